What follows belongs to an exercise in optimizing a design on an open flow for small area; a production flow would make more cautious choices.
RTL that was checked went through simulation tests only; none was proved equivalent to the original.
Runs are listed by start time; runs that overlapped did not see each other's results, and the first one shown may already differ from the original design.
The series may have gaps, and a smaller design here may also do less where the tests do not look.
The RTL of run 1 was laid out without a check of its function.

$ cat design.v
module eth_pkt_buffer #(
    parameter int unsigned DEPTH      = 64,
    parameter logic [31:0] PORTA_ADDR = 32'h0000_ABCD,
    parameter logic [31:0] PORTB_ADDR = 32'h0000_BEEF
) (
    input  logic        clk,
    input  logic        reset,
    input  logic        inWrEn,
    input  logic [33:0] inData,
    output logic        outValid,
    input  logic        outReady,
    output logic [33:0] outData,
    output logic        outPort,
    output logic [15:0] dropCount,
    output logic [15:0] pktCount
);
    localparam int unsigned AW = $clog2(DEPTH);
    localparam int unsigned PW = AW + 1;
    localparam int unsigned WW = 35;
    typedef enum logic [1:0] {
        W_IDLE = 2'd0,
        W_PKT  = 2'd1,
        W_DROP = 2'd2
    } wstate_e;
    logic [WW-1:0] mem [DEPTH];
    wstate_e       state_q, state_d;
    logic [PW-1:0] wr_ptr_q, wr_ptr_d;
    logic [PW-1:0] commit_ptr_q, commit_ptr_d;
    logic [PW-1:0] rd_ptr_q;
    logic          port_q, port_d;
    logic          out_valid_q;
    logic [33:0]   out_data_q;
    logic          out_port_q;
    logic          mem_we_c;
    logic [AW-1:0] mem_waddr_c;
    logic [WW-1:0] mem_wdata_c;
    logic [1:0]    drop_inc_c;
    logic          pkt_inc_c;
    logic          in_sop_c, in_eop_c, addr_hit_c, addr_b_c;
    logic          full_sop_c, full_pkt_c, rd_load_c;
    assign in_eop_c   = inData[33];
    assign in_sop_c   = inData[32];
    assign addr_b_c   = (inData[31:0] == PORTB_ADDR);
    assign addr_hit_c = (inData[31:0] == PORTA_ADDR) || addr_b_c;
    assign full_sop_c = ((commit_ptr_q - rd_ptr_q) == PW'(DEPTH));
    assign full_pkt_c = ((wr_ptr_q - rd_ptr_q) == PW'(DEPTH));
    assign rd_load_c  = (rd_ptr_q != commit_ptr_q) && (!out_valid_q || outReady);
    always_comb begin
        state_d      = state_q;
        wr_ptr_d     = wr_ptr_q;
        commit_ptr_d = commit_ptr_q;
        port_d       = port_q;
        mem_we_c     = 1'b0;
        mem_waddr_c  = wr_ptr_q[AW-1:0];
        mem_wdata_c  = {port_q, inData};
        drop_inc_c   = 2'd0;
        pkt_inc_c    = 1'b0;
        if (inWrEn) begin
            if (in_sop_c) begin
                if (state_q == W_PKT) begin
                    wr_ptr_d   = commit_ptr_q;
                    drop_inc_c = 2'd1;
                end
                if (!addr_hit_c || full_sop_c) begin
                    drop_inc_c = drop_inc_c + 2'd1;
                    wr_ptr_d   = commit_ptr_q;
                    state_d    = in_eop_c ? W_IDLE : W_DROP;
                end else begin
                    port_d      = addr_b_c;
                    mem_we_c    = 1'b1;
                    mem_waddr_c = commit_ptr_q[AW-1:0];
                    mem_wdata_c = {addr_b_c, inData};
                    wr_ptr_d    = commit_ptr_q + PW'(1);
                    if (in_eop_c) begin
                        commit_ptr_d = commit_ptr_q + PW'(1);
                        pkt_inc_c    = 1'b1;
                        state_d      = W_IDLE;
                    end else begin
                        state_d = W_PKT;
                    end
                end
            end else begin
                case (state_q)
                    W_PKT: begin
                        if (full_pkt_c) begin
                            wr_ptr_d   = commit_ptr_q;
                            drop_inc_c = 2'd1;
                            state_d    = in_eop_c ? W_IDLE : W_DROP;
                        end else begin
                            mem_we_c = 1'b1;
                            wr_ptr_d = wr_ptr_q + PW'(1);
                            if (in_eop_c) begin
                                commit_ptr_d = wr_ptr_q + PW'(1);
                                pkt_inc_c    = 1'b1;
                                state_d      = W_IDLE;
                            end
                        end
                    end
                    W_DROP: begin
                        if (in_eop_c) state_d = W_IDLE;
                    end
                    default: ;
                endcase
            end
        end
    end
    always_ff @(posedge clk or posedge reset) begin
        if (reset) begin
            state_q      <= W_IDLE;
            wr_ptr_q     <= '0;
            commit_ptr_q <= '0;
            port_q       <= 1'b0;
        end else begin
            state_q      <= state_d;
            wr_ptr_q     <= wr_ptr_d;
            commit_ptr_q <= commit_ptr_d;
            port_q       <= port_d;
        end
    end
    always_ff @(posedge clk) begin
        if (mem_we_c) mem[mem_waddr_c] <= mem_wdata_c;
    end
    always_ff @(posedge clk or posedge reset) begin
        if (reset) begin
            rd_ptr_q    <= '0;
            out_valid_q <= 1'b0;
            out_data_q  <= '0;
            out_port_q  <= 1'b0;
        end else if (rd_load_c) begin
            rd_ptr_q    <= rd_ptr_q + PW'(1);
            out_valid_q <= 1'b1;
            out_data_q  <= mem[rd_ptr_q[AW-1:0]][33:0];
            out_port_q  <= mem[rd_ptr_q[AW-1:0]][34];
        end else if (outReady) begin
            out_valid_q <= 1'b0;
        end
    end
    assign outValid = out_valid_q;
    assign outData  = out_data_q;
    assign outPort  = out_port_q;
    logic [15:0] drop_cnt_q;
    logic [15:0] pkt_cnt_q;
    logic [16:0] drop_sum_c;
    assign drop_sum_c = {1'b0, drop_cnt_q} + 17'(drop_inc_c);
    always_ff @(posedge clk or posedge reset) begin
        if (reset) begin
            drop_cnt_q <= '0;
            pkt_cnt_q  <= '0;
        end else begin
            drop_cnt_q <= drop_sum_c[16] ? 16'hFFFF : drop_sum_c[15:0];
            pkt_cnt_q  <= pkt_cnt_q + 16'(pkt_inc_c);
        end
    end
    assign dropCount = drop_cnt_q;
    assign pktCount  = pkt_cnt_q;
endmodule
$ cat config.mk
export PLATFORM = sky130hd
export DESIGN_NAME = eth_pkt_buffer
export DESIGN_NICKNAME = eth_pkt_buffer
export VERILOG_FILES = /design/flow/design.v
export SDC_FILE = /design/flow/constraint.sdc
export NUM_CORES = 4
export LEC_CHECK = 0
export CAP_MARGIN = 20
export CORE_MARGIN = 2
export CORE_UTILIZATION = 40
export SLEW_MARGIN = 20
$ cat run.sh
#!/bin/bash
# synth_recipe.tcl (not shown) runs the flow's synth.tcl, then flattens the netlist and writes it again
# the make line also repeats each setting of config.mk as NAME=value (left out here)
make -C /OpenROAD-flow-scripts/flow DESIGN_CONFIG=/design/flow/config.mk WORK_HOME=/design/flow/orfs CLKGATE_MAP_FILE= SYNTH_SCRIPT=/design/flow/synth_recipe.tcl finish
$ cat constraint.sdc
create_clock -name core_clock -period 8.0 [get_ports {clk}]
set_input_delay 1.6000 -clock core_clock [delete_from_list [all_inputs] [get_ports {clk}]]
set_output_delay 1.6000 -clock core_clock [all_outputs]
set_load 0.01 [all_outputs]
==> out/summary.txt, run 1 <==
run status = complete, no violations
relative slew slack = 31.92%
total number of placement rows = 174
Die X-Extent = 478.9 um
via count of the first global-routing pass = 42,240
largest fanout of any net on the critical path = 27
worst slack at placement = 1249 ps
PortBufs = 105
sequential cell area fraction in the yosys report = 77.13%
post-CTS clock slew at the launch and capture registers of the worst setup and hold paths = 60 ps
Resize count post-CTS = 0
initial antenna violation count = 5
leading cell types in the layout, fill and taps excluded = sky130_fd_sc_hd__edfxtp_1 (2,240), sky130_fd_sc_hd__mux4_2 (696), sky130_fd_sc_hd__clkbuf_16 (221), sky130_fd_sc_hd__buf_4 (154), sky130_fd_sc_hd__nand2_1 (152)
Setup violations, final = 0
core footprint = 224,500 um2
post-placement cell area = 95,630 um2
Root Driver = sky130_fd_sc_hd__clkbuf_16
final hold violations = 0
Final Wtd Congestion = 0.8551
Area Overhead vs Synth = 13.56%
TritonCTS clock tree = done
share of the synthesized netlist area taken by xor and xnor gates = 0.4273%
global-route congestion overflow total = 0
fraction of the mapped netlist area in compound gates = 1.341%
largest net degree at the start of global routing = 127
initial drt markers = 4,658
area share of and/or/nand/nor cells after synthesis = 1.942%
type of destination of the critical path = register
# IOs = 106
Post-synth EDFFs = 2,240
worst slew pin tran = 992.8 ps
wire length per cell = 30.36 um
post-detail-place hpwl = 129.0 mm
die area = 229,300 um2
vertical die dimension = 478.9 um
via-per-instance ratio = 5.721
total number of vias = 42,070
most common cell type on the critical path = sky130_fd_sc_hd__buf_4
startpoint types = input pin
Post-Syn Instances = 3,913
post-synthesis register bit count = 2,332
final net count = 4,242
met3 routed WL = 13.35 mm
final design utilization = 45.63%
share of synthesized registers carrying an async set or reset = 3.945%
area share of fa/ha/maj cells after synthesis = 0.2996%
worst stage delay on the critical path = 770 ps
data required time of the worst path = 8480 ps
clock tree sinks = 2,332
number of CTS-inserted buffers = 218
clock latency at the later pin of the worst-skew pair = 850 ps
Tot GR Track Use = 19.46%
synth warn = 1
commonest register cell after synthesis = sky130_fd_sc_hd__edfxtp_1
iteration count of the initial detailed-routing pass = 5
worst path arrival time = 6390 ps
mux share of post-synthesis cell area = 17.78%
Design Area, Final = 102,400 um2
Hold Buf Count CTS = 0
Post-CTS Setup Inserts = 0
RSZ-0062 raised after global routing = false
Worst Path Buf+Inv = 4
H-Tree Level Count = 4
cell type group with the largest total delay on the critical path = simple AND/OR/NAND/NOR gates
met2 WL post-DR = 109.5 mm
global-route wire length before repair = 320.1 mm
share of layout cells above drive strength 1 = 29.37%
post-synth design cell area = 90,190 um2
wire length the detailed router placed on met1 = 94.18 mm
path class of the lowest-slack min-delay path = reg2reg
mean post-synth cell area = 23.05 um2
ratio of final minimum period to clock period = 73.81%
Highest Signal Layer = met5
CP Cell Sequence = buf_2 -> nor4_1 -> and3_1 -> o211ai_4 -> a41oi_4 -> and3_1 -> buf_4 -> mux2i_2 -> buf_4 -> nor3_2 -> buf_4
most frequent standard cell in the layout excluding fill and tap cells = sky130_fd_sc_hd__edfxtp_1
clk buf depth = 3
starting density of the core = 40.18%
Final Critical Period = 5905 ps
final worst clock skew = 32.55 ps
main combinational cell family by area after synthesis = multiplexers
aggregate routed wire length = 223.3 mm
final slew viol count = 0
count of cell types in the netlist = 63
Peak Freq = 169.4 MHz
Post-DRT Antenna Nets = 0
count of max-cap constraint violations = 0
cell with the biggest individual delay on the critical path = sky130_fd_sc_hd__and3_1
post-route setup TNS = 0 ps
worst path setup slack after routing = 2095 ps
# DRC = 0
worst setup path category = in2reg
## per-stage QoR
step,cells,hold slack [ps]
2_1_floorplan,3913,485.9
3_3_place_gp,6954,465.9
3_5_place_dp,6955,466.3
4_1_cts,7353,473.9
5_1_grt,7353,490.6
6_report,7354,475.0
## synth_stat cells (17+ instances only)
| cell type | count | share of area (%) |
|---|---|---|
| sky130_fd_sc_hd__buf_2 | 19 | 0.11 |
| sky130_fd_sc_hd__xor2_1 | 23 | 0.22 |
| sky130_fd_sc_hd__a21oi_1 | 40 | 0.22 |
| sky130_fd_sc_hd__nor3_1 | 79 | 0.44 |
| sky130_fd_sc_hd__o22ai_1 | 68 | 0.47 |
| sky130_fd_sc_hd__ha_1 | 20 | 0.28 |
| sky130_fd_sc_hd__nor2_1 | 34 | 0.14 |
| sky130_fd_sc_hd__dfrtp_1 | 92 | 2.6 |
| sky130_fd_sc_hd__nand3_1 | 24 | 0.13 |
| sky130_fd_sc_hd__mux2i_1 | 20 | 0.22 |
| sky130_fd_sc_hd__xnor2_1 | 21 | 0.20 |
| sky130_fd_sc_hd__clkbuf_1 | 141 | 0.59 |
| sky130_fd_sc_hd__inv_1 | 23 | 0.096 |
| sky130_fd_sc_hd__buf_1 | 49 | 0.20 |
| sky130_fd_sc_hd__o21ai_0 | 17 | 0.094 |
| sky130_fd_sc_hd__mux4_2 | 696 | 17 |
| sky130_fd_sc_hd__nand2_1 | 155 | 0.65 |
| sky130_fd_sc_hd__edfxtp_1 | 2240 | 75 |
## routing by layer
layer	track usage, %	vias to the layer above
li1	-	17250
met1	27.61	22980
met2	31.65	1552
met3	2.675	291
met4	5.567	2
met5	0	-
## logic make-up after synthesis
kind of cell | Yosys count
mux | 729
buf+inv | 240
flops | 2332
simple gates | 367
compound gates | 180
xor+xnor | 44
fa+ha+maj | 21
## state kept, by name, indices dropped and copies added, names as in the netlist
signal	count
mem	2240
out_port_q	1
port_q	1
commit_ptr_q	7
out_data_q	34
rd_ptr_q	7
wr_ptr_q	7
pkt_cnt_q	16
state_q	2
out_valid_q	1
drop_cnt_q	16
## cell type report
class | instances | area, um2
Fill cell | 18380 | 122000
Sequential cell | 2332 | 69580
Multi-Input combinational cell | 1341 | 20020
Clock buffer | 275 | 5743
Tap cell | 2992 | 3744
Timing Repair Buffer | 265 | 2180
Clock inverter | 123 | 1045
Inverter | 25 | 106.4
Antenna cell | 1 | 2.502
## final timing paths
kind | start | to | slack [ps] | depth (start not counted)
max | inData[18] | mem[4][8]$_DFFE_PP_ | 2100 | 11
min | pkt_cnt_q[15]$_DFF_PP0_ | pkt_cnt_q[15]$_DFF_PP0_ | 480 | 1
max reg2reg | rd_ptr_q[1]$_DFFE_PP0P_ | drop_cnt_q[6]$_DFF_PP0_ | 2200 | 18
min reg2reg | pkt_cnt_q[15]$_DFF_PP0_ | pkt_cnt_q[15]$_DFF_PP0_ | 480 | 1
max in group asynchronous | reset | rd_ptr_q[1]$_DFFE_PP0P_ | 5470 | 3
min in group asynchronous | reset | drop_cnt_q[3]$_DFF_PP0_ | 1310 | 2
Power of run 1 is not shown: the default activity estimate is doubtful for this run.
==> inputs of run 2 (changes only) <==
--- a/design.v
+++ b/design.v
@@ -17,5 +17,14 @@
     localparam int unsigned AW = $clog2(DEPTH);
     localparam int unsigned PW = AW + 1;
-    localparam int unsigned WW = 35;
+    localparam int unsigned WW = 33;
+    function automatic integer port_bit(input integer unused);
+        integer b;
+        begin
+            port_bit = 0;
+            for (b = 31; b >= 0; b = b - 1)
+                if (PORTA_ADDR[b] != PORTB_ADDR[b]) port_bit = b;
+        end
+    endfunction
+    localparam int unsigned PB = port_bit(0);
     typedef enum logic [1:0] {
         W_IDLE = 2'd0,
@@ -28,7 +37,7 @@
     logic [PW-1:0] commit_ptr_q, commit_ptr_d;
     logic [PW-1:0] rd_ptr_q;
-    logic          port_q, port_d;
     logic          out_valid_q;
-    logic [33:0]   out_data_q;
+    logic [31:0]   out_pay_q;
+    logic          out_eop_q, out_sop_q;
     logic          out_port_q;
     logic          mem_we_c;
@@ -37,21 +46,19 @@
     logic [1:0]    drop_inc_c;
     logic          pkt_inc_c;
-    logic          in_sop_c, in_eop_c, addr_hit_c, addr_b_c;
+    logic          in_sop_c, in_eop_c, addr_hit_c;
     logic          full_sop_c, full_pkt_c, rd_load_c;
-    assign in_eop_c   = inData[33];
-    assign in_sop_c   = inData[32];
-    assign addr_b_c   = (inData[31:0] == PORTB_ADDR);
-    assign addr_hit_c = (inData[31:0] == PORTA_ADDR) || addr_b_c;
-    assign full_sop_c = ((commit_ptr_q - rd_ptr_q) == PW'(DEPTH));
-    assign full_pkt_c = ((wr_ptr_q - rd_ptr_q) == PW'(DEPTH));
-    assign rd_load_c  = (rd_ptr_q != commit_ptr_q) && (!out_valid_q || outReady);
+    assign in_eop_c    = inData[33];
+    assign in_sop_c    = inData[32];
+    assign addr_hit_c  = (inData[31:0] == PORTA_ADDR) || (inData[31:0] == PORTB_ADDR);
+    assign full_sop_c  = (commit_ptr_q[AW-1:0] == rd_ptr_q[AW-1:0]) && (commit_ptr_q[AW] != rd_ptr_q[AW]);
+    assign full_pkt_c  = (wr_ptr_q[AW-1:0] == rd_ptr_q[AW-1:0]) && (wr_ptr_q[AW] != rd_ptr_q[AW]);
+    assign rd_load_c   = (rd_ptr_q != commit_ptr_q) && (!out_valid_q || outReady);
+    assign mem_wdata_c = {inData[33], inData[31:0]};
     always_comb begin
         state_d      = state_q;
         wr_ptr_d     = wr_ptr_q;
         commit_ptr_d = commit_ptr_q;
-        port_d       = port_q;
         mem_we_c     = 1'b0;
         mem_waddr_c  = wr_ptr_q[AW-1:0];
-        mem_wdata_c  = {port_q, inData};
         drop_inc_c   = 2'd0;
         pkt_inc_c    = 1'b0;
@@ -67,8 +74,6 @@
                     state_d    = in_eop_c ? W_IDLE : W_DROP;
                 end else begin
-                    port_d      = addr_b_c;
                     mem_we_c    = 1'b1;
                     mem_waddr_c = commit_ptr_q[AW-1:0];
-                    mem_wdata_c = {addr_b_c, inData};
                     wr_ptr_d    = commit_ptr_q + PW'(1);
                     if (in_eop_c) begin
@@ -110,10 +115,8 @@
             wr_ptr_q     <= '0;
             commit_ptr_q <= '0;
-            port_q       <= 1'b0;
         end else begin
             state_q      <= state_d;
             wr_ptr_q     <= wr_ptr_d;
             commit_ptr_q <= commit_ptr_d;
-            port_q       <= port_d;
         end
     end
@@ -121,21 +124,35 @@
         if (mem_we_c) mem[mem_waddr_c] <= mem_wdata_c;
     end
+    logic [DEPTH-1:0] rd_sel_c;
+    logic [WW-1:0]    rd_word_c;
+    always_comb begin
+        rd_word_c = '0;
+        for (int i = 0; i < DEPTH; i++) begin
+            rd_sel_c[i] = (rd_ptr_q[AW-1:0] == AW'(i));
+            rd_word_c   = rd_word_c | ({WW{rd_sel_c[i]}} & mem[i]);
+        end
+    end
     always_ff @(posedge clk or posedge reset) begin
         if (reset) begin
             rd_ptr_q    <= '0;
             out_valid_q <= 1'b0;
-            out_data_q  <= '0;
-            out_port_q  <= 1'b0;
+            out_eop_q   <= 1'b1;
         end else if (rd_load_c) begin
             rd_ptr_q    <= rd_ptr_q + PW'(1);
             out_valid_q <= 1'b1;
-            out_data_q  <= mem[rd_ptr_q[AW-1:0]][33:0];
-            out_port_q  <= mem[rd_ptr_q[AW-1:0]][34];
+            out_eop_q   <= rd_word_c[32];
         end else if (outReady) begin
             out_valid_q <= 1'b0;
         end
     end
+    always_ff @(posedge clk) begin
+        if (rd_load_c) begin
+            out_pay_q  <= rd_word_c[31:0];
+            out_sop_q  <= out_eop_q;
+            out_port_q <= out_eop_q ? (rd_word_c[PB] == PORTB_ADDR[PB]) : out_port_q;
+        end
+    end
     assign outValid = out_valid_q;
-    assign outData  = out_data_q;
+    assign outData  = {out_eop_q, out_sop_q, out_pay_q};
     assign outPort  = out_port_q;
     logic [15:0] drop_cnt_q;
--- a/config.mk
+++ b/config.mk
@@ -9,3 +9,6 @@
 export CORE_MARGIN = 2
 export CORE_UTILIZATION = 40
+export CTS_BUF_LIST = sky130_fd_sc_hd__clkbuf_8
+export CTS_CLUSTER_DIAMETER = 60
+export CTS_CLUSTER_SIZE = 15
 export SLEW_MARGIN = 20
==> run 2 against run 1 <==
Maximum frequency grew 1.2%; setup slack improved by 72 ps; first-iteration DRC count grew 150%.
==> out/summary.txt, run 2 <==
run status = complete, no violations
initial drt markers = 11,570
type of destination of the critical path = register
number of filler instances in the final layout = 17,390
initial antenna violation count = 23
post-route setup TNS = 0 ps
share of layout cells above drive strength 1 = 13.58%
die area = 206,600 um2
most numerous cell types in the synthesized netlist = sky130_fd_sc_hd__edfxtp_1 (2,146), sky130_fd_sc_hd__a22oi_1 (991), sky130_fd_sc_hd__nand2_1 (360)
source of the worst register-to-register timing path = rd_ptr_q[2]$_DFFE_PP0P_
share of the synthesized area in the top cell type = 79.38%
Post-DRT Antenna Nets = 0
H-Tree Level Count = 4
sequential cell area fraction in the yosys report = 81.14%
post-synth design cell area = 81,180 um2
relative slew slack = 16.26%
total number of placement rows = 165
TritonCTS clock tree = done
iteration count of the initial detailed-routing pass = 8
wire length per cell = 44.44 um
Final Wtd Congestion = 0.9415
core footprint = 201,900 um2
combined flip-flop and latch cell area = 65,870 um2
most common cell in the netlist = sky130_fd_sc_hd__edfxtp_1
final worst clock skew = 79.51 ps
starting density of the core = 40.21%
final net count = 4,982
flip-flop count of the largest register after layout = 2,112
total number of vias = 52,930
Min-Delay Endpoint = pkt_cnt_q[15]$_DFF_PP0_
data required time of the worst path = 8640 ps
Regs by FF count = mem: 2112 flops, out_pay_q: 32 flops
Peak Freq = 171.4 MHz
worst setup path category = in2reg
# IOs = 106
Setup violations, final = 0
RSZ-0062 raised after global routing = false
count of cell types in the netlist = 78
startpoint types = input pin
# DRC = 0
post-synthesis register bit count = 2,203
Hold Buf Count CTS = 0
ratio of final minimum period to clock period = 72.91%
worst slew pin tran = 1253 ps
cell type with the largest total area after synthesis = sky130_fd_sc_hd__edfxtp_1
worst path arrival time = 6470 ps
clk buf depth = 3
Final Critical Period = 5833 ps
share of synthesized registers carrying an async set or reset = 2.587%
number of CTS-inserted buffers = 177
commonest register cell after synthesis = sky130_fd_sc_hd__edfxtp_1
final hold violations = 0
Cell Count, Final, Fillers Out = 7,670
Largest Register = mem
mean post-synth cell area = 17.47 um2
capture instance of the worst register-to-register path = drop_cnt_q[1]$_DFF_PP0_
start point of the worst hold path = pkt_cnt_q[15]$_DFF_PP0_
post-detail-place hpwl = 192.0 mm
post-CTS clock slew at the launch and capture registers of the worst setup and hold paths = 100 ps
global-route congestion overflow total = 0
Post-synth EDFFs = 2,146
cells taking the most area after synthesis = sky130_fd_sc_hd__edfxtp_1 (79%), sky130_fd_sc_hd__a22oi_1 (9.2%), sky130_fd_sc_hd__dfrtp_1 (1.7%)
Resize count post-CTS = 0
Root Driver = sky130_fd_sc_hd__clkbuf_8
Die X-Extent = 454.5 um
Post-Syn Instances = 4,646
Area Overhead vs Synth = 11.21%
path class of the lowest-slack min-delay path = reg2reg
via count of the first global-routing pass = 49,270
PortBufs = 105
synth warn = 1
clock tree sinks = 2,203
count of max-cap constraint violations = 0
hold path cells = 1
instance count after placement with tap cells included = 7,425
most frequent standard cell in the layout excluding fill and tap cells = sky130_fd_sc_hd__edfxtp_1
final slew viol count = 0
leading cell types in the layout, fill and taps excluded = sky130_fd_sc_hd__edfxtp_1 (2,146), sky130_fd_sc_hd__a22oi_1 (991), sky130_fd_sc_hd__nand2_1 (360), sky130_fd_sc_hd__buf_4 (253), sky130_fd_sc_hd__clkbuf_8 (177)
aggregate routed wire length = 340.8 mm
vertical die dimension = 454.5 um
via-per-instance ratio = 6.901
largest net degree at the start of global routing = 71
Worst R2R Path Depth = 17
area of the multi-input gates = 15,120 um2
clock latency at the later pin of the worst-skew pair = 1060 ps
Post-CTS Setup Inserts = 0
largest fanout of any net on the critical path = 26
final design utilization = 44.71%
Tot GR Track Use = 32.54%
setup slack of the most critical reg-to-reg path = 3130 ps
global-route wire length before repair = 448.1 mm
==> run 2: cells by family (layout without fill, tap and decap cells) <==
family / Yosys count / count (layout) / synth area share (%)
compound gates: 1103 / 1103 / 10.17
xor+xnor: 51 / 51 / 0.5502
buf+inv: 269 / 608 / 1.296
mux: 37 / 37 / 0.5194
other cells: 0 / 13 / 0
fa+ha+maj: 12 / 12 / 0.1942
flops: 2203 / 2203 / 81.14
simple gates: 971 / 971 / 6.131
==> run 2: worst max-delay path: stages <==
cell	delay (ps)
sky130_fd_sc_hd__buf_2	270
sky130_fd_sc_hd__or4_1	730
sky130_fd_sc_hd__or4_4	720
sky130_fd_sc_hd__nor3_4	310
sky130_fd_sc_hd__nor3b_4	530
sky130_fd_sc_hd__buf_4	330
sky130_fd_sc_hd__mux2i_2	290
sky130_fd_sc_hd__nor3_2	780
sky130_fd_sc_hd__buf_4	850
==> run 2: worst max path at each step <==
stage / from / to / slack (ps)
finish: inData[27] / mem[13][12]$_DFFE_PP_ / 2170
detailed placement: inData[27] / drop_cnt_q[1]$_DFF_PP0_ / 1140
floorplan: inData[17] / mem[45][0]$_DFFE_PP_ / 1550
global placement: inData[27] / drop_cnt_q[6]$_DFF_PP0_ / 1070
global route: inData[27] / drop_cnt_q[6]$_DFF_PP0_ / 1940
CTS: inData[27] / drop_cnt_q[1]$_DFF_PP0_ / 2240
==> run 2: area by class of cell <==
class	count	share of cell area, %
Antenna cell	13	0.03604
Clock buffer	177	2.699
Clock inverter	55	0.6362
Inverter	15	0.06237
Multi-Input combinational cell	2174	16.75
Sequential cell	2203	72.97
Tap cell	2672	3.703
Timing Repair Buffer	361	3.152
==> run 2: per-stage QoR <==
stage | hold slack (ps) | instance area (um2) | setup WS (ps)
final | 483.3 | 90280 | 2167
after global routing | 518.1 | 90250 | 1941
after CTS | 489.9 | 90240 | 2241
after detailed placement | 476.1 | 87230 | 1139
after global placement | 464.8 | 87160 | 1074
after floorplan | 456.4 | 81180 | 1549
==> run 2: layer usage <==
metal | global-route usage (%) | part of all wire (%) | routed length, um | vias up
li1 | - | - | - | 19470
met1 | 42.43 | 34 | 116600 | 26940
met2 | 47.25 | 43 | 145600 | 5373
met3 | 10.59 | 16 | 53680 | 1122
met4 | 19.84 | 7.2 | 24680 | 24
met5 | 0.2332 | 0.071 | 242 | -
Power of run 2 is not shown: the default activity estimate is doubtful for this run.
==> inputs of run 3 (changes only) <==
--- a/design.v
+++ b/design.v
@@ -127,8 +127,8 @@
     logic [WW-1:0]    rd_word_c;
     always_comb begin
-        rd_word_c = '0;
+        rd_word_c = '1;
         for (int i = 0; i < DEPTH; i++) begin
-            rd_sel_c[i] = (rd_ptr_q[AW-1:0] == AW'(i));
-            rd_word_c   = rd_word_c | ({WW{rd_sel_c[i]}} & mem[i]);
+            rd_sel_c[i] = (rd_ptr_q[AW-1:0] != AW'(i));
+            rd_word_c   = rd_word_c & ({WW{rd_sel_c[i]}} | mem[i]);
         end
     end
==> run 3 against run 2 <==
Non-clock buffer count decreased by 2; hold slack improved by 15 ps; first-iteration DRC count up 11%; synthesized cell count is 2.6% higher; sequential share of layout area rose by 0.21 points; core utilization grew 0.38 points; sequential cell count did not move; synthesized area fell by 1.1%; critical endpoint is now drop_cnt_q[0]$_DFF_PP0_; still clean on timing, DRC and antenna; critical path depth grew 10.
==> out/summary.txt, run 3 <==
sequential cell area fraction in the yosys report = 82.00%
# IOs = 106
Root Driver = sky130_fd_sc_hd__clkbuf_8
count of max-cap constraint violations = 0
Regs by FF count = mem: 2112 flops, out_pay_q: 32 flops
mean post-synth cell area = 16.84 um2
count of cell types in the netlist = 72
global-route congestion overflow total = 0
H-Tree Level Count = 4
Tot GR Track Use = 33.89%
post-route setup TNS = 0 ps
vertical die dimension = 452.1 um
post-synth design cell area = 80,320 um2
Post-synth EDFFs = 2,146
initial drt markers = 12,790
# DRC = 0
number of CTS-inserted buffers = 176
data required time of the worst path = 8910 ps
Hold Buf Count CTS = 0
global-route wire length before repair = 462.2 mm
share of layout cells above drive strength 1 = 13.36%
Die X-Extent = 452.1 um
total number of vias = 55,130
PortBufs = 105
cell type with the largest total area after synthesis = sky130_fd_sc_hd__edfxtp_1
Post-Syn Instances = 4,769
synth warn = 1
ratio of final minimum period to clock period = 77.01%
worst slew pin tran = 1349 ps
run status = complete, no violations
Post-CTS Setup Inserts = 0
Resize count post-CTS = 0
initial antenna violation count = 21
via count of the first global-routing pass = 50,400
worst setup path category = in2reg
post-CTS clock slew at the launch and capture registers of the worst setup and hold paths = 80 ps
clock latency at the later pin of the worst-skew pair = 1060 ps
Final Critical Period = 6160 ps
final hold violations = 0
TritonCTS clock tree = done
die area = 204,400 um2
relative slew slack = 9.211%
most frequent standard cell in the layout excluding fill and tap cells = sky130_fd_sc_hd__edfxtp_1
Final Wtd Congestion = 0.9641
total number of placement rows = 164
clk buf depth = 3
via-per-instance ratio = 7.116
Setup violations, final = 0
clock tree sinks = 2,203
most numerous cell types in the synthesized netlist = sky130_fd_sc_hd__edfxtp_1 (2,146), sky130_fd_sc_hd__o22ai_1 (990), sky130_fd_sc_hd__nor2_1 (331)
aggregate routed wire length = 353.7 mm
core footprint = 199,700 um2
Area Overhead vs Synth = 12.07%
share of synthesized registers carrying an async set or reset = 2.587%
final worst clock skew = 97.69 ps
starting density of the core = 40.23%
type of destination of the critical path = register
largest fanout of any net on the critical path = 65
cells taking the most area after synthesis = sky130_fd_sc_hd__edfxtp_1 (80%), sky130_fd_sc_hd__o22ai_1 (7.7%), sky130_fd_sc_hd__dfrtp_1 (1.7%)
path class of the lowest-slack min-delay path = reg2reg
commonest register cell after synthesis = sky130_fd_sc_hd__edfxtp_1
iteration count of the initial detailed-routing pass = 7
Peak Freq = 162.3 MHz
Post-DRT Antenna Nets = 0
Largest Register = mem
wire length per cell = 45.66 um
worst path arrival time = 7070 ps
largest net degree at the start of global routing = 70
share of the synthesized area in the top cell type = 80.23%
most common cell in the netlist = sky130_fd_sc_hd__edfxtp_1
final slew viol count = 0
post-synthesis register bit count = 2,203
post-detail-place hpwl = 200.6 mm
final net count = 5,077
startpoint types = input pin
flip-flop count of the largest register after layout = 2,112
RSZ-0062 raised after global routing = false
leading cell types in the layout, fill and taps excluded = sky130_fd_sc_hd__edfxtp_1 (2,146), sky130_fd_sc_hd__o22ai_1 (990), sky130_fd_sc_hd__nor2_1 (330), sky130_fd_sc_hd__buf_4 (218), sky130_fd_sc_hd__nand3_1 (215)
==> run 3: cell type report <==
| type | count | area [um2] |
|---|---|---|
| antenna | 15 | 37.54 |
| clock inverter | 49 | 516.7 |
| tap | 2656 | 3323 |
| clock buffer | 178 | 2450 |
| inverter | 16 | 60.06 |
| sequential | 2203 | 65870 |
| timing repair buffer | 359 | 3258 |
| multi-input combinational | 2271 | 14510 |
| fill | 17070 | 109600 |
==> run 3: path summary, 6_finish.rpt <==
path                       slack, ps                 endpoint  cells past startpoint                    start
setup / recovery                1840  drop_cnt_q[0]$_DFF_PP0_                     19                inData[1]
hold / removal                   500   pkt_cnt_q[4]$_DFF_PP0_                      1   pkt_cnt_q[4]$_DFF_PP0_
setup reg to reg                2800   out_pay_q[5]$_DFFE_PP_                     10  rd_ptr_q[0]$_DFFE_PP0P_
hold reg to reg                  500   pkt_cnt_q[4]$_DFF_PP0_                      1   pkt_cnt_q[4]$_DFF_PP0_
max in group asynchronous       6320  wr_ptr_q[6]$_DFFE_PP0P_                      3                    reset
min in group asynchronous       1140  rd_ptr_q[4]$_DFFE_PP0P_                      3                    reset
==> run 3: cell families (layout without fill, tap and decap cells) <==
kind of cell	Yosys count	count (layout)	share of synthesized area [%]
DFF	2203	2203	82.00
AOI/OAI and AO/OA	1158	1158	9.074
and+or+nand+nor	1033	1033	6.444
buffers and inverters	295	602	1.508
xor gates and xnor gates	52	52	0.5670
muxes	16	16	0.2072
adders and majority gates	12	12	0.1963
other	0	15	0
==> run 3: metrics by stage <==
step / worst slack, ps / hold slack (ps) / instances / utilization, % / area [um2]
CTS: 2294 / 502.0 / 7732 / 45.07 / 89980
detailed placement: 1234 / 484.0 / 7505 / 43.58 / 87010
floorplan: 2702 / 457.9 / 4769 / - / 80320
global placement: 1072 / 461.5 / 7505 / 43.57 / 87000
global route: 1704 / 515.0 / 7736 / 45.07 / 89990
finish: 1840 / 498.0 / 7747 / 45.09 / 90020
==> run 3: worst max-delay path, cell delays in order <==
cell                       delay [ps]
sky130_fd_sc_hd__buf_2            310
sky130_fd_sc_hd__buf_4            670
sky130_fd_sc_hd__nand4b_1         170
sky130_fd_sc_hd__mux2i_1          810
sky130_fd_sc_hd__o2111a_2         450
sky130_fd_sc_hd__inv_2            130
sky130_fd_sc_hd__ha_1             290
sky130_fd_sc_hd__nand2_1           50
sky130_fd_sc_hd__o21ai_0          130
sky130_fd_sc_hd__and2_1           170
sky130_fd_sc_hd__ha_1             160
sky130_fd_sc_hd__inv_1             60
sky130_fd_sc_hd__fa_1             420
sky130_fd_sc_hd__and3b_1          280
sky130_fd_sc_hd__and4_1           290
sky130_fd_sc_hd__nand4_1          170
sky130_fd_sc_hd__nor2_1           240
sky130_fd_sc_hd__nand3_1          430
sky130_fd_sc_hd__nand2b_1         210
==> run 3: per-layer routing <==
layer / global-route usage [%] / up-vias / share of wire (%)
li1: - / 19980 / -
met1: 43.74 / 27830 / 33
met2: 48.52 / 5941 / 42
met4: 22.42 / 14 / 8.5
met3: 11.59 / 1356 / 16
met5: 0.1399 / - / 0.028
Power of run 3 is not shown: the default activity estimate is doubtful for this run.
==> inputs of run 4 (changes only) <==
--- a/design.v
+++ b/design.v
@@ -124,12 +124,17 @@
         if (mem_we_c) mem[mem_waddr_c] <= mem_wdata_c;
     end
-    logic [DEPTH-1:0] rd_sel_c;
-    logic [WW-1:0]    rd_word_c;
-    always_comb begin
-        rd_word_c = '1;
-        for (int i = 0; i < DEPTH; i++) begin
-            rd_sel_c[i] = (rd_ptr_q[AW-1:0] != AW'(i));
-            rd_word_c   = rd_word_c & ({WW{rd_sel_c[i]}} | mem[i]);
-        end
+    logic [DEPTH-1:0]   rd_ns_c;
+    logic [WW-1:0]      rd_word_c;
+    logic [DEPTH/2-1:0] rd_pair_c [WW];
+    eth_pkt_buffer_dec #(.AW(AW)) u_rd_dec (.a(rd_ptr_q[AW-1:0]), .ns(rd_ns_c));
+    for (genvar b = 0; b < WW; b++) begin : g_rd_bit
+        for (genvar k = 0; k < DEPTH/2; k++) begin : g_pair
+            eth_pkt_buffer_oai22 u_oai (
+                .a1(rd_ns_c[2*k]),   .a2(mem[2*k][b]),
+                .b1(rd_ns_c[2*k+1]), .b2(mem[2*k+1][b]),
+                .y(rd_pair_c[b][k])
+            );
+        end
+        eth_pkt_buffer_nor #(.N(DEPTH/2)) u_nor (.x(rd_pair_c[b]), .y(rd_word_c[b]));
     end
     always_ff @(posedge clk or posedge reset) begin
@@ -172,2 +177,29 @@
     assign pktCount  = pkt_cnt_q;
 endmodule
+module eth_pkt_buffer_dec #(
+    parameter int unsigned AW = 6
+) (
+    input  logic [AW-1:0]      a,
+    output logic [(1<<AW)-1:0] ns
+);
+    always_comb begin
+        for (int i = 0; i < (1 << AW); i++) ns[i] = (a != AW'(i));
+    end
+endmodule
+module eth_pkt_buffer_oai22 (
+    input  logic a1,
+    input  logic a2,
+    input  logic b1,
+    input  logic b2,
+    output logic y
+);
+    assign y = ~((a1 | a2) & (b1 | b2));
+endmodule
+module eth_pkt_buffer_nor #(
+    parameter int unsigned N = 32
+) (
+    input  logic [N-1:0] x,
+    output logic         y
+);
+    assign y = ~|x;
+endmodule
--- a/config.mk
+++ b/config.mk
@@ -12,3 +12,5 @@
 export CTS_CLUSTER_DIAMETER = 60
 export CTS_CLUSTER_SIZE = 15
+export PLACE_DENSITY = 0.7
 export SLEW_MARGIN = 20
+export SYNTH_HIERARCHICAL = 1
==> run 4 against run 3 <==
Clock skew down 18 ps; global-route usage is 12 points lower; largest cell class unchanged; synthesized area down 2.2%; maximum frequency rose by 3.5%; highest routed layer unchanged.
==> out/summary.txt, run 4 <==
run status = complete, no violations
final hold violations = 0
initial drt markers = 8,356
global-route wire length before repair = 316.6 mm
Final Critical Period = 5953 ps
count of cell types in the netlist = 76
# DRC = 0
worst slew pin tran = 1247 ps
via-per-instance ratio = 6.219
Root Driver = sky130_fd_sc_hd__clkbuf_8
post-CTS clock slew at the launch and capture registers of the worst setup and hold paths = 100 ps
most numerous cell types in the synthesized netlist = sky130_fd_sc_hd__edfxtp_1 (2,146), sky130_fd_sc_hd__o22ai_1 (1,057), sky130_fd_sc_hd__nor4_1 (239)
sequential cell area fraction in the yosys report = 83.85%
worst stage delay on the critical path = 680 ps
# IOs = 106
ratio of final minimum period to clock period = 74.41%
Peak Freq = 168.0 MHz
data required time of the worst path = 8880 ps
number of filler instances in the final layout = 16,550
RSZ-0062 raised after global routing = false
number of CTS-inserted buffers = 168
hold slack = 490.9 ps
Largest Register = mem
post-synthesis register bit count = 2,203
post-synth design cell area = 78,560 um2
clock tree sinks = 2,203
Worst Path Buf+Inv = 5
PortBufs = 105
flip-flop count of the largest register after layout = 2,112
aggregate routed wire length = 229.2 mm
mean post-synth cell area = 18.87 um2
worst slack at placement = 1022 ps
final net count = 4,652
TritonCTS clock tree = done
worst setup path category = in2reg
Post-CTS Setup Inserts = 0
total number of placement rows = 162
post-detail-place hpwl = 139.1 mm
clock latency at the later pin of the worst-skew pair = 970 ps
vertical die dimension = 447.2 um
iteration count of the initial detailed-routing pass = 6
most frequent standard cell in the layout excluding fill and tap cells = sky130_fd_sc_hd__edfxtp_1
CP Cell Sequence = buf_2 -> nor4_1 -> and3_1 -> nand3_4 -> nor2_1 -> buf_4 -> inv_1 -> ha_1 -> nand2_1 -> a21boi_0 -> buf_4 -> ha_1 -> inv_1 -> fa_1 -> nor3b_1 -> nand4_1 -> nor2_1 -> nand3_1 -> o21ai_0
wire length per cell = 31.42 um
global-route congestion overflow total = 0
cell type with the largest total area after synthesis = sky130_fd_sc_hd__edfxtp_1
most common cell in the netlist = sky130_fd_sc_hd__edfxtp_1
cell with the biggest individual delay on the critical path = sky130_fd_sc_hd__and3_1
instance count after placement with tap cells included = 7,059
cells taking the most area after synthesis = sky130_fd_sc_hd__edfxtp_1 (82%), sky130_fd_sc_hd__o22ai_1 (8.4%), sky130_fd_sc_hd__nor4_1 (1.9%)
via count of the first global-routing pass = 42,090
Post-Syn Instances = 4,163
total number of vias = 45,360
largest net degree at the start of global routing = 65
worst path setup slack after routing = 2047 ps
die area = 200,000 um2
synth warn = 9
starting density of the core = 40.29%
Hold Buf Count CTS = 0
startpoint types = input pin
share of layout cells above drive strength 1 = 13.87%
Cell Count, Final, Fillers Out = 7,294
Post-synth EDFFs = 2,146
final worst clock skew = 80.19 ps
Setup violations, final = 0
initial antenna violation count = 17
leading cell types in the layout, fill and taps excluded = sky130_fd_sc_hd__edfxtp_1 (2,146), sky130_fd_sc_hd__o22ai_1 (1,057), sky130_fd_sc_hd__buf_4 (211), sky130_fd_sc_hd__nor4_1 (189), sky130_fd_sc_hd__clkbuf_8 (170)
type of destination of the critical path = register
Post-DRT Antenna Nets = 0
Regs by FF count = mem: 2112 flops, out_pay_q: 32 flops
H-Tree Level Count = 4
largest fanout of any net on the critical path = 13
Area Overhead vs Synth = 11.27%
clk buf depth = 3
commonest register cell after synthesis = sky130_fd_sc_hd__edfxtp_1
path class of the lowest-slack min-delay path = reg2reg
Die X-Extent = 447.2 um
cell type group with the largest total delay on the critical path = simple AND/OR/NAND/NOR gates
share of the synthesized area in the top cell type = 82.03%
core footprint = 195,000 um2
final slew viol count = 0
relative slew slack = 16.10%
count of max-cap constraint violations = 0
Resize count post-CTS = 0
Final Wtd Congestion = 0.9441
Tot GR Track Use = 22.39%
share of synthesized registers carrying an async set or reset = 2.587%
worst path arrival time = 6830 ps
-- run 4: changes by cell type in the layout (fill, tap and decap cells not counted), sizes merged, moves of 43 or more --
| cell | previous run | this run |
|---|---|---|
| nand3 | 260 | 25 |
| a21oi | 72 | 13 |
| nor2 | 334 | 60 |
| o22ai | 990 | 1057 |
| nor4 | 127 | 273 |
| nor3 | 34 | 84 |
| buf | 287 | 244 |
-- run 4: area by class of cell --
type                    instances  area (um2)  area share [%]
diodes                         12       30.03         0.03435
clock buffers                 170        2340           2.677
clock inverters                53       346.6          0.3965
inverters                      12       45.04         0.05153
multi-input cells            1904       13030           14.90
flip-flops and latches       2203       65870           75.36
well taps                    2624        3283           3.756
repair buffers                316        2470           2.826
-- run 4: per-module statistics from Yosys, one instance, submodules excluded, a selection --
module / flip-flops and latches / cell area, um2 / times used / cells inside
eth_pkt_buffer_oai22: 0 / 6.256 / 1056 / 1
eth_pkt_buffer: 2203 / 68960 / 1 / 2649
-- run 4: path summary, 6_finish.rpt --
path / start / endpoint / slack [ps] / cells past startpoint
max in group asynchronous: reset / rd_ptr_q[0]$_DFFE_PP0P_ / 6170 / 3
max reg2reg: rd_ptr_q[3]$_DFFE_PP0P_ / drop_cnt_q[6]$_DFF_PP0_ / 2430 / 18
max: inData[22] / drop_cnt_q[6]$_DFF_PP0_ / 2050 / 19
min: pkt_cnt_q[10]$_DFF_PP0_ / pkt_cnt_q[10]$_DFF_PP0_ / 490 / 1
min reg2reg: pkt_cnt_q[10]$_DFF_PP0_ / pkt_cnt_q[10]$_DFF_PP0_ / 490 / 1
min in group asynchronous: reset / drop_cnt_q[14]$_DFF_PP0_ / 1200 / 3
-- run 4: per-layer routing --
layer  share of wire, %  vias up  global-route usage [%]
met5              0.029        -                       0
met4                4.5       10                   9.057
met3                 14      404                   5.969
met2                 44     3112                   33.18
met1                 37    23110                   31.44
li1                   -    18730                       -
-- run 4: through the flow --
| stage | TNS [ps] | area [um2] | utilization, % |
|---|---|---|---|
| floorplan | 0 | 78560 | - |
| global placement | -2013 | 84580 | 43.37 |
| detailed placement | 0 | 84630 | 43.40 |
| CTS | 0 | 87320 | 44.78 |
| global route | 0 | 87380 | 44.81 |
| finish | 0 | 87410 | 44.83 |
-- run 4: kinds of logic after synthesis --
family                     share of synthesized area (%)
DFF                                                83.85
AOI/OAI and AO/OA                                  9.029
and+or+nand+nor                                    5.527
buffers and inverters                             0.4364
xor gates and xnor gates                          0.5686
muxes                                             0.4380
adders and majority gates                         0.1529
Power of run 4 is not shown: the default activity estimate is doubtful for this run.
==> inputs of run 5 (changes only) <==
==> flow/run.sh (new file) <==
#!/bin/bash
# Layout flow: the standard ORFS flow (standard.sh), with two changes:
#  - port buffers use the smallest buffer (every port still gets its own buffer);
#  - clock tree synthesis inserts no dummy loads, with clkbuf_8 sink clusters of up to 15 sinks.
# The full output of the run goes to flow_standard.log; ORFS keeps each step's log under orfs/logs.
set -euo pipefail
export BUFFER_PORTS_ARGS="-buffer_cell sky130_fd_sc_hd__buf_1"
export CTS_ARGS="-sink_clustering_enable -repair_clock_nets -dont_use_dummy_load -buf_list sky130_fd_sc_hd__clkbuf_8 -sink_clustering_size 15 -sink_clustering_max_diameter 60"
bash standard.sh > flow_standard.log 2>&1
==> standard.sh (new file) <==
#!/bin/bash
# synth_recipe.tcl (not shown) runs the flow's synth.tcl, then flattens the netlist and writes it again
# the make line also repeats each setting of config.mk as NAME=value (left out here)
make -C /OpenROAD-flow-scripts/flow DESIGN_CONFIG=/design/flow/config.mk WORK_HOME=/design/flow/orfs CLKGATE_MAP_FILE= SYNTH_SCRIPT=/design/flow/synth_recipe.tcl "${@:-finish}"
removed: run.sh
==> run 5 against run 4 <==
Sequential share of layout area rose by 0.60 points; core utilization down 0.36 points; count of clock-buffer cells in the layout fell by 3; register-to-register slack improved by 430 ps; wire length down 2.6%; critical path type unchanged; global-route usage shrank 0.47 points; cell count decreased by 0.60%; sequential cell count stayed put; synthesized area did not move; die area stayed put; clock skew rose by 16 ps; non-clock buffer count up 15.
==> out/summary.txt, run 5 <==
setup slack of the most critical reg-to-reg path = 2860 ps
RSZ-0062 raised after global routing = false
vertical die dimension = 447.2 um
worst path arrival time = 6550 ps
Tot GR Track Use = 21.92%
Post-Syn Instances = 4,163
share of the synthesized area in the top cell type = 82.03%
worst stage delay on the critical path = 540 ps
initial antenna violation count = 13
# IOs = 106
starting density of the core = 40.29%
Post-CTS Setup Inserts = 0
most frequent standard cell in the layout excluding fill and tap cells = sky130_fd_sc_hd__edfxtp_1
Hold Buf Count CTS = 0
Peak Freq = 174.7 MHz
share of layout cells above drive strength 1 = 13.75%
source of the worst register-to-register timing path = rd_ptr_q[5]$_DFFE_PP0P_
H-Tree Level Count = 4
ratio of final minimum period to clock period = 71.55%
clock tree sinks = 2,203
commonest register cell after synthesis = sky130_fd_sc_hd__edfxtp_1
run status = complete, no violations
clock latency at the later pin of the worst-skew pair = 980 ps
CP Cell Sequence = clkbuf_2 -> buf_4 -> or4b_4 -> mux2i_4 -> nand3_4 -> nor2_1 -> inv_1 -> ha_1 -> nand2_1 -> a21boi_0 -> buf_4 -> ha_1 -> inv_1 -> fa_1 -> nor3b_1 -> nand4_1 -> nor2_1 -> nand3_1 -> nand2b_1
worst slew pin tran = 1272 ps
Largest Register = mem
wire length per cell = 30.80 um
Root Driver = sky130_fd_sc_hd__clkbuf_8
count of max-cap constraint violations = 0
PortBufs = 105
Worst R2R Path Depth = 17
Regs by FF count = mem: 2112 flops, out_pay_q: 32 flops
Post-synth EDFFs = 2,146
path class of the lowest-slack min-delay path = reg2reg
largest fanout of any net on the critical path = 41
clk buf depth = 3
post-route setup TNS = 0 ps
post-CTS clock slew at the launch and capture registers of the worst setup and hold paths = 90 ps
final worst clock skew = 96.12 ps
core footprint = 195,000 um2
global-route congestion overflow total = 0
aggregate routed wire length = 223.3 mm
most numerous cell types in the synthesized netlist = sky130_fd_sc_hd__edfxtp_1 (2,146), sky130_fd_sc_hd__o22ai_1 (1,057), sky130_fd_sc_hd__nor4_1 (239)
Post-DRT Antenna Nets = 0
cell with the biggest individual delay on the critical path = sky130_fd_sc_hd__or4b_4
Final Wtd Congestion = 0.9151
total number of vias = 44,960
final net count = 4,666
flip-flop count of the largest register after layout = 2,112
sequential cell area fraction in the yosys report = 83.85%
instance count on the critical path = 19
Area Overhead vs Synth = 10.38%
mean post-synth cell area = 18.87 um2
# DRC = 0
post-detail-place hpwl = 134.7 mm
total number of placement rows = 162
Worst Path Buf+Inv = 5
Setup violations, final = 0
Final Critical Period = 5724 ps
post-synthesis register bit count = 2,203
via count of the first global-routing pass = 42,000
end point of the critical path = drop_cnt_q[0]$_DFF_PP0_
type of destination of the critical path = register
global-route wire length before repair = 312.4 mm
number of CTS-inserted buffers = 167
initial drt markers = 7,693
Resize count post-CTS = 0
largest net degree at the start of global routing = 65
cells taking the most area after synthesis = sky130_fd_sc_hd__edfxtp_1 (82%), sky130_fd_sc_hd__o22ai_1 (8.4%), sky130_fd_sc_hd__nor4_1 (1.9%)
count of cell types in the netlist = 76
final hold violations = 0
relative slew slack = 14.44%
die area = 200,000 um2
cell type group with the largest total delay on the critical path = simple AND/OR/NAND/NOR gates
final slew viol count = 0
number of filler instances in the final layout = 16,620
TritonCTS clock tree = done
most common cell in the netlist = sky130_fd_sc_hd__edfxtp_1
capture instance of the worst register-to-register path = drop_cnt_q[0]$_DFF_PP0_
Worst Setup SP = inData[8]
synth warn = 9
share of synthesized registers carrying an async set or reset = 2.587%
post-synth design cell area = 78,560 um2
leading cell types in the layout, fill and taps excluded = sky130_fd_sc_hd__edfxtp_1 (2,146), sky130_fd_sc_hd__o22ai_1 (1,057), sky130_fd_sc_hd__buf_4 (225), sky130_fd_sc_hd__nor4_1 (186), sky130_fd_sc_hd__clkbuf_8 (167)
via-per-instance ratio = 6.202
cell type with the largest total area after synthesis = sky130_fd_sc_hd__edfxtp_1
iteration count of the initial detailed-routing pass = 6
worst setup path category = in2reg
Die X-Extent = 447.2 um
startpoint types = input pin
data required time of the worst path = 8820 ps
## run 5: cell counts after synthesis
Identical to the previous run, type by type.
## run 5: worst min path at each step
stage	endpoint	slack, ps	startpoint	cells after the start
floorplan	rd_ptr_q[6]$_DFFE_PP0P_	500	rd_ptr_q[6]$_DFFE_PP0P_	1
global placement	pkt_cnt_q[15]$_DFF_PP0_	470	pkt_cnt_q[15]$_DFF_PP0_	1
detailed placement	pkt_cnt_q[15]$_DFF_PP0_	470	pkt_cnt_q[15]$_DFF_PP0_	1
CTS	pkt_cnt_q[15]$_DFF_PP0_	490	pkt_cnt_q[15]$_DFF_PP0_	1
global route	pkt_cnt_q[15]$_DFF_PP0_	500	pkt_cnt_q[15]$_DFF_PP0_	1
finish	pkt_cnt_q[15]$_DFF_PP0_	490	pkt_cnt_q[15]$_DFF_PP0_	1
## run 5: metal layers
metal  vias up  global-route usage, %  part of all wire, %
li1      18710                      -                    -
met1     23010                  31.38                   38
met2      2907                  32.25                   44
met3       327                  4.924                   13
met4        12                  9.411                  4.6
met5         -                      0                0.028
## run 5: cell families (layout without fill, tap and decap cells)
logic type	after synthesis	in the layout	synth area share, %
AO/OA/AOI/OAI	1114	1114	9.029
flip-flops	2203	2203	83.85
XOR/XNOR	51	51	0.5686
buffers and inverters	56	510	0.4364
other	0	9	0
adder cells (fa/ha/maj)	9	9	0.1529
multiplexers	28	28	0.4380
AND/OR/NAND/NOR	702	702	5.527
## run 5: per-stage QoR
step                area [um2]  hold WS, ps  std cells  setup slack [ps]  util [%]
finish                   86710        489.7       7250              2276     44.47
global route             86690        504.7       7242              1810     44.46
CTS                      86620        489.1       7240              2291     44.42
detailed placement       84320        471.0       7073              1363     43.24
global placement         84260        469.1       7073              1310     43.21
floorplan                78560        498.2       4163              1957         -
## run 5: Yosys stat by module (local to each module, per instance), excerpt
module                flip-flops and latches  cells  area (um2)  copies in the design
eth_pkt_buffer                          2203   2649       68960                     1
eth_pkt_buffer_oai22                       0      1       6.256                  1056
## run 5: layout make-up
type,instances,area (um2),share of cell area (%)
Sequential cell,2203,65870,75.96
Multi-Input combinational cell,1904,13040,15.04
Tap cell,2624,3283,3.786
Clock buffer,167,2298,2.651
Timing Repair Buffer,331,2152,2.482
Inverter,12,45.04,0.05194
Antenna cell,9,22.52,0.02597
Power of run 5 is not shown: the default activity estimate is doubtful for this run.
==> inputs of run 6 (changes only) <==
--- a/design.v
+++ b/design.v
@@ -33,4 +33,6 @@
     } wstate_e;
     logic [WW-1:0] mem [DEPTH];
+    logic [WW-1:0] mem_d_c [DEPTH];
+    logic [DEPTH-1:0] row_we_c, row_nwe_c;
     wstate_e       state_q, state_d;
     logic [PW-1:0] wr_ptr_q, wr_ptr_d;
@@ -121,20 +123,42 @@
         end
     end
-    always_ff @(posedge clk) begin
-        if (mem_we_c) mem[mem_waddr_c] <= mem_wdata_c;
-    end
-    logic [DEPTH-1:0]   rd_ns_c;
-    logic [WW-1:0]      rd_word_c;
-    logic [DEPTH/2-1:0] rd_pair_c [WW];
-    eth_pkt_buffer_dec #(.AW(AW)) u_rd_dec (.a(rd_ptr_q[AW-1:0]), .ns(rd_ns_c));
+    eth_pkt_buffer_wdec #(.AW(AW)) u_wr_dec (
+        .we(mem_we_c), .a(mem_waddr_c), .row_we(row_we_c), .row_nwe(row_nwe_c)
+    );
+    for (genvar i = 0; i < DEPTH; i++) begin : g_row
+        eth_pkt_buffer_hold #(.W(WW)) u_hold (
+            .we(row_we_c[i]), .nwe(row_nwe_c[i]), .d(mem_wdata_c), .q(mem[i]), .y(mem_d_c[i])
+        );
+        always_ff @(posedge clk) mem[i] <= mem_d_c[i];
+    end
+    localparam int unsigned NG = (DEPTH + 2) / 3;
+    logic [3*NG-1:0]  rd_sel_c;
+    logic [WW-1:0]    rd_word_c;
+    logic [NG-1:0]    rd_grp_c [WW];
+    eth_pkt_buffer_dec1 #(.AW(AW)) u_rd_dec (.a(rd_ptr_q[AW-1:0]), .s(rd_sel_c[DEPTH-1:0]));
+    if (3*NG > DEPTH) begin : g_pad
+        assign rd_sel_c[3*NG-1:DEPTH] = '0;
+    end
     for (genvar b = 0; b < WW; b++) begin : g_rd_bit
-        for (genvar k = 0; k < DEPTH/2; k++) begin : g_pair
-            eth_pkt_buffer_oai22 u_oai (
-                .a1(rd_ns_c[2*k]),   .a2(mem[2*k][b]),
-                .b1(rd_ns_c[2*k+1]), .b2(mem[2*k+1][b]),
-                .y(rd_pair_c[b][k])
-            );
-        end
-        eth_pkt_buffer_nor #(.N(DEPTH/2)) u_nor (.x(rd_pair_c[b]), .y(rd_word_c[b]));
+        logic [3*NG-1:0] col;
+        for (genvar i = 0; i < 3*NG; i++) begin : g_col
+            if (i < DEPTH) begin : g_w
+                assign col[i] = mem[i][b];
+            end else begin : g_z
+                assign col[i] = 1'b0;
+            end
+        end
+        for (genvar g = 0; g < NG; g++) begin : g_grp
+            if (3*g + 3 <= DEPTH) begin : g_full
+                eth_pkt_buffer_aoi222 u_aoi (
+                    .s(rd_sel_c[3*g +: 3]), .d(col[3*g +: 3]), .y(rd_grp_c[b][g])
+                );
+            end else begin : g_part
+                eth_pkt_buffer_aoi #(.N(DEPTH - 3*g)) u_aoi (
+                    .s(rd_sel_c[3*g +: DEPTH - 3*g]), .d(col[3*g +: DEPTH - 3*g]), .y(rd_grp_c[b][g])
+                );
+            end
+        end
+        eth_pkt_buffer_nand #(.N(NG)) u_nand (.x(rd_grp_c[b]), .y(rd_word_c[b]));
     end
     always_ff @(posedge clk or posedge reset) begin
@@ -177,29 +201,110 @@
     assign pktCount  = pkt_cnt_q;
 endmodule
-module eth_pkt_buffer_dec #(
+module eth_pkt_buffer_wdec #(
     parameter int unsigned AW = 6
 ) (
+    input  logic                we,
+    input  logic [AW-1:0]       a,
+    output logic [(1<<AW)-1:0]  row_we,
+    output logic [(1<<AW)-1:0]  row_nwe
+);
+    localparam int unsigned LW = AW / 2;
+    localparam int unsigned HW = AW - LW;
+    logic [(1<<LW)-1:0] nlo;
+    logic [(1<<HW)-1:0] nhi;
+    eth_pkt_buffer_npre #(.W(LW)) u_lo (.en(we),   .a(a[LW-1:0]),  .ny(nlo));
+    eth_pkt_buffer_npre #(.W(HW)) u_hi (.en(1'b1), .a(a[AW-1:LW]), .ny(nhi));
+    eth_pkt_buffer_grid #(.NL(1<<LW), .NH(1<<HW)) u_grid (
+        .nlo(nlo), .nhi(nhi), .y(row_we), .ny(row_nwe)
+    );
+endmodule
+module eth_pkt_buffer_npre #(
+    parameter int unsigned W = 3
+) (
+    input  logic              en,
+    input  logic [W-1:0]      a,
+    output logic [(1<<W)-1:0] ny
+);
+    always_comb begin
+        for (int i = 0; i < (1 << W); i++) ny[i] = !(en && a == W'(i));
+    end
+endmodule
+module eth_pkt_buffer_grid #(
+    parameter int unsigned NL = 8,
+    parameter int unsigned NH = 8
+) (
+    input  logic [NL-1:0]    nlo,
+    input  logic [NH-1:0]    nhi,
+    output logic [NL*NH-1:0] y,
+    output logic [NL*NH-1:0] ny
+);
+    always_comb begin
+        for (int h = 0; h < NH; h++)
+            for (int l = 0; l < NL; l++) begin
+                y[h*NL+l]  = ~(nlo[l] | nhi[h]);
+                ny[h*NL+l] = ~y[h*NL+l];
+            end
+    end
+endmodule
+module eth_pkt_buffer_hold #(
+    parameter int unsigned W = 33
+) (
+    input  logic         we,
+    input  logic         nwe,
+    input  logic [W-1:0] d,
+    input  logic [W-1:0] q,
+    output logic [W-1:0] y
+);
+    assign y = ({W{we}} & d) | ({W{nwe}} & q);
+endmodule
+module eth_pkt_buffer_dec1 #(
+    parameter int unsigned AW = 6
+) (
     input  logic [AW-1:0]      a,
-    output logic [(1<<AW)-1:0] ns
+    output logic [(1<<AW)-1:0] s
+);
+    localparam int unsigned LW = AW / 2;
+    localparam int unsigned HW = AW - LW;
+    logic [(1<<LW)-1:0] nlo;
+    logic [(1<<HW)-1:0] nhi;
+    eth_pkt_buffer_npre #(.W(LW)) u_lo (.en(1'b1), .a(a[LW-1:0]),  .ny(nlo));
+    eth_pkt_buffer_npre #(.W(HW)) u_hi (.en(1'b1), .a(a[AW-1:LW]), .ny(nhi));
+    eth_pkt_buffer_nor_grid #(.NL(1<<LW), .NH(1<<HW)) u_grid (.nlo(nlo), .nhi(nhi), .y(s));
+endmodule
+module eth_pkt_buffer_nor_grid #(
+    parameter int unsigned NL = 8,
+    parameter int unsigned NH = 8
+) (
+    input  logic [NL-1:0]    nlo,
+    input  logic [NH-1:0]    nhi,
+    output logic [NL*NH-1:0] y
 );
     always_comb begin
-        for (int i = 0; i < (1 << AW); i++) ns[i] = (a != AW'(i));
-    end
-endmodule
-module eth_pkt_buffer_oai22 (
-    input  logic a1,
-    input  logic a2,
-    input  logic b1,
-    input  logic b2,
-    output logic y
-);
-    assign y = ~((a1 | a2) & (b1 | b2));
-endmodule
-module eth_pkt_buffer_nor #(
-    parameter int unsigned N = 32
+        for (int h = 0; h < NH; h++)
+            for (int l = 0; l < NL; l++) y[h*NL+l] = ~(nlo[l] | nhi[h]);
+    end
+endmodule
+module eth_pkt_buffer_aoi222 (
+    input  logic [2:0] s,
+    input  logic [2:0] d,
+    output logic       y
+);
+    assign y = ~|(s & d);
+endmodule
+module eth_pkt_buffer_aoi #(
+    parameter int unsigned N = 1
+) (
+    input  logic [N-1:0] s,
+    input  logic [N-1:0] d,
+    output logic         y
+);
+    assign y = ~|(s & d);
+endmodule
+module eth_pkt_buffer_nand #(
+    parameter int unsigned N = 22
 ) (
     input  logic [N-1:0] x,
     output logic         y
 );
-    assign y = ~|x;
-endmodule
+    assign y = ~&x;
+endmodule
==> run 6 against run 5 <==
Still clean; hold slack got worse by 24 ps; synthesized cell count increased by 52%; sequential share of layout area decreased by 22 points; die area increased by 3.2%; cell area decreased by 3.8%; maximum frequency increased by 0.61%; setup slack improved by 34 ps; critical path depth decreased by 8; critical endpoint is now mem[3][0]$_DFF_P_.
==> out/summary.txt, run 6 <==
instance count after placement with tap cells included = 8,805
total number of placement rows = 165
Final Critical Period = 5690 ps
Area Overhead vs Synth = 2.864%
wire length per cell = 31.92 um
Die X-Extent = 454.2 um
die area = 206,300 um2
final net count = 6,356
largest net degree at the start of global routing = 68
CP Cell Sequence = clkbuf_4 -> nand4b_1 -> nor4_1 -> buf_4 -> o2111a_1 -> and2_4 -> nand2_8 -> mux2_4 -> or4b_1 -> or2_2 -> a22o_1
Setup violations, final = 0
final hold violations = 0
cell with the biggest individual delay on the critical path = sky130_fd_sc_hd__or4b_1
PortBufs = 105
path class of the lowest-slack min-delay path = reg2reg
clk buf depth = 3
worst slew pin tran = 1338 ps
relative slew slack = 10.83%
H-Tree Level Count = 4
via-per-instance ratio = 7.045
share of layout cells above drive strength 1 = 9.878%
most numerous cell types in the synthesized netlist = sky130_fd_sc_hd__a22o_1 (2,112), sky130_fd_sc_hd__dfxtp_1 (2,112), sky130_fd_sc_hd__a222oi_1 (693)
initial antenna violation count = 14
vertical die dimension = 454.2 um
worst path setup slack after routing = 2310 ps
clock tree sinks = 2,203
post-CTS clock slew at the launch and capture registers of the worst setup and hold paths = 70 ps
total number of vias = 63,340
TritonCTS clock tree = done
# DRC = 0
area of the multi-input gates = 30,570 um2
iteration count of the initial detailed-routing pass = 10
initial drt markers = 11,480
Post-synth EDFFs = 34
flip-flop count of the largest register after layout = 2,112
synth warn = 14
number of filler instances in the final layout = 18,640
Resize count post-CTS = 0
share of synthesized registers carrying an async set or reset = 2.587%
Regs by FF count = mem: 2112 flops, out_pay_q: 32 flops
Hold Buf Count CTS = 0
Post-Syn Instances = 6,332
final design utilization = 41.30%
leading cell types in the layout, fill and taps excluded = sky130_fd_sc_hd__a22o_1 (2,112), sky130_fd_sc_hd__dfxtp_1 (2,112), sky130_fd_sc_hd__a222oi_1 (693), sky130_fd_sc_hd__buf_4 (235), sky130_fd_sc_hd__nand4_1 (175)
type of destination of the critical path = register
ratio of final minimum period to clock period = 71.12%
sequential cell area fraction in the yosys report = 55.17%
post-synthesis register bit count = 2,203
largest fanout of any net on the critical path = 33
count of cell types in the netlist = 56
worst slack at placement = 1662 ps
worst setup path category = in2reg
cell type with the largest total area after synthesis = sky130_fd_sc_hd__dfxtp_1
mean post-synth cell area = 12.80 um2
commonest register cell after synthesis = sky130_fd_sc_hd__dfxtp_1
clock latency at the later pin of the worst-skew pair = 990 ps
Root Driver = sky130_fd_sc_hd__clkbuf_8
Final Wtd Congestion = 0.9465
global-route wire length before repair = 413.2 mm
# IOs = 106
count of max-cap constraint violations = 0
post-route setup TNS = 0 ps
startpoint types = input pin
post-synth design cell area = 81,070 um2
run status = complete, no violations
number of CTS-inserted buffers = 173
setup slack of the most critical reg-to-reg path = 2910 ps
post-detail-place hpwl = 162.8 mm
aggregate routed wire length = 287.0 mm
Cell Count, Final, Fillers Out = 8,990
Post-DRT Antenna Nets = 0
final slew viol count = 0
Post-CTS Setup Inserts = 0
starting density of the core = 40.15%
global-route congestion overflow total = 0
share of the synthesized area in the top cell type = 52.15%
final worst clock skew = 134.0 ps
Peak Freq = 175.8 MHz
Largest Register = mem
data required time of the worst path = 8810 ps
via count of the first global-routing pass = 60,840
worst stage delay on the critical path = 930 ps
cells taking the most area after synthesis = sky130_fd_sc_hd__dfxtp_1 (52%), sky130_fd_sc_hd__a22o_1 (23%), sky130_fd_sc_hd__a222oi_1 (8.6%)
worst path arrival time = 6500 ps
Tot GR Track Use = 26.36%
core footprint = 201,900 um2
RSZ-0062 raised after global routing = false
combined flip-flop and latch cell area = 44,730 um2
[run 6: cell count changes in the layout (fill, tap and decap cells not counted), sizes merged, moves of 62 or more]
| cell | before | now |
|---|---|---|
| a222oi | 0 | 693 |
| a22o | 0 | 2112 |
| dfxtp | 0 | 2112 |
| edfxtp | 2146 | 34 |
| nand4 | 79 | 175 |
| nor2 | 60 | 154 |
| nor3 | 84 | 5 |
| nor4 | 273 | 38 |
| o22ai | 1057 | 0 |
| or2 | 2 | 64 |
[run 6: logic make-up after synthesis]
family | after synthesis | share of synthesized area, %
fa+ha+maj | 9 | 0.1482
other cells | 2 | 0.009264
xor+xnor | 54 | 0.5834
buf+inv | 570 | 7.695
simple gates | 629 | 4.399
mux | 16 | 0.2408
compound gates | 2849 | 31.75
flops | 2203 | 55.17
[run 6: metal layers]
metal	vias to the layer above	GRT usage [%]	share of wire (%)
li1	26230	-	-
met1	31640	34.07	38
met2	4601	37.76	41
met3	856	9.012	14
met4	8	15.86	6.5
met5	-	0	0.016
[run 6: path summary, 6_finish.rpt]
check                      cells after the start                     from                 endpoint
setup / recovery                              11                inData[9]        mem[3][0]$_DFF_P_
hold / removal                                 1      mem[19][25]$_DFF_P_      mem[19][25]$_DFF_P_
setup reg to reg                               7  rd_ptr_q[0]$_DFFE_PP0P_  out_pay_q[29]$_DFFE_PP_
hold reg to reg                                1      mem[19][25]$_DFF_P_      mem[19][25]$_DFF_P_
max in group asynchronous                      3                    reset   pkt_cnt_q[1]$_DFF_PP0_
min in group asynchronous                      3                    reset   pkt_cnt_q[0]$_DFF_PP0_
[run 6: modules after synthesis, one instance, submodules excluded, excerpt]
module                 copies in the design  flip-flops and latches
eth_pkt_buffer_aoi222                   693                       0
eth_pkt_buffer                            1                    2203
[run 6: area by class of cell]
type,count,share of cell area [%]
Clock buffer,173,2.855
Inverter,8,0.03601
Multi-Input combinational cell,3581,36.66
Antenna cell,11,0.03301
Sequential cell,2203,53.64
Timing Repair Buffer,342,2.767
Tap cell,2672,4.009
[run 6: through the flow]
step / area, um2 / hold slack, ps
floorplan: 81150 / 438.1
global placement: 80970 / 450.5
detailed placement: 80980 / 451.4
CTS: 83360 / 468.1
finish: 83390 / 465.6
global route: 83370 / 472.5
[run 6: worst max-delay path, delay by kind of cell]
| kind | cells | cell delay (ps) |
|---|---|---|
| simple gates | 6 | 3220 |
| compound gates | 2 | 700 |
| buf+inv | 2 | 580 |
| mux | 1 | 350 |
Power of run 6 is not shown: the default activity estimate is doubtful for this run.
==> inputs of run 7 (changes only) <==
--- a/design.v
+++ b/design.v
@@ -175,7 +175,11 @@
         end
     end
+    logic [31:0] out_pay_d_c;
+    eth_pkt_buffer_hold #(.W(32)) u_out_hold (
+        .we(rd_load_c), .nwe(!rd_load_c), .d(rd_word_c[31:0]), .q(out_pay_q), .y(out_pay_d_c)
+    );
+    always_ff @(posedge clk) out_pay_q <= out_pay_d_c;
     always_ff @(posedge clk) begin
         if (rd_load_c) begin
-            out_pay_q  <= rd_word_c[31:0];
             out_sop_q  <= out_eop_q;
             out_port_q <= out_eop_q ? (rd_word_c[PB] == PORTB_ADDR[PB]) : out_port_q;
@@ -213,6 +217,6 @@
     logic [(1<<LW)-1:0] nlo;
     logic [(1<<HW)-1:0] nhi;
-    eth_pkt_buffer_npre #(.W(LW)) u_lo (.en(we),   .a(a[LW-1:0]),  .ny(nlo));
-    eth_pkt_buffer_npre #(.W(HW)) u_hi (.en(1'b1), .a(a[AW-1:LW]), .ny(nhi));
+    eth_pkt_buffer_npre_en #(.W(LW)) u_lo (.en(we), .a(a[LW-1:0]), .ny(nlo));
+    eth_pkt_buffer_npre #(.W(HW)) u_hi (.a(a[AW-1:LW]), .ny(nhi));
     eth_pkt_buffer_grid #(.NL(1<<LW), .NH(1<<HW)) u_grid (
         .nlo(nlo), .nhi(nhi), .y(row_we), .ny(row_nwe)
@@ -222,4 +226,14 @@
     parameter int unsigned W = 3
 ) (
+    input  logic [W-1:0]      a,
+    output logic [(1<<W)-1:0] ny
+);
+    always_comb begin
+        for (int i = 0; i < (1 << W); i++) ny[i] = (a != W'(i));
+    end
+endmodule
+module eth_pkt_buffer_npre_en #(
+    parameter int unsigned W = 3
+) (
     input  logic              en,
     input  logic [W-1:0]      a,
@@ -268,6 +282,6 @@
     logic [(1<<LW)-1:0] nlo;
     logic [(1<<HW)-1:0] nhi;
-    eth_pkt_buffer_npre #(.W(LW)) u_lo (.en(1'b1), .a(a[LW-1:0]),  .ny(nlo));
-    eth_pkt_buffer_npre #(.W(HW)) u_hi (.en(1'b1), .a(a[AW-1:LW]), .ny(nhi));
+    eth_pkt_buffer_npre #(.W(LW)) u_lo (.a(a[LW-1:0]),  .ny(nlo));
+    eth_pkt_buffer_npre #(.W(HW)) u_hi (.a(a[AW-1:LW]), .ny(nhi));
     eth_pkt_buffer_nor_grid #(.NL(1<<LW), .NH(1<<HW)) u_grid (.nlo(nlo), .nhi(nhi), .y(s));
 endmodule
==> run 7 against run 6 <==
Sequential share of layout area shrank 0.25 points; cell area shrank 0.26%; still clean; clock skew is 18 ps lower.
==> out/summary.txt, run 7 <==
run status = complete, no violations
mux share of post-synthesis cell area = 0.2945%
Regs by FF count = mem: 2112 flops, out_pay_q: 32 flops
Final Wtd Congestion = 0.9489
largest net degree at the start of global routing = 67
Largest Register = mem
leading cell types in the layout, fill and taps excluded = sky130_fd_sc_hd__dfxtp_1 (2,144), sky130_fd_sc_hd__a22o_1 (2,142), sky130_fd_sc_hd__a222oi_1 (693), sky130_fd_sc_hd__buf_4 (224), sky130_fd_sc_hd__nand4_1 (173)
Final Critical Period = 5956 ps
worst setup path category = in2reg
H-Tree Level Count = 4
share of the synthesized area in the top cell type = 52.90%
share of synthesized registers carrying an async set or reset = 2.587%
post-synth design cell area = 81,140 um2
Resize count post-CTS = 0
worst slack at placement = 1443 ps
hold path cells = 1
final net count = 6,367
Post-synth EDFFs = 2
area share of and/or/nand/nor cells after synthesis = 4.383%
Highest Signal Layer = met5
Area Overhead vs Synth = 2.515%
worst slew pin tran = 1296 ps
type of destination of the critical path = register
most common cell in the netlist = sky130_fd_sc_hd__dfxtp_1
area share of fa/ha/maj cells after synthesis = 0.1480%
number of CTS-inserted buffers = 169
cells taking the most area after synthesis = sky130_fd_sc_hd__dfxtp_1 (53%), sky130_fd_sc_hd__a22o_1 (23%), sky130_fd_sc_hd__a222oi_1 (8.5%)
post-synthesis register bit count = 2,203
ratio of final minimum period to clock period = 74.45%
mean post-synth cell area = 12.70 um2
largest fanout of any net on the critical path = 32
RSZ-0062 raised after global routing = false
final slew viol count = 0
count of max-cap constraint violations = 0
worst path arrival time = 6840 ps
start point of the worst hold path = mem[29][23]$_DFF_P_
met3 routed WL = 39.79 mm
synth warn = 15
aggregate routed wire length = 290.5 mm
relative slew slack = 12.88%
startpoint types = input pin
count of cell types in the netlist = 64
post-CTS clock slew at the launch and capture registers of the worst setup and hold paths = 100 ps
via count of the first global-routing pass = 61,170
setup slack of the most critical reg-to-reg path = 2870 ps
flip-flop count of the largest register after layout = 2,112
global-route congestion overflow total = 0
most frequent standard cell in the layout excluding fill and tap cells = sky130_fd_sc_hd__dfxtp_1
via-per-instance ratio = 7.124
Peak Freq = 167.9 MHz
Min-Delay Endpoint = mem[29][23]$_DFF_P_
Tot GR Track Use = 26.79%
vertical die dimension = 454.4 um
initial drt markers = 11,730
capture instance of the worst register-to-register path = mem[38][9]$_DFF_P_
wire length the detailed router placed on met1 = 111.0 mm
Post-DRT Antenna Nets = 0
total number of placement rows = 165
final worst clock skew = 116.0 ps
met2 WL post-DR = 119.6 mm
global-route wire length before repair = 419.9 mm
Post-CTS Setup Inserts = 0
# DRC = 0
path class of the lowest-slack min-delay path = reg2reg
starting density of the core = 40.18%
Hold Buf Count CTS = 0
final hold violations = 0
post-route setup TNS = 0 ps
die area = 206,500 um2
Post-Syn Instances = 6,387
# IOs = 106
initial antenna violation count = 28
Die X-Extent = 454.4 um
source of the worst register-to-register timing path = rd_ptr_q[3]$_DFFE_PP0P_
Setup violations, final = 0
total number of vias = 64,100
share of the synthesized netlist area taken by xor and xnor gates = 0.5937%
share of layout cells above drive strength 1 = 9.908%
fraction of the mapped netlist area in compound gates = 32.07%
PortBufs = 105
clk buf depth = 3
cell type with the largest total area after synthesis = sky130_fd_sc_hd__dfxtp_1
data required time of the worst path = 8880 ps
commonest register cell after synthesis = sky130_fd_sc_hd__dfxtp_1
sequential cell area fraction in the yosys report = 54.73%
most numerous cell types in the synthesized netlist = sky130_fd_sc_hd__dfxtp_1 (2,144), sky130_fd_sc_hd__a22o_1 (2,142), sky130_fd_sc_hd__a222oi_1 (693)
iteration count of the initial detailed-routing pass = 10
clock tree sinks = 2,203
wire length per cell = 32.29 um
post-detail-place hpwl = 166.0 mm
Worst R2R Path Depth = 10
core footprint = 201,900 um2
final design utilization = 41.20%
TritonCTS clock tree = done
main combinational cell family by area after synthesis = compound AO/OA/AOI/OAI gates
hold slack = 473.0 ps
Root Driver = sky130_fd_sc_hd__clkbuf_8
worst path setup slack after routing = 2044 ps
clock latency at the later pin of the worst-skew pair = 1000 ps
## run 7: cell types whose count changed in the layout (fill, tap and decap cells not counted), sizes merged, moves of 24 or more
cell    change
a22o       +32
dfxtp      +32
edfxtp     -32
conb       -24
## run 7: cell families (layout without fill, tap and decap cells)
group | count (synthesis) | count (layout)
muxes | 20 | 20
DFF | 2203 | 2203
other | 0 | 7
and+or+nand+nor | 637 | 637
adders and majority gates | 9 | 9
AOI/OAI and AO/OA | 2881 | 2881
buffers and inverters | 582 | 513
xor gates and xnor gates | 55 | 55
## run 7: worst max-delay path, cell delays in order
cell and delay, ps:
sky130_fd_sc_hd__clkbuf_4 550, sky130_fd_sc_hd__nand4_1 180, sky130_fd_sc_hd__or4_4 540, sky130_fd_sc_hd__nor3_1 400
sky130_fd_sc_hd__and3_1 290, sky130_fd_sc_hd__nand2_2 130, sky130_fd_sc_hd__mux2_1 460, sky130_fd_sc_hd__nand4b_1 920
sky130_fd_sc_hd__nor2_2 1110, sky130_fd_sc_hd__buf_4 400, sky130_fd_sc_hd__a22o_1 190
## run 7: worst max path at each step
stage                                      to        from  slack [ps]  cells past startpoint
after floorplan            mem[8][22]$_DFF_P_  inData[11]        3310                     12
after global placement    mem[38][16]$_DFF_P_  inData[11]        1550                     10
after detailed placement  mem[38][13]$_DFF_P_  inData[11]        1440                     11
after CTS                 mem[38][13]$_DFF_P_  inData[11]        2450                     11
after global routing      mem[38][16]$_DFF_P_  inData[16]        2010                     10
final                      mem[38][9]$_DFF_P_  inData[11]        2040                     11
## run 7: metrics by stage
step / area (um2) / cells
2_1_floorplan: 81140 / 6387
3_3_place_gp: 80750 / 8818
3_5_place_dp: 80790 / 8819
4_1_cts: 83120 / 8988
5_1_grt: 83170 / 8993
6_report: 83180 / 8997
## run 7: layout make-up
class                           instances  area (um2)
Sequential cell                      2203       44410
Antenna cell                            7       17.52
Inverter                               13       48.80
Clock buffer                          169        2326
Tap cell                             2672        3343
Timing Repair Buffer                  331        2220
Fill cell                           18740      118700
Multi-Input combinational cell       3602       30810
## run 7: routing by layer
layer	vias up	global-route usage (%)
li1	26330	-
met1	32010	35.03
met2	4874	37.99
met3	850	8.492
met4	30	17.01
met5	-	0
## run 7: modules after synthesis (local to each module, per instance), a selection
module | flops+latches | area, um2 | copies in the design | cells inside
eth_pkt_buffer | 2203 | 46460 | 1 | 2512
eth_pkt_buffer_aoi222 | 0 | 10.01 | 693 | 1
Power of run 7 is not shown: the default activity estimate is doubtful for this run.
==> inputs of run 8 (changes only) <==
==> run.sh (new file) <==
#!/bin/bash
# synth_recipe.tcl (not shown) runs the flow's synth.tcl, then flattens the netlist and writes it again
# the make line also repeats each setting of config.mk as NAME=value (left out here)
make -C /OpenROAD-flow-scripts/flow DESIGN_CONFIG=/design/flow/config.mk WORK_HOME=/design/flow/orfs CLKGATE_MAP_FILE= SYNTH_SCRIPT=/design/flow/synth_recipe.tcl finish
removed: flow/run.sh
removed: standard.sh
==> run 8 against run 7 <==
Hold slack better by 1.3 ps; wire length hardly changed; still clean; global-route usage is 0.082 points lower; non-clock buffer count is 3 lower; cell area is 1.1% higher; core utilization is 0.45 points higher; synthesized area stayed put; register-to-register slack better by 70 ps.
==> out/summary.txt, run 8 <==
Post-DRT Antenna Nets = 0
synth warn = 15
commonest register cell after synthesis = sky130_fd_sc_hd__dfxtp_1
final worst clock skew = 40.62 ps
Worst Setup SP = inData[14]
total number of vias = 64,040
Area Overhead vs Synth = 3.642%
Final Critical Period = 5699 ps
Resize count post-CTS = 0
most common cell in the netlist = sky130_fd_sc_hd__dfxtp_1
most common cell type on the critical path = sky130_fd_sc_hd__buf_4
Setup violations, final = 0
post-detail-place hpwl = 164.7 mm
iteration count of the initial detailed-routing pass = 10
via count of the first global-routing pass = 61,750
Post-CTS Setup Inserts = 0
hold slack = 474.3 ps
cell type group with the largest total delay on the critical path = simple AND/OR/NAND/NOR gates
final hold violations = 0
run status = complete, no violations
worst path arrival time = 6550 ps
number of filler instances in the final layout = 18,710
wire length per cell = 32.09 um
Largest Register = mem
path class of the lowest-slack min-delay path = reg2reg
post-route setup TNS = 0 ps
share of layout cells above drive strength 1 = 10.25%
cells taking the most area after synthesis = sky130_fd_sc_hd__dfxtp_1 (53%), sky130_fd_sc_hd__a22o_1 (23%), sky130_fd_sc_hd__a222oi_1 (8.5%)
Final Wtd Congestion = 0.9916
# DRC = 0
total number of placement rows = 165
share of synthesized registers carrying an async set or reset = 2.587%
PortBufs = 105
mean post-synth cell area = 12.70 um2
vertical die dimension = 454.4 um
core footprint = 201,900 um2
# IOs = 106
relative slew slack = 13.12%
Peak Freq = 175.5 MHz
H-Tree Level Count = 4
initial antenna violation count = 23
via-per-instance ratio = 7.075
worst setup path category = in2reg
cell type with the largest total area after synthesis = sky130_fd_sc_hd__dfxtp_1
type of destination of the critical path = register
global-route wire length before repair = 419.1 mm
final slew viol count = 0
post-synthesis register bit count = 2,203
flip-flop count of the largest register after layout = 2,112
largest fanout of any net on the critical path = 27
Worst R2R Path Depth = 8
ratio of final minimum period to clock period = 71.23%
RSZ-0062 raised after global routing = false
share of the synthesized area in the top cell type = 52.90%
starting density of the core = 40.18%
worst stage delay on the critical path = 1050 ps
capture instance of the worst register-to-register path = out_eop_q$_DFFE_PP1P_
number of CTS-inserted buffers = 170
source of the worst register-to-register timing path = rd_ptr_q[2]$_DFFE_PP0P_
count of max-cap constraint violations = 0
initial drt markers = 11,310
largest net degree at the start of global routing = 67
aggregate routed wire length = 290.4 mm
instance count on the critical path = 10
Regs by FF count = mem: 2112 flops, out_pay_q: 32 flops
global-route congestion overflow total = 0
post-synth design cell area = 81,140 um2
TritonCTS clock tree = done
post-CTS clock slew at the launch and capture registers of the worst setup and hold paths = 90 ps
clock latency at the later pin of the worst-skew pair = 980 ps
sequential cell area fraction in the yosys report = 54.73%
Worst Path Buf+Inv = 2
clk buf depth = 3
Root Driver = sky130_fd_sc_hd__clkbuf_8
count of cell types in the netlist = 64
Die X-Extent = 454.4 um
die area = 206,500 um2
worst slew pin tran = 1292 ps
most numerous cell types in the synthesized netlist = sky130_fd_sc_hd__dfxtp_1 (2,144), sky130_fd_sc_hd__a22o_1 (2,142), sky130_fd_sc_hd__a222oi_1 (693)
CP Cell Sequence = buf_4 -> nor2b_1 -> nand4b_1 -> nor3_4 -> nand3_1 -> a21oi_1 -> or4b_1 -> or2_1 -> buf_4 -> a22o_1
most frequent standard cell in the layout excluding fill and tap cells = sky130_fd_sc_hd__dfxtp_1
setup slack of the most critical reg-to-reg path = 2940 ps
cell with the biggest individual delay on the critical path = sky130_fd_sc_hd__or4b_1
clock tree sinks = 2,203
data required time of the worst path = 8850 ps
end point of the critical path = mem[0][20]$_DFF_P_
Post-synth EDFFs = 2
Tot GR Track Use = 26.71%
startpoint types = input pin
Hold Buf Count CTS = 0
leading cell types in the layout, fill and taps excluded = sky130_fd_sc_hd__dfxtp_1 (2,144), sky130_fd_sc_hd__a22o_1 (2,142), sky130_fd_sc_hd__a222oi_1 (693), sky130_fd_sc_hd__buf_4 (248), sky130_fd_sc_hd__clkbuf_8 (179)
Post-Syn Instances = 6,387
final net count = 6,365
[run 8: cell types whose count changed in the layout (fill, tap and decap cells not counted), moves of 5 or more]
cell / change
sky130_fd_sc_hd__buf_1: -72
sky130_fd_sc_hd__clkdlybuf4s50_1: +72
sky130_fd_sc_hd__clkbuf_4: -31
sky130_fd_sc_hd__buf_4: +24
sky130_fd_sc_hd__inv_1: +23
sky130_fd_sc_hd__clkbuf_8: +10
sky130_fd_sc_hd__clkinv_2: +6
sky130_fd_sc_hd__clkinv_4: +5
sky130_fd_sc_hd__clkinvlp_4: +5
[run 8: worst min-delay path by stage]
stage	cells past startpoint	start	end
after CTS	1	mem[21][0]$_DFF_P_	mem[21][0]$_DFF_P_
after global placement	1	mem[27][29]$_DFF_P_	mem[27][29]$_DFF_P_
after detailed placement	1	mem[44][6]$_DFF_P_	mem[44][6]$_DFF_P_
final	1	mem[25][30]$_DFF_P_	mem[25][30]$_DFF_P_
after floorplan	1	mem[0][0]$_DFF_P_	mem[0][0]$_DFF_P_
after global routing	1	mem[18][8]$_DFF_P_	mem[18][8]$_DFF_P_
[run 8: cells by family (layout without fill, tap and decap cells)]
kind of cell,count (synthesis),after routing,synth area share [%]
flip-flops,2203,2203,54.73
AO/OA/AOI/OAI,2881,2881,32.07
multiplexers,20,20,0.2945
AND/OR/NAND/NOR,637,637,4.383
buffers and inverters,582,565,7.777
XOR/XNOR,55,55,0.5937
adder cells (fa/ha/maj),9,9,0.1480
other,0,9,0
[run 8: layer usage]
metal	global-route usage, %	vias to the layer above	part of all wire (%)
li1	-	26390	-
met1	34.24	31820	37
met2	38.47	4911	42
met3	8.880	882	14
met4	16.71	26	6.8
met5	0.1866	-	0.088
[run 8: worst reg2reg max path: stages, from the launching register on]
cell and delay, ps:
sky130_fd_sc_hd__dfrtp_1 620, sky130_fd_sc_hd__nand3b_1 720, sky130_fd_sc_hd__nor2_2 80, sky130_fd_sc_hd__buf_4 320
sky130_fd_sc_hd__a222oi_1 560, sky130_fd_sc_hd__nand4_1 610, sky130_fd_sc_hd__nor4_2 1010, sky130_fd_sc_hd__nand4_1 600
sky130_fd_sc_hd__mux2_2 470
[run 8: cell type report]
type                       instances  area [um2]  area share [%]
sequential                      2203       44410           52.81
multi-input combinational       3602       30820           36.65
tap                             2672        3343           3.976
timing repair buffer             328        2633           3.131
clock buffer                     179        2464           2.930
clock inverter                    45       347.8          0.4136
inverter                          13       48.80         0.05803
antenna                            9       22.52         0.02678
[run 8: metrics by stage]
| step | instances | utilization, % | worst slack [ps] | instance area [um2] |
|---|---|---|---|---|
| finish | 9051 | 41.65 | 2301 | 84090 |
| global route | 9046 | 41.64 | 2461 | 84080 |
| CTS | 9041 | 41.63 | 2733 | 84050 |
| detailed placement | 8817 | 40.24 | 1710 | 81240 |
| global placement | 8817 | 40.23 | 1672 | 81230 |
| floorplan | 6387 | - | 3310 | 81140 |
[run 8: Yosys stat by module, one instance, submodules excluded, excerpt]
module / cell area, um2 / flip-flops and latches
eth_pkt_buffer: 46460 / 2203
eth_pkt_buffer_aoi222: 10.01 / 0
Power of run 8 is not shown: the default activity estimate is doubtful for this run.
==> inputs of run 9 (changes only) <==
--- a/design.v
+++ b/design.v
@@ -49,65 +49,36 @@
     logic          pkt_inc_c;
     logic          in_sop_c, in_eop_c, addr_hit_c;
-    logic          full_sop_c, full_pkt_c, rd_load_c;
+    logic          rd_load_c;
     assign in_eop_c    = inData[33];
     assign in_sop_c    = inData[32];
     assign addr_hit_c  = (inData[31:0] == PORTA_ADDR) || (inData[31:0] == PORTB_ADDR);
-    assign full_sop_c  = (commit_ptr_q[AW-1:0] == rd_ptr_q[AW-1:0]) && (commit_ptr_q[AW] != rd_ptr_q[AW]);
-    assign full_pkt_c  = (wr_ptr_q[AW-1:0] == rd_ptr_q[AW-1:0]) && (wr_ptr_q[AW] != rd_ptr_q[AW]);
     assign rd_load_c   = (rd_ptr_q != commit_ptr_q) && (!out_valid_q || outReady);
     assign mem_wdata_c = {inData[33], inData[31:0]};
+    logic [PW-1:0] base_c, inc_c;
+    logic          full_c, in_pkt_c, abort_c, reject_c, accept_c;
+    assign base_c      = in_sop_c ? commit_ptr_q : wr_ptr_q;
+    assign inc_c       = base_c + PW'(1);
+    assign full_c      = (base_c[AW-1:0] == rd_ptr_q[AW-1:0]) && (base_c[AW] != rd_ptr_q[AW]);
+    assign in_pkt_c    = (state_q == W_PKT);
+    assign abort_c     = inWrEn && in_sop_c && in_pkt_c;
+    assign reject_c    = inWrEn && (in_sop_c ? (!addr_hit_c || full_c) : (in_pkt_c && full_c));
+    assign accept_c    = inWrEn && (in_sop_c ? (addr_hit_c && !full_c) : (in_pkt_c && !full_c));
+    assign mem_we_c    = accept_c;
+    assign mem_waddr_c = base_c[AW-1:0];
+    assign drop_inc_c  = 2'(abort_c) + 2'(reject_c);
+    assign pkt_inc_c   = accept_c && in_eop_c;
     always_comb begin
         state_d      = state_q;
         wr_ptr_d     = wr_ptr_q;
         commit_ptr_d = commit_ptr_q;
-        mem_we_c     = 1'b0;
-        mem_waddr_c  = wr_ptr_q[AW-1:0];
-        drop_inc_c   = 2'd0;
-        pkt_inc_c    = 1'b0;
-        if (inWrEn) begin
-            if (in_sop_c) begin
-                if (state_q == W_PKT) begin
-                    wr_ptr_d   = commit_ptr_q;
-                    drop_inc_c = 2'd1;
-                end
-                if (!addr_hit_c || full_sop_c) begin
-                    drop_inc_c = drop_inc_c + 2'd1;
-                    wr_ptr_d   = commit_ptr_q;
-                    state_d    = in_eop_c ? W_IDLE : W_DROP;
-                end else begin
-                    mem_we_c    = 1'b1;
-                    mem_waddr_c = commit_ptr_q[AW-1:0];
-                    wr_ptr_d    = commit_ptr_q + PW'(1);
-                    if (in_eop_c) begin
-                        commit_ptr_d = commit_ptr_q + PW'(1);
-                        pkt_inc_c    = 1'b1;
-                        state_d      = W_IDLE;
-                    end else begin
-                        state_d = W_PKT;
-                    end
-                end
-            end else begin
-                case (state_q)
-                    W_PKT: begin
-                        if (full_pkt_c) begin
-                            wr_ptr_d   = commit_ptr_q;
-                            drop_inc_c = 2'd1;
-                            state_d    = in_eop_c ? W_IDLE : W_DROP;
-                        end else begin
-                            mem_we_c = 1'b1;
-                            wr_ptr_d = wr_ptr_q + PW'(1);
-                            if (in_eop_c) begin
-                                commit_ptr_d = wr_ptr_q + PW'(1);
-                                pkt_inc_c    = 1'b1;
-                                state_d      = W_IDLE;
-                            end
-                        end
-                    end
-                    W_DROP: begin
-                        if (in_eop_c) state_d = W_IDLE;
-                    end
-                    default: ;
-                endcase
-            end
+        if (accept_c) begin
+            wr_ptr_d = inc_c;
+            if (in_eop_c) commit_ptr_d = inc_c;
+            state_d = in_eop_c ? W_IDLE : W_PKT;
+        end else if (reject_c || abort_c) begin
+            wr_ptr_d = commit_ptr_q;
+            state_d  = in_eop_c ? W_IDLE : W_DROP;
+        end else if (inWrEn && in_eop_c && state_q == W_DROP) begin
+            state_d = W_IDLE;
         end
     end
==> flow/run.sh (new file) <==
#!/bin/bash
# Layout flow: the standard ORFS flow (standard.sh), with two changes:
#  - port buffers use the smallest buffer (every port still gets its own buffer);
#  - clock tree synthesis inserts no dummy loads, with clkbuf_8 sink clusters of up to 15 sinks.
# The full output of the run goes to flow_standard.log; ORFS keeps each step's log under orfs/logs.
set -euo pipefail
export BUFFER_PORTS_ARGS="-buffer_cell sky130_fd_sc_hd__buf_1"
export CTS_ARGS="-sink_clustering_enable -repair_clock_nets -dont_use_dummy_load -buf_list sky130_fd_sc_hd__clkbuf_8 -sink_clustering_size 15 -sink_clustering_max_diameter 60"
bash standard.sh > flow_standard.log 2>&1
==> standard.sh (new file) <==
#!/bin/bash
# synth_recipe.tcl (not shown) runs the flow's synth.tcl, then flattens the netlist and writes it again
# the make line also repeats each setting of config.mk as NAME=value (left out here)
make -C /OpenROAD-flow-scripts/flow DESIGN_CONFIG=/design/flow/config.mk WORK_HOME=/design/flow/orfs CLKGATE_MAP_FILE= SYNTH_SCRIPT=/design/flow/synth_recipe.tcl "${@:-finish}"
removed: run.sh
==> run 9 against run 8 <==
Still clean on timing, DRC and antenna; synthesized cell count down 1.3%; clock skew up 78 ps; cell area down 1.4%; via count down 2.2%; count of clock-buffer cells in the layout down 6; cell count down 1.4%; die area down 0.60%; synthesized area down 0.61%; hold slack worse by 5.6 ps; sequential share of layout area up 0.75 points; critical endpoint is now mem[5][16]$_DFF_P_; highest routed layer unchanged.
==> out/summary.txt, run 9 <==
total number of vias = 62,620
Regs by FF count = mem: 2112 flops, out_pay_q: 32 flops
# DRC = 0
Setup violations, final = 0
setup slack of the most critical reg-to-reg path = 2740 ps
TritonCTS clock tree = done
share of layout cells above drive strength 1 = 9.963%
Post-synth EDFFs = 2
worst slew pin tran = 1291 ps
leading cell types in the layout, fill and taps excluded = sky130_fd_sc_hd__dfxtp_1 (2,144), sky130_fd_sc_hd__a22o_1 (2,143), sky130_fd_sc_hd__a222oi_1 (693), sky130_fd_sc_hd__buf_4 (242), sky130_fd_sc_hd__nand4_1 (175)
end point of the critical path = mem[5][16]$_DFF_P_
wire length per cell = 31.90 um
H-Tree Level Count = 4
global-route wire length before repair = 410.8 mm
largest net degree at the start of global routing = 68
clk buf depth = 3
Worst R2R Path Depth = 8
Resize count post-CTS = 0
clock tree sinks = 2,203
commonest register cell after synthesis = sky130_fd_sc_hd__dfxtp_1
final design utilization = 41.44%
worst path arrival time = 7090 ps
flip-flop count of the largest register after layout = 2,112
post-route setup TNS = 0 ps
cell type with the largest total area after synthesis = sky130_fd_sc_hd__dfxtp_1
data required time of the worst path = 8760 ps
Post-Syn Instances = 6,303
worst setup path category = in2reg
most common cell in the netlist = sky130_fd_sc_hd__dfxtp_1
via count of the first global-routing pass = 59,650
vertical die dimension = 453.0 um
core footprint = 200,100 um2
global-route congestion overflow total = 0
initial antenna violation count = 12
Worst Setup SP = inData[26]
capture instance of the worst register-to-register path = out_pay_q[31]$_DFF_P_
run status = complete, no violations
post-CTS clock slew at the launch and capture registers of the worst setup and hold paths = 90 ps
path class of the lowest-slack min-delay path = reg2reg
final worst clock skew = 118.1 ps
type of destination of the critical path = register
# IOs = 106
starting density of the core = 40.31%
largest fanout of any net on the critical path = 33
Peak Freq = 158.1 MHz
Tot GR Track Use = 26.31%
iteration count of the initial detailed-routing pass = 13
Largest Register = mem
synth warn = 15
PortBufs = 105
Post-DRT Antenna Nets = 0
final hold violations = 0
startpoint types = input pin
die area = 205,200 um2
Die X-Extent = 453.0 um
Final Critical Period = 6324 ps
sequential cell area fraction in the yosys report = 55.07%
via-per-instance ratio = 7.016
Hold Buf Count CTS = 0
share of synthesized registers carrying an async set or reset = 2.587%
count of cell types in the netlist = 51
Area Overhead vs Synth = 2.807%
Final Wtd Congestion = 0.9275
mean post-synth cell area = 12.79 um2
initial drt markers = 11,430
post-detail-place hpwl = 164.5 mm
most numerous cell types in the synthesized netlist = sky130_fd_sc_hd__dfxtp_1 (2,144), sky130_fd_sc_hd__a22o_1 (2,143), sky130_fd_sc_hd__a222oi_1 (693)
share of the synthesized area in the top cell type = 53.22%
ratio of final minimum period to clock period = 79.04%
post-synthesis register bit count = 2,203
number of CTS-inserted buffers = 173
aggregate routed wire length = 284.7 mm
total number of placement rows = 164
Root Driver = sky130_fd_sc_hd__clkbuf_8
most frequent standard cell in the layout excluding fill and tap cells = sky130_fd_sc_hd__dfxtp_1
final net count = 6,309
RSZ-0062 raised after global routing = false
relative slew slack = 13.13%
post-synth design cell area = 80,640 um2
final slew viol count = 0
clock latency at the later pin of the worst-skew pair = 970 ps
cells taking the most area after synthesis = sky130_fd_sc_hd__dfxtp_1 (53%), sky130_fd_sc_hd__a22o_1 (23%), sky130_fd_sc_hd__a222oi_1 (8.6%)
count of max-cap constraint violations = 0
Post-CTS Setup Inserts = 0
source of the worst register-to-register timing path = rd_ptr_q[2]$_DFFE_PP0P_
==> run 9: changes by cell type after synthesis, moves of 5 or more <==
cell | previous run | this run
sky130_fd_sc_hd__buf_2 | 6 | 1
sky130_fd_sc_hd__mux2i_1 | 4 | 14
sky130_fd_sc_hd__nand2_1 | 72 | 58
sky130_fd_sc_hd__nor3_1 | 9 | 3
sky130_fd_sc_hd__nand3_1 | 32 | 18
sky130_fd_sc_hd__nor4_1 | 42 | 36
sky130_fd_sc_hd__xor2_1 | 30 | 18
sky130_fd_sc_hd__mux2_2 | 9 | 4
==> run 9: worst min-delay path by stage <==
| stage | from | depth (start not counted) | end |
|---|---|---|---|
| 6_report | mem[2][14]$_DFF_P_ | 1 | mem[2][14]$_DFF_P_ |
| 5_1_grt | mem[34][15]$_DFF_P_ | 1 | mem[34][15]$_DFF_P_ |
| 4_1_cts | mem[2][14]$_DFF_P_ | 1 | mem[2][14]$_DFF_P_ |
| 3_5_place_dp | out_pay_q[8]$_DFF_P_ | 1 | out_pay_q[8]$_DFF_P_ |
| 3_3_place_gp | mem[51][29]$_DFF_P_ | 1 | mem[51][29]$_DFF_P_ |
| 2_1_floorplan | mem[0][0]$_DFF_P_ | 1 | mem[0][0]$_DFF_P_ |
==> run 9: logic make-up after synthesis <==
group                      after synthesis  synth area share, %
and+or+nand+nor                        590                4.107
AOI/OAI and AO/OA                     2860                32.07
adders and majority gates                6               0.1024
DFF                                   2203                55.07
muxes                                   26               0.3739
buffers and inverters                  571                7.770
xor gates and xnor gates                47               0.5104
==> run 9: layer usage <==
metal / routed length (um) / vias up / share of wire (%) / track usage (%)
li1: - / 26080 / - / -
met1: 111300 / 31230 / 39 / 35.23
met4: 19020 / 8 / 6.7 / 16.06
met5: 55 / - / 0.019 / 0
met3: 37830 / 722 / 13 / 7.712
met2: 116500 / 4578 / 41 / 37.08
==> run 9: metrics by stage <==
step           hold WS, ps  cells  cell area [um2]  setup WS (ps)
4_1_cts              470.2   8919            82860           1957
3_3_place_gp         450.5   8745            80460          556.8
5_1_grt              483.1   8920            82890           1682
3_5_place_dp         450.7   8746            80480           1029
2_1_floorplan        438.1   6303            80640           3300
6_report             468.7   8925            82910           1676
==> run 9: modules after synthesis (local to each module, per instance), excerpt <==
| module | copies in the design | cells |
|---|---|---|
| eth_pkt_buffer | 1 | 2428 |
| eth_pkt_buffer_aoi222 | 693 | 1 |
==> run 9: final cells by class <==
| class | count | area, um2 |
|---|---|---|
| Inverter | 10 | 37.54 |
| Sequential cell | 2203 | 44410 |
| Timing Repair Buffer | 348 | 2335 |
| Tap cell | 2656 | 3323 |
| Multi-Input combinational cell | 3529 | 30410 |
| Antenna cell | 6 | 15.01 |
| Clock buffer | 173 | 2381 |
| Fill cell | 18530 | 117200 |
==> run 9: critical path, stage by stage <==
cell,delay [ps]
sky130_fd_sc_hd__clkbuf_4,140
sky130_fd_sc_hd__nor4_2,750
sky130_fd_sc_hd__nand3_1,890
sky130_fd_sc_hd__o41a_1,670
sky130_fd_sc_hd__a41oi_2,160
sky130_fd_sc_hd__buf_4,250
sky130_fd_sc_hd__and2_1,290
sky130_fd_sc_hd__nand4b_1,760
sky130_fd_sc_hd__buf_4,520
sky130_fd_sc_hd__or2_2,630
sky130_fd_sc_hd__a22o_1,340
Power of run 9 is not shown: the default activity estimate is doubtful for this run.
==> inputs of run 10 (changes only) <==
==> run.sh (new file) <==
#!/bin/bash
# synth_recipe.tcl (not shown) runs the flow's synth.tcl, then flattens the netlist and writes it again
# the make line also repeats each setting of config.mk as NAME=value (left out here)
make -C /OpenROAD-flow-scripts/flow DESIGN_CONFIG=/design/flow/config.mk WORK_HOME=/design/flow/orfs CLKGATE_MAP_FILE= SYNTH_SCRIPT=/design/flow/synth_recipe.tcl finish
removed: flow/run.sh
removed: standard.sh
==> run 10 against run 9 <==
Sequential cell count did not move; die area did not move; synthesized cell count did not move; wire length rose by 2.0%; core utilization rose by 0.53 points; sequential share of layout area fell by 0.67 points; critical path depth fell by 1; maximum frequency fell by 4.9%; critical path type unchanged; highest routed layer unchanged.
==> out/summary.txt, run 10 <==
final hold violations = 0
core footprint = 200,100 um2
share of the synthesized area in the top cell type = 53.22%
final slew viol count = 0
final net count = 6,319
worst slack at placement = 422.0 ps
PortBufs = 105
share of synthesized registers carrying an async set or reset = 2.587%
clock latency at the later pin of the worst-skew pair = 1000 ps
worst slew pin tran = 1216 ps
most frequent standard cell in the layout excluding fill and tap cells = sky130_fd_sc_hd__dfxtp_1
path class of the lowest-slack min-delay path = reg2reg
global-route wire length before repair = 417.3 mm
setup slack of the most critical reg-to-reg path = 2580 ps
Post-Syn Instances = 6,303
# DRC = 0
total number of placement rows = 164
post-synthesis register bit count = 2,203
Final Wtd Congestion = 0.9582
wire length per cell = 32.38 um
post-synth design cell area = 80,640 um2
Peak Freq = 150.5 MHz
count of cell types in the netlist = 51
vertical die dimension = 453.0 um
Regs by FF count = mem: 2112 flops, out_pay_q: 32 flops
clk buf depth = 3
via count of the first global-routing pass = 59,680
flip-flop count of the largest register after layout = 2,112
share of layout cells above drive strength 1 = 10.59%
Post-DRT Antenna Nets = 0
run status = complete, no violations
RSZ-0062 raised after global routing = false
Area Overhead vs Synth = 4.112%
Tot GR Track Use = 26.87%
TritonCTS clock tree = done
capture instance of the worst register-to-register path = out_pay_q[21]$_DFF_P_
worst path arrival time = 7550 ps
ratio of final minimum period to clock period = 83.08%
initial drt markers = 12,230
iteration count of the initial detailed-routing pass = 9
# IOs = 106
data required time of the worst path = 8910 ps
aggregate routed wire length = 290.5 mm
die area = 205,200 um2
Hold Buf Count CTS = 0
Resize count post-CTS = 0
final worst clock skew = 70.74 ps
Worst Setup SP = inData[18]
largest fanout of any net on the critical path = 23
type of destination of the critical path = register
worst path setup slack after routing = 1354 ps
cell type with the largest total area after synthesis = sky130_fd_sc_hd__dfxtp_1
sequential cell area fraction in the yosys report = 55.07%
Post-CTS Setup Inserts = 0
cells taking the most area after synthesis = sky130_fd_sc_hd__dfxtp_1 (53%), sky130_fd_sc_hd__a22o_1 (23%), sky130_fd_sc_hd__a222oi_1 (8.6%)
source of the worst register-to-register timing path = rd_ptr_q[2]$_DFFE_PP0P_
worst setup path category = in2reg
global-route congestion overflow total = 0
Setup violations, final = 0
via-per-instance ratio = 7.034
final design utilization = 41.97%
clock tree sinks = 2,203
largest net degree at the start of global routing = 68
synth warn = 15
total number of vias = 63,110
starting density of the core = 40.31%
Final Critical Period = 6646 ps
commonest register cell after synthesis = sky130_fd_sc_hd__dfxtp_1
most common cell in the netlist = sky130_fd_sc_hd__dfxtp_1
H-Tree Level Count = 4
leading cell types in the layout, fill and taps excluded = sky130_fd_sc_hd__dfxtp_1 (2,144), sky130_fd_sc_hd__a22o_1 (2,143), sky130_fd_sc_hd__a222oi_1 (693), sky130_fd_sc_hd__buf_4 (283), sky130_fd_sc_hd__clkbuf_8 (178)
mean post-synth cell area = 12.79 um2
Die X-Extent = 453.0 um
startpoint types = input pin
end point of the critical path = mem[29][31]$_DFF_P_
most numerous cell types in the synthesized netlist = sky130_fd_sc_hd__dfxtp_1 (2,144), sky130_fd_sc_hd__a22o_1 (2,143), sky130_fd_sc_hd__a222oi_1 (693)
Largest Register = mem
Root Driver = sky130_fd_sc_hd__clkbuf_8
Worst R2R Path Depth = 9
post-route setup TNS = 0 ps
initial antenna violation count = 8
post-CTS clock slew at the launch and capture registers of the worst setup and hold paths = 90 ps
post-detail-place hpwl = 168.2 mm
relative slew slack = 18.66%
count of max-cap constraint violations = 0
Post-synth EDFFs = 2
number of CTS-inserted buffers = 173
-- run 10: cell counts after synthesis --
Identical to the previous run, type by type.
-- run 10: Yosys stat by module (local to each module, per instance), a selection --
module                 copies in the design  cells  flops+latches
eth_pkt_buffer_aoi222                   693      1              0
eth_pkt_buffer                            1   2428           2203
-- run 10: through the flow --
stage,area [um2],std cells,hold WS [ps]
floorplan,80640,6303,438.1
global placement,80980,8753,450.3
detailed placement,81010,8754,451.4
CTS,83900,8969,478.7
global route,83960,8972,487.5
finish,83960,8972,474.9
-- run 10: kinds of logic (layout without fill, tap and decap cells) --
group	count (synthesis)	after routing	synth area share [%]
other	0	1	0
AND/OR/NAND/NOR	590	590	4.107
XOR/XNOR	47	47	0.5104
AO/OA/AOI/OAI	2860	2860	32.07
flip-flops	2203	2203	55.07
multiplexers	26	26	0.3739
adder cells (fa/ha/maj)	6	6	0.1024
buffers and inverters	571	583	7.770
-- run 10: worst max-delay path: stages --
cell and delay, ps:
sky130_fd_sc_hd__buf_4 240, sky130_fd_sc_hd__nor4_2 830, sky130_fd_sc_hd__nand3_1 730, sky130_fd_sc_hd__o41a_1 640, sky130_fd_sc_hd__a41oi_2 650, sky130_fd_sc_hd__and2_1 380, sky130_fd_sc_hd__nand4b_1 840, sky130_fd_sc_hd__nor2_2 1070
sky130_fd_sc_hd__buf_4 370, sky130_fd_sc_hd__a22o_1 180
-- run 10: cell type report --
cell class / instances / area, um2
antenna: 1 / 2.502
fill: 18510 / 116100
tap: 2656 / 3323
inverter: 10 / 37.54
timing repair buffer: 358 / 2890
multi-input combinational: 3529 / 30410
clock buffer: 178 / 2450
sequential: 2203 / 44410
clock inverter: 37 / 439.2
-- run 10: worst min path at each step --
stage,start,endpoint,slack (ps),cells past startpoint
after CTS,mem[30][4]$_DFF_P_,mem[30][4]$_DFF_P_,480,1
final,mem[46][21]$_DFF_P_,mem[46][21]$_DFF_P_,470,1
after detailed placement,mem[0][15]$_DFF_P_,mem[0][15]$_DFF_P_,450,1
after floorplan,mem[0][0]$_DFF_P_,mem[0][0]$_DFF_P_,440,1
after global routing,mem[28][15]$_DFF_P_,mem[28][15]$_DFF_P_,490,1
after global placement,mem[36][23]$_DFF_P_,mem[36][23]$_DFF_P_,450,1
-- run 10: layer usage --
metal | part of all wire, % | global-route usage [%]
met1 | 39 | 36.53
met2 | 40 | 36.53
met3 | 14 | 8.397
met5 | 0.019 | 0
met4 | 7.1 | 17.02
Power of run 10 is not shown: the default activity estimate is doubtful for this run.

==> static timing again, ports no longer ideal <==
Ports are ideal in the flow. The routed layouts listed here were re-timed in OpenROAD.
Step 1, drivers: a clkbuf_16 drives clk and a buf_2 each remaining input, both assumed.
Step 2 moves the port delays by t, midway between the first and last clock arrival at a register: inputs arrive t later, outputs are due t later. That takes back most of the time a late clock gives input paths.
a / b / c = no drivers / after step 1 / after step 2; a / b = the first two.
run	shift t [ns]	slack for setup (ns)	worst setup path after step 2	latest minus earliest clock arrival (ns)	cell pins on the clock port's net
run 1	0.918	2.095 / 2.121 / 1.203	input to register	0.038 / 0.038	1
run 2	1.097	2.167 / 2.213 / 1.117	input to register	0.097 / 0.097	1
run 3	1.101	1.840 / 1.905 / 0.805	input to register	0.097 / 0.097	1
run 4	1.008	2.047 / 2.101 / 1.092	input to register	0.087 / 0.087	1
run 5	0.999	2.276 / 2.210 / 1.211	input to register	0.096 / 0.096	1
run 6	1.016	2.310 / 2.361 / 1.344	input to register	0.142 / 0.141	1
run 7	1.023	2.044 / 2.079 / 1.056	input to register	0.122 / 0.122	1
run 8	1.038	2.301 / 2.296 / 1.258	input to register	0.042 / 0.042	1
run 9	0.985	1.676 / 1.739 / 0.755	input to register	0.135 / 0.135	1
run 10	1.051	1.354 / 1.415 / 0.364	input to register	0.072 / 0.072	1
After both steps every run listed still meets setup and hold. The setup slack of run 5, which loses most, moves by -0.066 ns with the drivers and by -1.065 ns with both steps.
